Background: an optimization exercise with open tools, aiming at small area. Do not read the settings as production practice.
At most, simulation tests tie the RTL to the original design; equivalence was not proved.
Order is by start time. A run may have started before the one above it ended, and the first run may already hold edits.
Not every run is shown, and edits may drop behaviour that the tests do not exercise.
Function not checked in runs 3 and 4: the RTL went through the layout flow alone.
The clock cells of runs 7 to 10 come from the design's own scripts or RTL, not from TritonCTS.
The clock port is modelled as an ideal driver, which makes a skipped or thinned clock tree look cheaper than it is; a real chip needs a root buffer or a tree.

--- design.v ---
package lrupr_pkg;
  localparam int FRAMES    = 8;
  localparam int PAGE_BITS = 16;
  localparam int CFG_W     = 4;
  localparam int IDX_W     = (FRAMES > 1) ? $clog2(FRAMES) : 1;
  localparam int RANK_W    = IDX_W;
  localparam int CNT_W     = $clog2(FRAMES + 1);
  localparam int NUM_W     = (CNT_W > CFG_W) ? CNT_W : CFG_W;
  typedef logic [PAGE_BITS-1:0] page_t;
  typedef logic [IDX_W-1:0]     idx_t;
  typedef logic [RANK_W-1:0]    rank_t;
  typedef logic [NUM_W-1:0]     num_t;
  typedef struct packed {
    logic  hit;
    idx_t  hit_idx;
    rank_t hit_rank;
    logic  empty;
    idx_t  empty_idx;
    idx_t  best_idx;
    rank_t best_rank;
    page_t best_page;
  } scan_rec_t;
  typedef struct packed {
    logic  en;
    idx_t  slot;
    rank_t limit;
    logic  lim_all;
    logic  write;
    page_t page;
  } upd_t;
endpackage
module lrupr_cell (
  input  logic                  clk,
  input  logic                  rst_n,
  input  lrupr_pkg::idx_t       cell_idx,
  input  lrupr_pkg::num_t       n_active,
  input  lrupr_pkg::page_t      cmp_page,
  input  logic                  clear,
  input  lrupr_pkg::upd_t       upd,
  input  lrupr_pkg::scan_rec_t  rec_i,
  output lrupr_pkg::scan_rec_t  rec_o
);
  lrupr_pkg::page_t     page_r;
  logic                 valid_r;
  lrupr_pkg::rank_t     rank_r;
  lrupr_pkg::scan_rec_t rec_nxt;
  logic                 active;
  assign active = (lrupr_pkg::NUM_W'(cell_idx) < n_active);
  always_comb begin
    rec_nxt = rec_i;
    if (!rec_i.hit && active && valid_r && (page_r == cmp_page)) begin
      rec_nxt.hit      = 1'b1;
      rec_nxt.hit_idx  = cell_idx;
      rec_nxt.hit_rank = rank_r;
    end
    if (!rec_i.empty && active && !valid_r) begin
      rec_nxt.empty     = 1'b1;
      rec_nxt.empty_idx = cell_idx;
    end
    if (active && ((cell_idx == '0) || (rank_r > rec_i.best_rank))) begin
      rec_nxt.best_idx  = cell_idx;
      rec_nxt.best_rank = rank_r;
      rec_nxt.best_page = page_r;
    end
  end
  always_ff @(posedge clk) begin
    rec_o <= rec_nxt;
  end
  always_ff @(posedge clk) begin
    if (upd.en && (upd.slot == cell_idx) && upd.write) begin
      page_r <= upd.page;
    end
  end
  always_ff @(posedge clk) begin
    if (!rst_n || clear) begin
      valid_r <= 1'b0;
      rank_r  <= '0;
    end else if (upd.en) begin
      if (upd.slot == cell_idx) begin
        rank_r <= '0;
        if (upd.write) begin
          valid_r <= 1'b1;
        end
      end else if (valid_r && (upd.lim_all || (rank_r < upd.limit))) begin
        rank_r <= rank_r + 1'b1;
      end
    end
  end
endmodule
module lru_page_replacement_unit (
  input  logic        clk,
  input  logic        rst_n,
  input  logic        cfg_valid,
  output logic        cfg_ready,
  input  logic [3:0]  cfg_data,
  input  logic        in_tvalid,
  output logic        in_tready,
  input  logic [15:0] in_tdata,    
  input  logic        in_tuser,    
  output logic        out_tvalid,
  input  logic        out_tready,
  output logic [55:0] out_tdata    
);
  typedef enum logic [1:0] {S_IDLE, S_SCAN, S_UPD} state_t;
  state_t                 state_r;
  lrupr_pkg::idx_t        cnt_r;
  lrupr_pkg::page_t       page_r;
  logic [31:0]            fault_r;
  logic [lrupr_pkg::CFG_W-1:0] active_r;
  logic                   out_tvalid_r;
  logic                   o_hit_r;
  logic [2:0]             o_slot_r;
  logic                   o_ev_r;
  logic [15:0]            o_ev_page_r;
  logic [31:0]            o_fault_r;
  logic                   in_xfer;
  logic                   clear;
  logic                   upd_go;
  lrupr_pkg::num_t        cfg_ext;
  lrupr_pkg::num_t        n_active;
  lrupr_pkg::upd_t        upd;
  lrupr_pkg::scan_rec_t   rec_init;
  localparam int SCAN_W = 2 + 3 * lrupr_pkg::IDX_W + 2 * lrupr_pkg::RANK_W + lrupr_pkg::PAGE_BITS;
  logic [lrupr_pkg::FRAMES*SCAN_W-1:0] rec;
  lrupr_pkg::scan_rec_t   fin;
  assign cfg_ready = 1'b1;
  always_ff @(posedge clk) begin
    if (!rst_n) begin
      active_r <= lrupr_pkg::CFG_W'(8);
    end else if (cfg_valid) begin
      active_r <= cfg_data;
    end
  end
  assign cfg_ext = lrupr_pkg::NUM_W'(active_r);
  always_comb begin
    priority if (cfg_ext == '0) begin
      n_active = lrupr_pkg::NUM_W'(1);
    end else if (cfg_ext > lrupr_pkg::NUM_W'(lrupr_pkg::FRAMES)) begin
      n_active = lrupr_pkg::NUM_W'(lrupr_pkg::FRAMES);
    end else begin
      n_active = cfg_ext;
    end
  end
  assign in_tready = (state_r == S_IDLE);
  assign in_xfer   = in_tvalid && in_tready;
  assign clear     = in_xfer && in_tuser;
  assign upd_go    = (state_r == S_UPD) && (!out_tvalid_r || out_tready);
  always_comb begin
    rec_init = '0;
  end
  assign fin = rec[(lrupr_pkg::FRAMES-1)*SCAN_W +: SCAN_W];
  always_comb begin
    upd         = '0;
    upd.en      = upd_go;
    upd.page    = page_r;
    priority if (fin.hit) begin
      upd.slot  = fin.hit_idx;
      upd.limit = fin.hit_rank;
    end else if (fin.empty) begin
      upd.slot    = fin.empty_idx;
      upd.lim_all = 1'b1;
      upd.write   = 1'b1;
    end else begin
      upd.slot  = fin.best_idx;
      upd.limit = fin.best_rank;
      upd.write = 1'b1;
    end
  end
  for (genvar k = 0; k < lrupr_pkg::FRAMES; k++) begin : g_cell
    lrupr_pkg::scan_rec_t rec_in;
    if (k == 0) begin : g_first
      assign rec_in = rec_init;
    end else begin : g_next
      assign rec_in = rec[(k-1)*SCAN_W +: SCAN_W];
    end
    lrupr_cell u_cell (
      .clk      (clk),
      .rst_n    (rst_n),
      .cell_idx (lrupr_pkg::IDX_W'(k)),
      .n_active (n_active),
      .cmp_page (page_r),
      .clear    (clear),
      .upd      (upd),
      .rec_i    (rec_in),
      .rec_o    (rec[k*SCAN_W +: SCAN_W])
    );
  end
  always_ff @(posedge clk) begin
    if (!rst_n) begin
      state_r      <= S_IDLE;
      cnt_r        <= '0;
      fault_r      <= '0;
      out_tvalid_r <= 1'b0;
    end else begin
      if (upd_go) begin
        out_tvalid_r <= 1'b1;
      end else if (out_tready) begin
        out_tvalid_r <= 1'b0;
      end
      unique case (state_r)
        S_IDLE: begin
          if (in_xfer) begin
            state_r <= S_SCAN;
            cnt_r   <= '0;
            if (in_tuser) begin
              fault_r <= '0;
            end
          end
        end
        S_SCAN: begin
          if (cnt_r == lrupr_pkg::IDX_W'(lrupr_pkg::FRAMES - 1)) begin
            state_r <= S_UPD;
          end else begin
            cnt_r <= cnt_r + 1'b1;
          end
        end
        S_UPD: begin
          if (upd_go) begin
            state_r <= S_IDLE;
            if (!fin.hit && (fault_r != '1)) begin
              fault_r <= fault_r + 32'd1;
            end
            o_hit_r     <= fin.hit;
            o_slot_r    <= 3'(upd.slot);
            o_ev_r      <= !fin.hit && !fin.empty;
            o_ev_page_r <= (!fin.hit && !fin.empty) ? 16'(fin.best_page) : 16'd0;
            o_fault_r   <= (!fin.hit && (fault_r != '1)) ? fault_r + 32'd1 : fault_r;
          end
        end
        default: begin
          state_r <= S_IDLE;
        end
      endcase
    end
  end
  always_ff @(posedge clk) begin
    if (in_xfer) begin
      page_r <= lrupr_pkg::PAGE_BITS'(in_tdata);
    end
  end
  assign out_tvalid = out_tvalid_r;
  assign out_tdata  = {3'b000, o_fault_r, o_ev_page_r, o_ev_r, o_slot_r, o_hit_r};
endmodule
--- config.mk ---
export PLATFORM = sky130hd
export DESIGN_NAME = lru_page_replacement_unit
export DESIGN_NICKNAME = lru_page_replacement_unit
export VERILOG_FILES = /design/flow/design.v
export SDC_FILE = /design/flow/constraint.sdc
export NUM_CORES = 4
export LEC_CHECK = 0
export CAP_MARGIN = 20
export CORE_MARGIN = 2
export CORE_UTILIZATION = 40
export SLEW_MARGIN = 20
--- constraint.sdc ---
create_clock -name core_clock -period 5.0 [get_ports {clk}]
set_input_delay 1.0000 -clock core_clock [delete_from_list [all_inputs] [get_ports {clk}]]
set_output_delay 1.0000 -clock core_clock [all_outputs]
set_load 0.01 [all_outputs]
--- run.sh ---
#!/bin/bash
# synth_recipe.tcl (not shown) runs the flow's synth.tcl, then flattens the netlist and writes it again
# the make line also repeats each setting of config.mk as NAME=value (left out here)
make -C /OpenROAD-flow-scripts/flow DESIGN_CONFIG=/design/flow/config.mk WORK_HOME=/design/flow/orfs CLKGATE_MAP_FILE= SYNTH_SCRIPT=/design/flow/synth_recipe.tcl finish
==> results of run 1 <==
==> area by class of cell <==
class                   count  area [um2]  area share, %
flip-flops and latches    514       12260          51.92
multi-input cells         962        7471          31.63
clock buffers              76        1493          6.320
repair buffers            121        1109          4.694
well taps                 672       840.8          3.560
clock inverters            20       251.5          1.065
inverters                  51       192.7         0.8158
==> state kept, by name, indices dropped and copies added (netlist names) <==
signal	count
active_r	4
cnt_r	3
fault_r	32
g_cell.u_cell.page_r	128
g_cell.u_cell.rank_r	24
g_cell.u_cell.rec_o	243
g_cell.u_cell.valid_r	8
o_ev_page_r	16
o_ev_r	1
o_fault_r	32
o_hit_r	1
o_slot_r	3
out_tvalid_r	1
page_r	16
state_r	2
==> cells in the mapped netlist (all sizes together), types with 10 or more instances <==
library cell	count	share of area [%]
dfxtp	317	31
edfxtp	197	29
mux2	153	8.5
xor2	83	3.6
xnor2	76	3.3
clkbuf	67	1.2
nand2	67	1.2
nor2	53	0.98
inv	51	0.95
ha	48	3.0
nand3	47	1.2
nor4	35	1.4
o21ai	34	0.84
a21oi	33	0.82
or2	33	1.0
nand4	31	1.0
and2	25	0.77
nor3	24	0.59
buf	22	0.66
nor2b	16	0.49
a21o	15	0.56
o21a	14	0.52
a31oi	13	0.40
nand2b	12	0.37
or4	12	0.46
mux2i	11	0.54
o211ai	10	0.37
==> kinds of logic after synthesis <==
logic type | Yosys count | synth area share, %
other | 2 | 0.03712
xor gates and xnor gates | 159 | 6.884
buffers and inverters | 140 | 2.857
and+or+nand+nor | 394 | 11.01
DFF | 514 | 60.61
AOI/OAI and AO/OA | 193 | 6.574
adders and majority gates | 48 | 2.969
muxes | 164 | 9.061
==> metrics by stage <==
step | std cells | instance area, um2
3_5_place_dp | 2320 | 21870
4_1_cts | 2416 | 23620
5_1_grt | 2416 | 23620
2_1_floorplan | 1616 | 20240
3_3_place_gp | 2320 | 21870
6_report | 2416 | 23620
==> routing by layer <==
layer	up-vias	global-route usage [%]
met5	-	0
met4	0	5.357
met3	77	2.969
met2	236	27.03
met1	5801	21.93
li1	5965	-
==> worst min path at each step <==
stage / start / endpoint / slack, ns / depth (start not counted)
2_1_floorplan: g_cell[4].u_cell.rec_o[22] / g_cell[5].u_cell.rec_o[22] / 0.39 / 1
3_3_place_gp: g_cell[0].u_cell.page_r[2] / g_cell[0].u_cell.rec_o[2] / 0.37 / 0
3_5_place_dp: g_cell[0].u_cell.page_r[11] / g_cell[0].u_cell.rec_o[11] / 0.38 / 0
4_1_cts: g_cell[0].u_cell.page_r[11] / g_cell[0].u_cell.rec_o[11] / 0.39 / 0
5_1_grt: g_cell[0].u_cell.page_r[9] / g_cell[0].u_cell.rec_o[9] / 0.40 / 0
6_report: g_cell[0].u_cell.page_r[11] / g_cell[0].u_cell.rec_o[11] / 0.39 / 0
==> reports/results.ini, run 1 <==
[flow_run]
drv_cap=0

[floorplanning]
io_pins=85
rows=82
die_width_um=228.9
die_h_um=228.9
dieArea_um2=52390
start_util_pct=40.41
core-area_um2=50070

[critical_path]
ff2ff_setup_slack_ns=1.37
crit_top_cell=nor2_1
crit_start=g_cell[7].u_cell.rec_o[32]
rr_endpoint=g_cell[6].u_cell.rank_r[2]
critPathCapture=g_cell[6].u_cell.rank_r[2]
path_buf_inv=0
ff2ff_path_depth=8
worstSetupStartpointType=flip-flop
critical_path_class=reg -> reg
worst_path_largest_cell_delay_ns=0.80
arrival_ns=4.14
end_kind=flip-flop
path_cells=nor2_1, a22oi_1, ha_1, a21o_1, a2111oi_2, nor2_1, or3b_2, o32ai_1
r2r_start=g_cell[7].u_cell.rec_o[32]
path_delay_family=compound AO/OA/AOI/OAI gates
slowest_stage=dfxtp_1
crit_required_ns=5.50
worst-path-stages=8
cp_max_fo=24

[clock_network]
clkLatencyLatePin_ns=0.61
htreeDepth=2
cts.sink_count=514
max-clock-path-buffers=3
post_cts_resized=0
clk_pin_slew_ns=0.06
post-cts-setup-buffers=0
cts_tree=done
root_buffer=clkbuf_16
cts_hold_buf=0
cts_buffers=52

[timing]
hold_viol=0
slew_headroom_pct=25.72
period_minus_slack_ns=3.633
layout_setup_ws_ns=1.367
worst_pin_slew_ns=1.104
rsz0062_at_grt=no
worst_hold_slack_ns=0.3875
setup_viol=0
fin_tns_setup_ns=0
max_freq_ghz=0.2753
clock_skew_ns=0.04152
slew_violations=0
period_share_pct=72.66

[final_layout]
drive_gt1_share_pct=19.38
final_nets=1776
final_common_cell=dfxtp_1
insertedDiodeCount=0
utilization_pct=47.17
fillers=4515
area_growth_pct=16.75
final_cell_mix=dfxtp_1 (317), edfxtp_1 (197), mux2_2 (153)

[yosys]
ys_types=75
synthFlopType=dfxtp_1
synthArstFlopShare_pct=0
synth_area_per_cell_um2=12.53
yosys_register_bits=514
synth_area_um2=20230
synth_edf_count=197
seq_area_frac_synth_pct=60.61
synth_warnings=2
netlist_instances=1614

[route]
top_layer=met4
drt-total-wl_um=43280
dr_total_vias=12080
drt_iter0_drc=824
met2_length_um=20430
drtPass1Iterations=5
met1_length_um=20030
postRouteAntennaNets=0
drc=0
met3WireLength_um=1701
routedWlPerCell_um=17.91
viasPerCell=5.000

[placement]
portBuffers=80
gp_congestion=0.8410
dp_slack_ns=1.475
dpl.hpwl_um=31160

[global_route]
first_global_vias=12280
grt_max_degree=59
grt.overflow.total=0
track_usage_pct=16.43
grt_pass1_wl_um=68410
antenna_found_initial=0

[outcome]
status=timing/DRC/antenna clean

[hold_path]
hold_class=reg -> reg

Power of run 1 is not shown: the default activity estimate is doubtful for this run.
==> inputs of run 2 (changes only) <==
==> design.v (replaced) <==
package lrupr_pkg;
  localparam int FRAMES    = 8;
  localparam int PAGE_BITS = 16;
endpackage
module lru_page_replacement_unit (
  input  logic        clk,
  input  logic        rst_n,
  input  logic        cfg_valid,
  output logic        cfg_ready,
  input  logic [3:0]  cfg_data,
  input  logic        in_tvalid,
  output logic        in_tready,
  input  logic [15:0] in_tdata,    
  input  logic        in_tuser,    
  output logic        out_tvalid,
  input  logic        out_tready,
  output logic [55:0] out_tdata    
);
  localparam logic [1:0] S_IDLE = 2'd0;
  localparam logic [1:0] S_SCAN = 2'd1;
  localparam logic [1:0] S_UPD  = 2'd2;
  localparam logic [1:0] S_PRES = 2'd3;
  logic [1:0]  state_r;
  logic [2:0]  phase_r;       
  logic [3:0]  valid_r;       
  logic [2:0]  nm1_r;         
  logic [31:0] fault_r;
  logic [15:0] pg_r;          
  logic        hit_r;
  logic        ev_r;
  logic [2:0]  slot_r;
  logic [2:0]  lim_r;
  logic [15:0] ring_pg [8];
  logic [2:0]  ring_rk [8];
  logic [15:0] cur_pg;
  logic [2:0]  cur_rk;
  logic [15:0] nxt_pg;
  logic [2:0]  nxt_rk;
  logic        cur_act;
  logic        cur_val;
  logic        at_slot;
  logic        empty;
  logic        last;
  logic        in_xfer;
  assign cfg_ready = 1'b1;
  assign cur_pg  = ring_pg[7];
  assign cur_rk  = ring_rk[7];
  assign cur_act = (phase_r <= nm1_r);
  assign cur_val = ({1'b0, phase_r} < valid_r);
  assign at_slot = (phase_r == slot_r);
  assign empty   = (valid_r <= {1'b0, nm1_r});
  assign last    = (phase_r == 3'd7);
  assign in_tready = (state_r == S_IDLE) && last;
  assign in_xfer   = in_tvalid && in_tready;
  always_comb begin
    nxt_pg = cur_pg;
    nxt_rk = cur_rk;
    if (state_r == S_UPD) begin
      if (at_slot) begin
        nxt_rk = 3'd0;
        if (!hit_r) begin
          nxt_pg = pg_r;
        end
      end else if (cur_val && ((!hit_r && empty) || (cur_rk < lim_r))) begin
        nxt_rk = cur_rk + 3'd1;
      end
    end
  end
  always_ff @(posedge clk) begin
    ring_pg[0] <= nxt_pg;
    ring_rk[0] <= nxt_rk;
    for (int i = 1; i < 8; i++) begin
      ring_pg[i] <= ring_pg[i-1];
      ring_rk[i] <= ring_rk[i-1];
    end
  end
  always_ff @(posedge clk) begin
    if (!rst_n) begin
      nm1_r <= 3'd7;
    end else if (cfg_valid) begin
      if (cfg_data[3]) begin
        nm1_r <= 3'd7;
      end else if (cfg_data[2:0] == 3'd0) begin
        nm1_r <= 3'd0;
      end else begin
        nm1_r <= cfg_data[2:0] - 3'd1;
      end
    end
  end
  always_ff @(posedge clk) begin
    if (!rst_n) begin
      state_r <= S_IDLE;
      phase_r <= 3'd0;
      valid_r <= 4'd0;
      fault_r <= 32'd0;
    end else begin
      phase_r <= phase_r + 3'd1;
      unique case (state_r)
        S_IDLE: begin
          if (in_xfer) begin
            state_r <= S_SCAN;
            if (in_tuser) begin
              valid_r <= 4'd0;
              fault_r <= 32'd0;
            end
          end
        end
        S_SCAN: begin
          if (last) begin
            state_r <= S_UPD;
          end
        end
        S_UPD: begin
          if (last) begin
            state_r <= S_PRES;
            if (!hit_r) begin
              if (empty) begin
                valid_r <= valid_r + 4'd1;
              end
              if (fault_r != 32'hFFFF_FFFF) begin
                fault_r <= fault_r + 32'd1;
              end
            end
          end
        end
        default: begin
          if (out_tready) begin
            state_r <= S_IDLE;
          end
        end
      endcase
    end
  end
  always_ff @(posedge clk) begin
    unique case (state_r)
      S_IDLE: begin
        if (in_xfer) begin
          pg_r   <= in_tdata;
          hit_r  <= 1'b0;
          slot_r <= 3'd0;
          lim_r  <= 3'd0;
        end
      end
      S_SCAN: begin
        if (!hit_r && cur_act) begin
          if (cur_val && (cur_pg == pg_r)) begin
            hit_r  <= 1'b1;
            slot_r <= phase_r;
            lim_r  <= cur_rk;
          end else if (!cur_val) begin
            if ({1'b0, phase_r} == valid_r) begin
              slot_r <= phase_r;
            end
          end else if (cur_rk > lim_r) begin
            slot_r <= phase_r;
            lim_r  <= cur_rk;
          end
        end
      end
      S_UPD: begin
        if (at_slot) begin
          pg_r <= (!hit_r && !empty) ? cur_pg : 16'd0;
        end
        if (last) begin
          ev_r <= !hit_r && !empty;
        end
      end
      default: begin
      end
    endcase
  end
  assign out_tvalid = (state_r == S_PRES);
  assign out_tdata  = {3'b000, fault_r, pg_r, ev_r, slot_r, hit_r};
endmodule
==> run 2 against run 1 <==
Net effect:
- still clean
- clock skew is 0.030 ns lower
- clock-buffer cell count is 47 lower
- via count is 55% lower
- core utilization is 3.4 points higher
- fmax is 12% higher
- critical endpoint is now in_tready
- largest cell class unchanged
==> reports/results.ini, run 2 <==
[final_layout]
largest_register_ffs=128
largest_register=ring_pg
final_common_cell=dfxtp_1
area_growth_pct=23.37
insertedDiodeCount=0
final_nets=802
reg_top3=ring_pg: 128 flops, fault_r: 32 flops, ring_rk: 24 flops
drive_gt1_share_pct=10.53
final_cell_mix=dfxtp_1 (196), clkdlybuf4s50_1 (80), nand2_1 (60)

[timing]
layout_setup_ws_ns=1.765
worst_hold_slack_ns=0.3171
worst_pin_slew_ns=0.8553
period_minus_slack_ns=3.235
setup_viol=0
slew_violations=0
hold_viol=0
slew_headroom_pct=42.24
fin_tns_setup_ns=0
clock_skew_ns=0.01189
max_freq_ghz=0.3091
period_share_pct=64.70
rsz0062_at_grt=no

[global_route]
track_usage_pct=17.48
grt.overflow.total=0
first_global_vias=5452
grt_pass1_wl_um=28500
antenna_found_initial=0
grt_max_degree=30

[yosys]
synth_top_cell_area_share_pct=50.83
yosysMostFrequentCell=dfxtp_1
yosysTopAreaCell=dfxtp_1
seq_area_frac_synth_pct=60.17
synth_area_per_cell_um2=11.49
yosys_register_bits=220
netlist_instances=672
synth_area_um2=7719
synthArstFlopShare_pct=0
synthFlopType=dfxtp_1
synthTopCellsByArea=dfxtp_1 (51%), edfxtp_1 (9.3%), ha_1 (3.9%), nand2_1 (2.9%), mux2_2 (2.3%)
synth_common_cells=dfxtp_1 (196), nand2_1 (60), nand3_1 (26)
ys_types=66
synth_edf_count=24
synth_warnings=3

[flow_run]
drv_cap=0

[critical_path]
arrival_ns=2.24
worst_path_largest_cell_delay_ns=0.55
worstSetupStartpointType=flip-flop
critical_path_class=reg -> out
crit_top_cell=ha_1
end_kind=primary output
slowest_stage=clkdlybuf4s50_1
crit_required_ns=4.00
cp_max_fo=7
path_cells=ha_1, ha_1, and2_1, clkdlybuf4s50_1

[clock_network]
post_cts_resized=0
clkLatencyLatePin_ns=0.50
root_buffer=clkbuf_16
post-cts-setup-buffers=0
cts.sink_count=220
max-clock-path-buffers=3
clk_pin_slew_ns=0.07
cts_tree=done
cts_buffers=23
htreeDepth=1
cts_hold_buf=0

[floorplanning]
io_pins=85
die_h_um=142.9
rows=50
start_util_pct=40.99
dieArea_um2=20420
die_width_um=142.9
core-area_um2=18830

[route]
drc=0
postRouteAntennaNets=0
drtPass1Iterations=5
drt_iter0_drc=334
routedWlPerCell_um=17.12
dr_total_vias=5414
viasPerCell=5.261
drt-total-wl_um=17620

[placement]
dp_slack_ns=1.748
dpl.hpwl_um=12020
portBuffers=80
gp_congestion=0.8652

[outcome]
status=timing/DRC/antenna clean

[hold_path]
hold_class=reg -> reg

[run 2: path summary, 6_finish.rpt]
| check | start | endpoint | slack (ns) | cells past startpoint |
|---|---|---|---|---|
| min | ring_pg[6][15] | ring_pg[7][15] | 0.32 | 0 |
| max | phase_r[1] | in_tready | 1.76 | 4 |
| max reg2reg | state_r[0] | fault_r[10] | 2.15 | 6 |
| min reg2reg | ring_pg[6][15] | ring_pg[7][15] | 0.32 | 0 |
[run 2: cell type report]
class / instances / area (um2)
repair buffers: 88 / 864.6
multi-input cells: 397 / 2829
fillers: 1700 / 9308
clock inverters: 13 / 148.9
inverters: 22 / 82.58
well taps: 260 / 325.3
clock buffers: 29 / 628.1
flip-flops and latches: 220 / 4644
[run 2: stage by stage]
stage	cells	utilization [%]	cell area (um2)
final	1029	50.57	9523
after detailed placement	987	46.45	8746
after global routing	1029	50.57	9523
after floorplan	674	-	7726
after CTS	1029	50.57	9523
after global placement	986	46.39	8735
[run 2: logic make-up (layout without fill, tap and decap cells)]
family                   count (synthesis)  after routing  synth area share, %
flip-flops                             220            220                60.17
AND/OR/NAND/NOR                        206            206                15.24
AO/OA/AOI/OAI                          124            124                12.22
buffers and inverters                   57            152                3.372
adder cells (fa/ha/maj)                 24             24                3.890
multiplexers                            20             20                2.853
XOR/XNOR                                19             19                2.156
other                                    2              4              0.09730
[run 2: critical path, delay by kind of cell, from the launching register on]
| family | cells | cell delay (ns) |
|---|---|---|
| buf+inv | 1 | 0.55 |
| fa+ha+maj | 2 | 0.51 |
| simple gates | 1 | 0.22 |
| flops | 1 | 0.45 |
[run 2: layer usage]
layer,part of all wire [%],GRT usage [%],up-vias
li1,-,-,2601
met1,46,22.92,2641
met2,47,29.34,139
met3,4.7,3.421,33
met4,2.3,5.107,0
met5,0,0,-
Power of run 2 is not shown: the default activity estimate is doubtful for this run.
==> inputs of run 3 (changes only) <==
--- a/design.v
+++ b/design.v
@@ -43,3 +43,3 @@
   logic        last;
-  logic        in_xfer;
+  logic        start;
   assign cfg_ready = 1'b1;
@@ -52,4 +52,4 @@
   assign last    = (phase_r == 3'd7);
-  assign in_tready = (state_r == S_IDLE) && last;
-  assign in_xfer   = in_tvalid && in_tready;
+  assign in_tready = (state_r == S_UPD) && last;
+  assign start     = (state_r == S_IDLE) && last && in_tvalid;
   always_comb begin
@@ -61,3 +61,3 @@
         if (!hit_r) begin
-          nxt_pg = pg_r;
+          nxt_pg = in_tdata;
         end
@@ -99,3 +99,3 @@
         S_IDLE: begin
-          if (in_xfer) begin
+          if (start) begin
             state_r <= S_SCAN;
@@ -136,4 +136,3 @@
       S_IDLE: begin
-        if (in_xfer) begin
-          pg_r   <= in_tdata;
+        if (start) begin
           hit_r  <= 1'b0;
@@ -145,3 +144,3 @@
         if (!hit_r && cur_act) begin
-          if (cur_val && (cur_pg == pg_r)) begin
+          if (cur_val && (cur_pg == in_tdata)) begin
             hit_r  <= 1'b1;
--- a/config.mk
+++ b/config.mk
@@ -7,5 +7,8 @@
 export LEC_CHECK = 0
+export ABC_AREA = 1
 export CAP_MARGIN = 20
 export CORE_MARGIN = 2
-export CORE_UTILIZATION = 40
+export CORE_UTILIZATION = 60
+export CTS_BUF_LIST = sky130_fd_sc_hd__clkbuf_2 sky130_fd_sc_hd__clkbuf_4
+export CTS_CLUSTER_SIZE = 20
 export SLEW_MARGIN = 20
==> run 3 against run 2 <==
Net effect:
- sequential cell count unchanged
- still clean on timing, DRC and antenna
- register-to-register slack got worse by 0.58 ns
- area after synthesis is 1.0% lower
- first-iteration DRC count shrank 4.2%
- highest routed layer unchanged
- fmax is 7.7% lower
- largest cell class unchanged
- worst setup slack worse by 0.27 ns
- global-route usage is 7.9 points higher
- core utilization up 23 points
- via count increased by 8.3%
- routed wire length fell by 4.7%
==> reports/results.ini, run 3 <==
[route]
drt_iter0_drc=320
top_layer=met4
met3WireLength_um=783
viasPerCell=4.991
drc=0
routedWlPerCell_um=14.28
met2_length_um=8056
drtPass1Iterations=4
drt-total-wl_um=16780
met1_length_um=7499
postRouteAntennaNets=0
dr_total_vias=5864

[final_layout]
largest_register_ffs=128
fillers=975
insertedDiodeCount=0
final_common_cell=dfxtp_1
final_cell_mix=dfxtp_1 (196), nand2_1 (175), nor2_1 (129)
largest_register=ring_pg
drive_gt1_share_pct=10.37
final_nets=1011
reg_top3=ring_pg: 128 flops, fault_r: 32 flops, ring_rk: 24 flops
area_growth_pct=21.19

[timing]
setup_viol=0
rsz0062_at_grt=no
hold_viol=0
period_share_pct=70.09
slew_violations=0
worst_pin_slew_ns=0.9987
period_minus_slack_ns=3.505
max_freq_ghz=0.2853
fin_tns_setup_ns=0
layout_setup_ws_ns=1.495
clock_skew_ns=0.04322
slew_headroom_pct=33.26

[yosys]
synthMuxAreaShare_pct=0
yosysMostFrequentCell=dfxtp_1
synthAdderAreaFrac_pct=3.930
synth_comb_area_leader=simple AND/OR/NAND/NOR gates
synthTopCellsByArea=dfxtp_1 (51%), edfxtp_1 (9.4%), nand2_1 (8.6%), nor2_1 (6.4%), inv_1 (5.1%)
synth_top_cell_area_share_pct=51.35
synthFlopType=dfxtp_1
synth_common_cells=dfxtp_1 (196), nand2_1 (175), nor2_1 (130)
synth_warnings=3
synth_area_um2=7641
ys_types=34
yosysTopAreaCell=dfxtp_1
yosys_register_bits=220
synth-simple-area-share_pct=21.09
synthXorXnorAreaFrac_pct=1.949
synth_area_per_cell_um2=9.043
synth_compound_area_share_pct=4.994
seq_area_frac_synth_pct=60.78
netlist_instances=845
synthArstFlopShare_pct=0
synth_edf_count=24

[floorplanning]
core-area_um2=12520
die_width_um=116.9
dieArea_um2=13650
start_util_pct=61.05
die_h_um=116.9
rows=41
io_pins=85

[clock_network]
max-clock-path-buffers=3
post_cts_resized=0
cts_hold_buf=0
clk_pin_slew_ns=0.07
htreeDepth=2
root_buffer=clkbuf_4
cts_tree=done
cts.sink_count=220
post-cts-setup-buffers=0
clkLatencyLatePin_ns=0.67
cts_buffers=52

[critical_path]
r2r_start=state_r[0]
rr_endpoint=fault_r[25]
ff2ff_path_depth=11
ff2ff_setup_slack_ns=1.57
end_kind=primary output
cp_max_fo=15
crit_required_ns=4.00
worstSetupStartpointType=flip-flop
worst-path-stages=5
arrival_ns=2.50
critical_path_class=reg -> out
critPathCapture=in_tready
worst_path_largest_cell_delay_ns=0.58
crit_start=state_r[0]
path_delay_family=buffers and inverters
crit_top_cell=inv_1
path_cells=inv_1, ha_1, nand2_1, inv_1, clkdlybuf4s50_1
slowest_stage=ha_1
path_buf_inv=3

[hold_path]
hold_class=reg -> reg
hold_start=ring_rk[3][1]

[global_route]
track_usage_pct=25.37
antenna_found_initial=0
grt_pass1_wl_um=26960
grt.overflow.total=0
first_global_vias=5823
grt_max_degree=33

[placement]
dp_slack_ns=1.487
portBuffers=80
dpl.hpwl_um=11690
gp_congestion=0.8735

[outcome]
status=timing/DRC/antenna clean

[flow_run]
drv_cap=0

## run 3: changes by cell type in the layout (fill, tap and decap cells not counted), moves of 19 or more
cell | before | now
clkbuf_16 | 23 | 0
nand3_1 | 26 | 45
clkbuf_4 | 0 | 80
inv_1 | 22 | 104
nor2_1 | 16 | 129
nand2_1 | 60 | 175
## run 3: routing by layer
layer	GRT usage (%)	up-vias
met5	0	-
met4	11.76	0
met3	5.664	40
met2	41.54	175
met1	32.27	2745
li1	-	2904
## run 3: worst min-delay path by stage
stage	to	slack (ns)	cells past startpoint
2_1_floorplan	ring_pg[1][0]	0.31	0
3_3_place_gp	ring_pg[1][13]	0.31	0
3_5_place_dp	ring_pg[1][0]	0.31	0
4_1_cts	ring_rk[4][1]	0.30	0
5_1_grt	ring_pg[5][15]	0.30	0
6_report	ring_rk[4][1]	0.29	0
## run 3: area by class of cell
cell class	instances	area, um2	share of cell area, %
clock buffer	80	600.6	6.486
clock inverter	16	118.9	1.284
sequential	220	4644	50.16
tap	172	215.2	2.324
inverter	110	412.9	4.459
timing repair buffer	81	808.3	8.729
multi-input combinational	496	2460	26.56
## run 3: cell families after synthesis
logic type               after synthesis
XOR/XNOR                              17
flip-flops                           220
adder cells (fa/ha/maj)               24
AO/OA/AOI/OAI                         66
other                                  2
AND/OR/NAND/NOR                      385
buffers and inverters                131
## run 3: stage by stage
stage / hold WS (ns) / cells / instance area, um2 / util [%]
4_1_cts: 0.2953 / 1175 / 9260 / 73.98
3_3_place_gp: 0.3097 / 1079 / 8541 / 68.23
6_report: 0.2877 / 1175 / 9260 / 73.98
5_1_grt: 0.3027 / 1175 / 9260 / 73.98
3_5_place_dp: 0.3121 / 1079 / 8541 / 68.23
2_1_floorplan: 0.3096 / 847 / 7649 / -
## run 3: worst reg2reg max path, cell delays in order (launching register included)
cell     delay, ns
dfxtp_1       0.35
inv_1         0.12
ha_1          0.58
inv_2         0.30
nand2_1       0.15
nand2_1       0.11
nor3_4        0.58
nand2_4       0.36
nand2_1       0.17
nand2_2       0.23
inv_2         0.26
nor2_1        0.08
Power of run 3 is not shown: the default activity estimate is doubtful for this run.
==> inputs of run 4 (changes only) <==
--- a/config.mk
+++ b/config.mk
@@ -11,4 +11,4 @@
 export CORE_UTILIZATION = 60
-export CTS_BUF_LIST = sky130_fd_sc_hd__clkbuf_2 sky130_fd_sc_hd__clkbuf_4
-export CTS_CLUSTER_SIZE = 20
+export CTS_BUF_LIST = sky130_fd_sc_hd__clkbuf_4 sky130_fd_sc_hd__clkbuf_8
+export CTS_CLUSTER_SIZE = 30
 export SLEW_MARGIN = 20
==> run 4 against run 3 <==
Net effect:
- via count decreased by 2.0%
- register-to-register slack better by 0.03 ns
- routed wire length rose by 1.3%
- non-clock buffer count did not move
- fmax increased by 3.1%
- first-iteration DRC count is the same
- clock skew is 0.019 ns lower
- still clean on timing, DRC and antenna
- core utilization is 0.17 points higher
- final cell count is 3.2% lower
==> reports/results.ini, run 4 <==
[critical_path]
critPathCapture=fault_r[25]
path_cells=inv_1, ha_1, inv_2, nand2_1, nand2_1, nor3_4, nand2_4, nand2_1, nand2_2, inv_2, nor2_1
critical_path_class=reg -> reg
worst_path_largest_cell_delay_ns=0.58
crit_required_ns=5.37
arrival_ns=3.77
rr_endpoint=fault_r[25]
ff2ff_setup_slack_ns=1.60
cp_max_fo=30
ff2ff_path_depth=11
r2r_start=state_r[0]
worstSetupStartpointType=flip-flop
end_kind=flip-flop
crit_start=state_r[0]
path_buf_inv=3
path_delay_family=simple AND/OR/NAND/NOR gates
slowest_stage=nor3_4
worst-path-stages=11
crit_top_cell=nand2_1

[yosys]
synthArstFlopShare_pct=0
ys_types=34
synth_warnings=3
synthXorXnorAreaFrac_pct=1.949
seq_area_frac_synth_pct=60.78
yosysTopAreaCell=dfxtp_1
synth_compound_area_share_pct=4.994
synth_top_cell_area_share_pct=51.35
synth_edf_count=24
synthTopCellsByArea=dfxtp_1 (51%), edfxtp_1 (9.4%), nand2_1 (8.6%), nor2_1 (6.4%), inv_1 (5.1%)
yosysMostFrequentCell=dfxtp_1
synthAdderAreaFrac_pct=3.930
synth_area_um2=7641
netlist_instances=845
synthMuxAreaShare_pct=0
synth-simple-area-share_pct=21.09
synth_common_cells=dfxtp_1 (196), nand2_1 (175), nor2_1 (130)
synth_area_per_cell_um2=9.043
synth_comb_area_leader=simple AND/OR/NAND/NOR gates
synthFlopType=dfxtp_1
yosys_register_bits=220

[floorplanning]
io_pins=85
core-area_um2=12520
dieArea_um2=13650
die_h_um=116.9
start_util_pct=61.05
rows=41
die_width_um=116.9

[final_layout]
reg_top3=ring_pg: 128 flops, fault_r: 32 flops, ring_rk: 24 flops
area_growth_pct=21.47
final_common_cell=dfxtp_1
drive_gt1_share_pct=8.083
final_cell_mix=dfxtp_1 (196), nand2_1 (175), nor2_1 (129)
largest_register_ffs=128
largest_register=ring_pg
insertedDiodeCount=0
final_nets=993

[timing]
hold_viol=0
clock_skew_ns=0.02423
period_minus_slack_ns=3.400
period_share_pct=68.01
slew_headroom_pct=32.18
slew_violations=0
rsz0062_at_grt=no
setup_viol=0
fin_tns_setup_ns=0
max_freq_ghz=0.2941
worst_pin_slew_ns=1.015

[clock_network]
cts_tree=done
post_cts_resized=0
max-clock-path-buffers=3
root_buffer=clkbuf_8
cts_hold_buf=0
post-cts-setup-buffers=0
clk_pin_slew_ns=0.07
htreeDepth=2
clkLatencyLatePin_ns=0.50
cts.sink_count=220
cts_buffers=34

[global_route]
first_global_vias=5648
track_usage_pct=25.11
grt.overflow.total=0
grt_pass1_wl_um=26720
grt_max_degree=33
antenna_found_initial=0

[route]
drc=0
dr_total_vias=5749
drt_iter0_drc=320
routedWlPerCell_um=14.96
viasPerCell=5.056
postRouteAntennaNets=0
drtPass1Iterations=5
drt-total-wl_um=17010

[placement]
gp_congestion=0.8735
portBuffers=80
dpl.hpwl_um=11690

[flow_run]
drv_cap=0

[hold_path]
hold_class=reg -> reg

[outcome]
status=timing/DRC/antenna clean

-- run 4: changes by cell type in the layout (fill, tap and decap cells not counted) --
| cell | previous run | this run |
|---|---|---|
| clkbuf_4 | 80 | 8 |
| clkbuf_8 | 0 | 43 |
| clkinv_1 | 13 | 1 |
| clkinv_2 | 1 | 4 |
-- run 4: stage by stage --
step | instance area, um2 | utilization [%] | instances | worst slack, ns | hold WS [ns]
finish | 9281 | 74.15 | 1137 | 1.600 | 0.3210
global route | 9281 | 74.15 | 1137 | 1.293 | 0.3242
CTS | 9281 | 74.15 | 1137 | 1.600 | 0.3219
detailed placement | 8541 | 68.23 | 1079 | 1.487 | 0.3121
global placement | 8541 | 68.23 | 1079 | 1.579 | 0.3097
floorplan | 7649 | - | 847 | 2.759 | 0.3096
-- run 4: routing by layer --
metal  vias up  GRT usage [%]  part of all wire (%)
met3        27          4.943                   6.2
met2       188          42.50                    49
met1      2698          32.21                    43
li1       2836              -                     -
met4         0          9.176                   1.8
met5         -              0                     0
-- run 4: area by class of cell --
type / count / area (um2)
Clock inverter: 7 / 88.84
Inverter: 110 / 412.9
Multi-Input combinational cell: 496 / 2460
Clock buffer: 51 / 651.9
Timing Repair Buffer: 81 / 808.3
Fill cell: 954 / 3236
Sequential cell: 220 / 4644
Tap cell: 172 / 215.2
-- run 4: worst register-to-register path, cell delays in order, from the launching register on --
cell	delay, ns
dfxtp_1	0.35
inv_1	0.12
ha_1	0.57
inv_2	0.29
nand2_1	0.15
nand2_1	0.11
nor3_4	0.58
nand2_4	0.35
nand2_1	0.17
nand2_2	0.24
inv_2	0.26
nor2_1	0.08
-- run 4: kinds of logic (layout without fill, tap and decap cells) --
| family | count (synthesis) | in the layout |
|---|---|---|
| adder cells (fa/ha/maj) | 24 | 24 |
| AND/OR/NAND/NOR | 385 | 385 |
| XOR/XNOR | 17 | 17 |
| flip-flops | 220 | 220 |
| other | 2 | 4 |
| AO/OA/AOI/OAI | 66 | 66 |
| buffers and inverters | 131 | 249 |
-- run 4: worst min-delay path by stage --
stage	start	to	slack, ns	cells after the start
2_1_floorplan	ring_pg[0][0]	ring_pg[1][0]	0.31	0
3_3_place_gp	ring_pg[0][13]	ring_pg[1][13]	0.31	0
3_5_place_dp	ring_pg[0][0]	ring_pg[1][0]	0.31	0
4_1_cts	ring_pg[2][6]	ring_pg[3][6]	0.32	0
5_1_grt	ring_pg[5][3]	ring_pg[6][3]	0.32	0
6_report	ring_pg[2][3]	ring_pg[3][3]	0.32	0
Power of run 4 is not shown: the default activity estimate is doubtful for this run.
==> inputs of run 5 (changes only) <==
--- a/design.v
+++ b/design.v
@@ -29,3 +29,2 @@
   logic        hit_r;
-  logic        ev_r;
   logic [2:0]  slot_r;
@@ -43,3 +42,20 @@
   logic        last;
+  logic        first;
   logic        start;
+  logic        scan;
+  logic        upd;
+  logic        wr;
+  logic        cap;
+  logic        capev;
+  logic        srch;        
+  logic        s_hit;
+  logic        s_ld;
+  logic        s_lim;
+  logic        fin;
+  logic        clr;
+  logic        inc;
+  logic [32:0] fc;
+  logic [31:0] fault_d;
+  logic        cfg_ld;
+  logic [2:0]  cfg_nm1;
   assign cfg_ready = 1'b1;
@@ -52,13 +68,14 @@
   assign last    = (phase_r == 3'd7);
-  assign in_tready = (state_r == S_UPD) && last;
+  assign first   = (phase_r == 3'd0);
+  assign scan    = (state_r == S_SCAN);
+  assign upd     = (state_r == S_UPD);
+  assign in_tready = upd && last;
   assign start     = (state_r == S_IDLE) && last && in_tvalid;
+  assign wr     = upd && at_slot;
+  assign nxt_pg = ({16{wr}} & in_tdata) | ({16{!wr}} & cur_pg);
   always_comb begin
-    nxt_pg = cur_pg;
     nxt_rk = cur_rk;
-    if (state_r == S_UPD) begin
+    if (upd) begin
       if (at_slot) begin
         nxt_rk = 3'd0;
-        if (!hit_r) begin
-          nxt_pg = in_tdata;
-        end
       end else if (cur_val && ((!hit_r && empty) || (cur_rk < lim_r))) begin
@@ -76,14 +93,22 @@
   end
+  assign cfg_ld  = cfg_valid || !rst_n;
+  assign cfg_nm1 = (cfg_data[3] || !rst_n) ? 3'd7 :
+                   (cfg_data[2:0] == 3'd0) ? 3'd0 : (cfg_data[2:0] - 3'd1);
   always_ff @(posedge clk) begin
-    if (!rst_n) begin
-      nm1_r <= 3'd7;
-    end else if (cfg_valid) begin
-      if (cfg_data[3]) begin
-        nm1_r <= 3'd7;
-      end else if (cfg_data[2:0] == 3'd0) begin
-        nm1_r <= 3'd0;
-      end else begin
-        nm1_r <= cfg_data[2:0] - 3'd1;
-      end
+    if (cfg_ld) begin
+      nm1_r <= cfg_nm1;
     end
+  end
+  assign fin = upd && last;
+  assign clr = !rst_n || (start && in_tuser);
+  assign inc = fin && !hit_r;
+  always_comb begin
+    fc[0] = inc && !(&fault_r);
+    for (int i = 0; i < 32; i++) begin
+      fault_d[i] = !clr && (fault_r[i] ^ fc[i]);
+      fc[i+1]    = fc[i] && fault_r[i];
+    end
+  end
+  always_ff @(posedge clk) begin
+    fault_r <= fault_d;
   end
@@ -94,3 +119,2 @@
       valid_r <= 4'd0;
-      fault_r <= 32'd0;
     end else begin
@@ -103,3 +127,2 @@
               valid_r <= 4'd0;
-              fault_r <= 32'd0;
             end
@@ -115,10 +138,2 @@
             state_r <= S_PRES;
-            if (!hit_r) begin
-              if (empty) begin
-                valid_r <= valid_r + 4'd1;
-              end
-              if (fault_r != 32'hFFFF_FFFF) begin
-                fault_r <= fault_r + 32'd1;
-              end
-            end
           end
@@ -128,2 +143,5 @@
             state_r <= S_IDLE;
+            if (!hit_r && empty) begin
+              valid_r <= valid_r + 4'd1;
+            end
           end
@@ -133,41 +151,20 @@
   end
+  assign srch  = scan && cur_act && (first || !hit_r);
+  assign s_hit = srch && cur_val && (cur_pg == in_tdata);
+  assign s_lim = srch && cur_val && (first || s_hit || (cur_rk > lim_r));
+  assign s_ld  = s_lim || (srch && ({1'b0, phase_r} == valid_r));
+  assign cap   = upd && at_slot;
+  assign capev = cap && !hit_r && !empty;
   always_ff @(posedge clk) begin
-    unique case (state_r)
-      S_IDLE: begin
-        if (start) begin
-          hit_r  <= 1'b0;
-          slot_r <= 3'd0;
-          lim_r  <= 3'd0;
-        end
-      end
-      S_SCAN: begin
-        if (!hit_r && cur_act) begin
-          if (cur_val && (cur_pg == in_tdata)) begin
-            hit_r  <= 1'b1;
-            slot_r <= phase_r;
-            lim_r  <= cur_rk;
-          end else if (!cur_val) begin
-            if ({1'b0, phase_r} == valid_r) begin
-              slot_r <= phase_r;
-            end
-          end else if (cur_rk > lim_r) begin
-            slot_r <= phase_r;
-            lim_r  <= cur_rk;
-          end
-        end
-      end
-      S_UPD: begin
-        if (at_slot) begin
-          pg_r <= (!hit_r && !empty) ? cur_pg : 16'd0;
-        end
-        if (last) begin
-          ev_r <= !hit_r && !empty;
-        end
-      end
-      default: begin
-      end
-    endcase
+    hit_r  <= s_hit || (!(scan && first) && hit_r);
+    if (s_ld) begin
+      slot_r <= phase_r;
+    end
+    if (s_lim) begin
+      lim_r <= cur_rk;
+    end
+    pg_r   <= ({16{capev}} & cur_pg) | ({16{!cap}} & pg_r);
   end
   assign out_tvalid = (state_r == S_PRES);
-  assign out_tdata  = {3'b000, fault_r, pg_r, ev_r, slot_r, hit_r};
+  assign out_tdata  = {3'b000, fault_r, pg_r, !hit_r && !empty, slot_r, hit_r};
 endmodule
==> flow/run.sh (new file) <==
#!/bin/bash
# Own layout flow: the standard flow (standard.sh, all ORFS steps) with
#  - synthesis: an area-oriented ABC script (flow/abc_area.script, picked by
#    ABC_AREA=1 in config.mk) and no extraction of half/full adder cells;
#    registers are mapped exactly as in the standard synthesis,
#  - the smallest buffer (buf_1) on every input and output port,
#  - a clock tree with larger sink clusters and no dummy loads.
# make's output goes to standard.log; ORFS keeps each step's log in orfs/logs.
set -euo pipefail
W=$(pwd)
rm -rf "$W/scripts"
cp -r "$FLOW_HOME/scripts" "$W/scripts"
cp "$W/flow/abc_area.script" "$W/scripts/abc_area.script"
export SCRIPTS_DIR="$W/scripts"
export ADDER_MAP_FILE=
export BUFFER_PORTS_ARGS="-buffer_cell sky130_fd_sc_hd__buf_1"
export CTS_ARGS="-sink_clustering_enable -repair_clock_nets -dont_use_dummy_load -sink_clustering_size 20 -sink_clustering_max_diameter 60 -buf_list {sky130_fd_sc_hd__clkbuf_8}"
bash "$W/standard.sh" > "$W/standard.log" 2>&1
==> flow/abc_area.script (new file) <==
&get -n
&st
&dch
&nf -R 1000
&st
&syn2
&dch
&nf -R 1000
&put
==> standard.sh (new file) <==
#!/bin/bash
# synth_recipe.tcl (not shown) runs the flow's synth.tcl, then flattens the netlist and writes it again
# the make line also repeats each setting of config.mk as NAME=value (left out here)
make -C /OpenROAD-flow-scripts/flow DESIGN_CONFIG=/design/flow/config.mk WORK_HOME=/design/flow/orfs CLKGATE_MAP_FILE= SYNTH_SCRIPT=/design/flow/synth_recipe.tcl "${@:-finish}"
--- a/config.mk
+++ b/config.mk
@@ -10,5 +10,3 @@
 export CORE_MARGIN = 2
-export CORE_UTILIZATION = 60
-export CTS_BUF_LIST = sky130_fd_sc_hd__clkbuf_4 sky130_fd_sc_hd__clkbuf_8
-export CTS_CLUSTER_SIZE = 30
+export CORE_UTILIZATION = 40
 export SLEW_MARGIN = 20
removed: run.sh
==> run 5 against run 4 <==
Net effect:
- final cell count decreased by 27%
- sequential share of layout area increased by 15 points
- worst hold slack got worse by 0.046 ns
- worst setup slack improved by 0.089 ns
- clock skew increased by 0.039 ns
- fmax increased by 2.7%
- non-clock buffer count increased by 2
- area after synthesis decreased by 19%
- clock-buffer cell count decreased by 35
==> reports/results.ini, run 5 <==
[outcome]
status=timing/DRC/antenna clean

[final_layout]
area_growth_pct=12.21
final_nets=669
final_common_cell=dfxtp_1
drive_gt1_share_pct=3.120
reg_top3=ring_pg: 128 flops, fault_r: 32 flops, ring_rk: 24 flops
largest_register=ring_pg
final_cell_mix=dfxtp_1 (210), nand2_1 (94), buf_1 (80)
largest_register_ffs=128
insertedDiodeCount=0

[yosys]
synth_area_um2=6158
ys_types=32
synth_warnings=3
synthArstFlopShare_pct=0
synth_edf_count=9
synthTopCellsByArea=dfxtp_1 (68%), nand2_1 (5.7%), edfxtp_1 (4.4%), xor2_1 (2.6%), nor2_1 (2.3%)
synth_common_cells=dfxtp_1 (210), nand2_1 (94), nor2_1 (38)
yosysTopAreaCell=dfxtp_1
synth_top_cell_area_share_pct=68.26
yosysMostFrequentCell=dfxtp_1
yosys_register_bits=219
synthFlopType=dfxtp_1
seq_area_frac_synth_pct=72.65
netlist_instances=545
synth_area_per_cell_um2=11.30

[critical_path]
end_kind=primary output
path_cells=clkinv_1, nor2_1, maj3_1, o21ai_0, nand2_1, nand2b_1, clkinv_1, buf_1
cp_max_fo=17
arrival_ns=2.31
worstSetupStartpointType=flip-flop
path_buf_inv=3
worst_path_largest_cell_delay_ns=0.57
crit_top_cell=clkinv_1
critical_path_class=reg -> out
path_delay_family=simple AND/OR/NAND/NOR gates
crit_required_ns=4.00
ff2ff_setup_slack_ns=1.99
slowest_stage=nand2b_1

[floorplanning]
start_util_pct=40.66
die_width_um=128.1
io_pins=85
core-area_um2=15150
rows=45
die_h_um=128.1
dieArea_um2=16400

[clock_network]
clk_pin_slew_ns=0.10
htreeDepth=1
cts_buffers=16
root_buffer=clkbuf_8
cts.sink_count=219
cts_hold_buf=0
cts_tree=done
clkLatencyLatePin_ns=0.49
post_cts_resized=0
max-clock-path-buffers=3
post-cts-setup-buffers=0

[timing]
fin_tns_setup_ns=0
setup_viol=0
hold_viol=0
worst_pin_slew_ns=0.7701
rsz0062_at_grt=no
period_minus_slack_ns=3.311
slew_violations=0
clock_skew_ns=0.06314
slew_headroom_pct=48.66
max_freq_ghz=0.3020
period_share_pct=66.23

[placement]
portBuffers=80
gp_congestion=0.8499
dpl.hpwl_um=7547

[flow_run]
drv_cap=0

[route]
drt-total-wl_um=10990
met2_length_um=4956
postRouteAntennaNets=0
met3WireLength_um=564
routedWlPerCell_um=13.26
dr_total_vias=3958
drt_iter0_drc=227
viasPerCell=4.774
drtPass1Iterations=4
drc=0
met1_length_um=5157
top_layer=met4

[global_route]
grt_pass1_wl_um=18220
track_usage_pct=13.61
grt_max_degree=35
antenna_found_initial=0
first_global_vias=3831
grt.overflow.total=0

[hold_path]
hold_class=reg -> reg

-- run 5: changes by cell type in the layout (fill, tap and decap cells not counted), sizes merged, moves of 39 or more --
cell,previous run,this run
nand2,178,94
buf,1,83
inv,110,0
clkdlybuf4s50,80,0
nand3,46,7
nor2,132,38
-- run 5: worst paths after layout --
check	startpoint	end	depth (start not counted)
worst max-delay path	valid_r[0]	out_tdata[4]	8
worst max register to register	phase_r[1]	fault_r[23]	8
worst min register to register	ring_pg[4][4]	ring_pg[5][4]	0
worst min-delay path	ring_pg[4][4]	ring_pg[5][4]	0
-- run 5: layout make-up --
class                      count  area (um2)
multi-input combinational    312        1617
tap                          188       235.2
clock buffer                  16       220.2
sequential                   219        4474
fill                        1415        8235
timing repair buffer          83       322.8
inverter                      11       41.29
-- run 5: through the flow --
| stage | cell area (um2) | hold slack (ns) | instances | setup WS [ns] | util (%) |
|---|---|---|---|---|---|
| after floorplan | 6166 | 0.3096 | 547 | 1.687 | - |
| after global placement | 6690 | 0.3097 | 813 | 2.132 | 44.17 |
| after detailed placement | 6690 | 0.3121 | 813 | 2.060 | 44.17 |
| after CTS | 6910 | 0.2743 | 829 | 1.647 | 45.63 |
| after global routing | 6910 | 0.2794 | 829 | 1.457 | 45.63 |
| final | 6910 | 0.2751 | 829 | 1.689 | 45.63 |
-- run 5: logic make-up after synthesis --
| family | count (synthesis) | synth area share (%) |
|---|---|---|
| xor+xnor | 27 | 3.840 |
| compound gates | 77 | 7.213 |
| buf+inv | 16 | 1.280 |
| fa+ha+maj | 1 | 0.1625 |
| simple gates | 203 | 14.73 |
| other cells | 2 | 0.1219 |
| flops | 219 | 72.65 |
-- run 5: layer usage --
layer / vias to the layer above / global-route usage, %
met5: - / 0
met1: 1833 / 18.16
li1: 2006 / -
met4: 0 / 4.783
met2: 94 / 21.93
met3: 25 / 3.005
Power of run 5 is not shown: the default activity estimate is doubtful for this run.
==> inputs of run 6 (changes only) <==
--- a/flow/run.sh
+++ b/flow/run.sh
@@ -16,3 +16,3 @@
 export BUFFER_PORTS_ARGS="-buffer_cell sky130_fd_sc_hd__buf_1"
-export CTS_ARGS="-sink_clustering_enable -repair_clock_nets -dont_use_dummy_load -sink_clustering_size 20 -sink_clustering_max_diameter 60 -buf_list {sky130_fd_sc_hd__clkbuf_8}"
+export CTS_ARGS="-sink_clustering_enable -repair_clock_nets -dont_use_dummy_load -sink_clustering_size 35 -sink_clustering_max_diameter 60 -buf_list {sky130_fd_sc_hd__clkbuf_16}"
 bash "$W/standard.sh" > "$W/standard.log" 2>&1
--- a/config.mk
+++ b/config.mk
@@ -10,3 +10,3 @@
 export CORE_MARGIN = 2
-export CORE_UTILIZATION = 40
+export CORE_UTILIZATION = 60
 export SLEW_MARGIN = 20
==> run 6 against run 5 <==
Net effect:
- clock skew fell by 0.030 ns
- die area shrank 32%
- area after synthesis is the same
- sequential share of layout area fell by 0.11 points
- global-route usage is 5.0 points higher
- via count decreased by 1.8%
- critical path type unchanged
- highest routed layer unchanged
==> reports/results.ini, run 6 <==
[route]
drt-total-wl_um=10480
routedWlPerCell_um=13.61
viasPerCell=5.049
postRouteAntennaNets=0
drtPass1Iterations=4
drt_iter0_drc=171
drc=0
dr_total_vias=3888

[timing]
period_minus_slack_ns=3.285
worst_pin_slew_ns=0.7221
worst_hold_slack_ns=0.2920
hold_viol=0
slew_violations=0
max_freq_ghz=0.3044
period_share_pct=65.71
setup_viol=0
slew_headroom_pct=51.86
fin_tns_setup_ns=0
clock_skew_ns=0.03342
rsz0062_at_grt=no

[clock_network]
cts_buffers=12
cts_tree=done
cts.sink_count=219
htreeDepth=1
cts_hold_buf=0
post-cts-setup-buffers=0
root_buffer=clkbuf_16
clkLatencyLatePin_ns=0.46
post_cts_resized=0
max-clock-path-buffers=3
clk_pin_slew_ns=0.10

[floorplanning]
dieArea_um2=11090
io_pins=85
core-area_um2=9864
die_h_um=105.3
start_util_pct=62.43
rows=36
die_width_um=105.3

[yosys]
netlist_instances=545
synthArstFlopShare_pct=0
synth_area_um2=6158
synthTopCellsByArea=dfxtp_1 (68%), nand2_1 (5.7%), edfxtp_1 (4.4%), xor2_1 (2.6%), nor2_1 (2.3%)
synth_common_cells=dfxtp_1 (210), nand2_1 (94), nor2_1 (38)
yosys_register_bits=219
synthFlopType=dfxtp_1
yosysTopAreaCell=dfxtp_1
synth_warnings=3
synth_area_per_cell_um2=11.30
ys_types=32
seq_area_frac_synth_pct=72.65
synth_top_cell_area_share_pct=68.26
yosysMostFrequentCell=dfxtp_1
synth_edf_count=9

[final_layout]
insertedDiodeCount=0
final_nets=665
largest_register_ffs=128
reg_top3=ring_pg: 128 flops, fault_r: 32 flops, ring_rk: 24 flops
area_growth_pct=12.39
drive_gt1_share_pct=2.512
final_common_cell=dfxtp_1
largest_register=ring_pg
utilization_pct=70.17
fillers=763
final_cell_mix=dfxtp_1 (210), nand2_1 (94), buf_1 (80)

[global_route]
first_global_vias=3553
grt.overflow.total=0
track_usage_pct=18.66
grt_max_degree=36
grt_pass1_wl_um=16960
antenna_found_initial=0

[outcome]
status=timing/DRC/antenna clean

[critical_path]
cp_max_fo=17
arrival_ns=2.29
end_kind=primary output
crit_required_ns=4.00
worstSetupStartpointType=flip-flop
critical_path_class=reg -> out

[placement]
portBuffers=80
gp_congestion=0.8508
dpl.hpwl_um=7022

[hold_path]
hold_class=reg -> reg

[flow_run]
drv_cap=0

-- run 6: worst max-delay path, cell delays in order, from the launching register on --
cell and delay (ns):
dfxtp_1 0.34, clkinv_1 0.08, nor2_1 0.05, maj3_1 0.34
o21ai_0 0.08, nand2_1 0.12, nand2b_1 0.54, clkinv_1 0.14
buf_1 0.16
-- run 6: routing by layer --
layer  share of wire [%]  global-route usage, %
met5                   0                      0
met4                 1.2                  4.095
met3                 4.3                  3.278
met2                  46                  30.41
met1                  49                  26.22
-- run 6: through the flow --
| stage | setup slack [ns] | cells | area [um2] |
|---|---|---|---|
| 6_report | 1.715 | 770 | 6922 |
| 5_1_grt | 1.489 | 770 | 6922 |
| 4_1_cts | 1.701 | 770 | 6922 |
| 3_5_place_dp | 2.001 | 758 | 6621 |
| 3_3_place_gp | 2.081 | 758 | 6621 |
| 2_1_floorplan | 1.687 | 547 | 6166 |
-- run 6: cell type report --
cell class | instances | area [um2] | area share [%]
Tap cell | 133 | 166.4 | 2.404
Sequential cell | 219 | 4474 | 64.64
Timing Repair Buffer | 83 | 322.8 | 4.664
Inverter | 11 | 41.29 | 0.5965
Multi-Input combinational cell | 312 | 1617 | 23.36
Clock buffer | 12 | 300.3 | 4.338
-- run 6: final timing paths --
path                            slack (ns)             end            from  cells after the start
worst max-delay path                  1.71    out_tdata[4]      valid_r[0]                      8
worst max register to register        2.05     fault_r[19]      phase_r[1]                      9
worst min register to register        0.29  ring_pg[1][15]  ring_pg[0][15]                      0
worst min-delay path                  0.29  ring_pg[1][15]  ring_pg[0][15]                      0
-- run 6: cell families after synthesis --
logic type	Yosys count	synth area share, %
buf+inv	16	1.280
other cells	2	0.1219
flops	219	72.65
xor+xnor	27	3.840
compound gates	77	7.213
fa+ha+maj	1	0.1625
simple gates	203	14.73
Power of run 6 is not shown: the default activity estimate is doubtful for this run.
==> inputs of run 7 (changes only) <==
--- a/flow/run.sh
+++ b/flow/run.sh
@@ -6,3 +6,6 @@
 #  - the smallest buffer (buf_1) on every input and output port,
-#  - a clock tree with larger sink clusters and no dummy loads.
+#  - a one-level clock tree (flow/manual_cts.tcl) in place of TritonCTS: a few
+#    clock buffers, each driving the flip-flops of one region, all fed from
+#    the clk port; the rest of the CTS step (placement legalisation, timing
+#    repair) is ORFS's own.
 # make's output goes to standard.log; ORFS keeps each step's log in orfs/logs.
@@ -13,2 +16,4 @@
 cp "$W/flow/abc_area.script" "$W/scripts/abc_area.script"
+grep -q 'log_cmd clock_tree_synthesis {\*}$cts_args' "$W/scripts/cts.tcl"
+sed -i 's|log_cmd clock_tree_synthesis {\*}$cts_args|source $::env(MANUAL_CTS_TCL)|' "$W/scripts/cts.tcl"
 export SCRIPTS_DIR="$W/scripts"
@@ -16,3 +21,6 @@
 export BUFFER_PORTS_ARGS="-buffer_cell sky130_fd_sc_hd__buf_1"
-export CTS_ARGS="-sink_clustering_enable -repair_clock_nets -dont_use_dummy_load -sink_clustering_size 35 -sink_clustering_max_diameter 60 -buf_list {sky130_fd_sc_hd__clkbuf_16}"
+export MANUAL_CTS_TCL="$W/flow/manual_cts.tcl"
+export MANUAL_CTS_GROUPS=7
+export MANUAL_CTS_ROOT=sky130_fd_sc_hd__clkbuf_8
+export MANUAL_CTS_CELL=sky130_fd_sc_hd__clkbuf_16
 bash "$W/standard.sh" > "$W/standard.log" 2>&1
==> flow/manual_cts.tcl (new file) <==
# A small clock tree in place of TritonCTS: the clock flip-flops are split into
# groups of nearby sinks (recursive halving by x and y median), and each group
# is driven by one clock buffer at its centre. The group buffers are fed from
# the clk port, or, with MANUAL_CTS_ROOT set, from one root buffer at the centre
# of the sinks. Every flip-flop gets its clock through the same kind and number
# of buffers, so the tree has no deliberate skew.
set mcts_groups [expr { [info exists ::env(MANUAL_CTS_GROUPS)] ? $::env(MANUAL_CTS_GROUPS) : 4 }]
set mcts_cell [expr { [info exists ::env(MANUAL_CTS_CELL)] ? $::env(MANUAL_CTS_CELL) : "sky130_fd_sc_hd__clkbuf_16" }]
set block [ord::get_db_block]
set db [ord::get_db]
set clk_port_net [$block findNet clk]
set master [$db findMaster $mcts_cell]
set mcts_root [expr { [info exists ::env(MANUAL_CTS_ROOT)] ? $::env(MANUAL_CTS_ROOT) : "" }]

set sinks {}
foreach it [$clk_port_net getITerms] {
  set inst [$it getInst]
  set bb [$inst getBBox]
  set x [expr { ([$bb xMin] + [$bb xMax]) / 2 }]
  set y [expr { ([$bb yMin] + [$bb yMax]) / 2 }]
  lappend sinks [list $it $x $y]
}
puts "manual cts: [llength $sinks] sinks on clk, $mcts_groups groups of $mcts_cell"

# split a list of sinks into n groups by alternating x / y median cuts
proc mcts_split { sinks n axis } {
  if { $n <= 1 || [llength $sinks] <= 1 } {
    return [list $sinks]
  }
  set idx [expr { $axis == 0 ? 1 : 2 }]
  set sorted [lsort -integer -index $idx $sinks]
  set n1 [expr { $n / 2 }]
  set n2 [expr { $n - $n1 }]
  set cut [expr { ([llength $sorted] * $n1) / $n }]
  set a [lrange $sorted 0 [expr { $cut - 1 }]]
  set b [lrange $sorted $cut end]
  set next [expr { 1 - $axis }]
  return [concat [mcts_split $a $n1 $next] [mcts_split $b $n2 $next]]
}

set bb [$block getDieArea]
set axis [expr { ([$bb xMax] - [$bb xMin]) >= ([$bb yMax] - [$bb yMin]) ? 0 : 1 }]
set groups [mcts_split $sinks $mcts_groups $axis]
set feed_net $clk_port_net
if { $mcts_root ne "" } {
  set rmaster [$db findMaster $mcts_root]
  set sx 0
  set sy 0
  foreach s $sinks {
    set sx [expr { $sx + [lindex $s 1] }]
    set sy [expr { $sy + [lindex $s 2] }]
  }
  set rinst [odb::dbInst_create $block $rmaster "clkbuf_root_clk"]
  set feed_net [odb::dbNet_create $block "clknet_root_clk"]
  $feed_net setSigType CLOCK
  [$rinst findITerm A] connect $clk_port_net
  [$rinst findITerm X] connect $feed_net
  $rinst setLocation [expr { $sx / [llength $sinks] - [$rmaster getWidth] / 2 }] [expr { $sy / [llength $sinks] - [$rmaster getHeight] / 2 }]
  $rinst setPlacementStatus PLACED
}
set k 0
foreach g $groups {
  if { [llength $g] == 0 } { continue }
  set sx 0
  set sy 0
  foreach s $g {
    set sx [expr { $sx + [lindex $s 1] }]
    set sy [expr { $sy + [lindex $s 2] }]
  }
  set cx [expr { $sx / [llength $g] }]
  set cy [expr { $sy / [llength $g] }]
  set inst [odb::dbInst_create $block $master "clkbuf_leaf_${k}_clk"]
  set net [odb::dbNet_create $block "clknet_leaf_${k}_clk"]
  $net setSigType CLOCK
  [$inst findITerm A] connect $feed_net
  [$inst findITerm X] connect $net
  foreach s $g {
    set it [lindex $s 0]
    $it disconnect
    $it connect $net
  }
  $inst setLocation [expr { $cx - [$master getWidth] / 2 }] [expr { $cy - [$master getHeight] / 2 }]
  $inst setPlacementStatus PLACED
  puts "manual cts: clkbuf_leaf_${k}_clk drives [llength $g] sinks at ($cx, $cy)"
  incr k
}
$clk_port_net setSigType CLOCK
global_connect
set_propagated_clock [all_clocks]
==> run 7 against run 6 <==
Net effect:
- register-to-register slack improved by 0.05 ns
- die area did not move
- worst hold slack improved by 0.038 ns
==> reports/results.ini, run 7 <==
[outcome]
status=timing/DRC/antenna clean

[critical_path]
worstSetupStartpointType=flip-flop
cp_max_fo=17
path_buf_inv=3
crit_required_ns=4.00
critical_path_class=reg -> out
path_cells=clkinv_1, nor2_1, maj3_1, o21ai_0, nand2_1, nand2b_1, clkinv_1, buf_1
arrival_ns=2.23
path_delay_family=simple AND/OR/NAND/NOR gates
crit_top_cell=clkinv_1
worst_path_largest_cell_delay_ns=0.51
end_kind=primary output
ff2ff_setup_slack_ns=2.10
slowest_stage=nand2b_1

[yosys]
synth_area_per_cell_um2=11.30
synthTopCellsByArea=dfxtp_1 (68%), nand2_1 (5.7%), edfxtp_1 (4.4%), xor2_1 (2.6%), nor2_1 (2.3%)
seq_area_frac_synth_pct=72.65
yosys_register_bits=219
synth_edf_count=9
ys_types=32
synthFlopType=dfxtp_1
netlist_instances=545
synth_common_cells=dfxtp_1 (210), nand2_1 (94), nor2_1 (38)
synth_area_um2=6158
yosysTopAreaCell=dfxtp_1
yosysMostFrequentCell=dfxtp_1
synth_top_cell_area_share_pct=68.26
synth_warnings=3
synthArstFlopShare_pct=0

[route]
drtPass1Iterations=4
routedWlPerCell_um=13.38
drc=0
viasPerCell=5.061
met2_length_um=4795
top_layer=met4
drt-total-wl_um=10250
postRouteAntennaNets=0
met3WireLength_um=483
drt_iter0_drc=186
met1_length_um=4823
dr_total_vias=3877

[timing]
slew_headroom_pct=54.34
period_minus_slack_ns=3.232
worst_hold_slack_ns=0.3297
setup_viol=0
slew_violations=0
hold_viol=0
worst_pin_slew_ns=0.6849
rsz0062_at_grt=no
fin_tns_setup_ns=0
clock_skew_ns=0.01400
period_share_pct=64.64
max_freq_ghz=0.3094

[floorplanning]
die_h_um=105.3
core-area_um2=9864
io_pins=85
die_width_um=105.3
rows=36
dieArea_um2=11090
start_util_pct=62.43

[final_layout]
final_nets=661
drive_gt1_share_pct=1.896
insertedDiodeCount=0
fillers=775
final_cells=766
largest_register=ring_pg
largest_register_ffs=128
final_common_cell=dfxtp_1
reg_top3=ring_pg: 128 flops, fault_r: 32 flops, ring_rk: 24 flops
area_growth_pct=10.59
final_cell_mix=dfxtp_1 (210), nand2_1 (94), buf_1 (80)

[global_route]
antenna_found_initial=0
grt.overflow.total=0
first_global_vias=3523
grt_pass1_wl_um=16820
track_usage_pct=17.99
grt_max_degree=36

[clock_network]
clkLatencyLatePin_ns=0.43
clk_pin_slew_ns=0.11
post_cts_resized=0
cts_hold_buf=0
post-cts-setup-buffers=0

[placement]
gp_congestion=0.8508
portBuffers=80
dpl.hpwl_um=7022
dp.cells=758

[hold_path]
hold_class=reg -> reg

[flow_run]
drv_cap=0

run 7: cell counts after synthesis:
No cell type changed its count.
run 7: final timing paths:
| kind | start | end | cells after the start |
|---|---|---|---|
| setup / recovery | valid_r[0] | out_tdata[4] | 8 |
| hold / removal | ring_rk[3][2] | ring_rk[4][2] | 0 |
| setup reg to reg | phase_r[1] | fault_r[19] | 9 |
| hold reg to reg | ring_rk[3][2] | ring_rk[4][2] | 0 |
run 7: cell families after synthesis:
kind of cell               after synthesis  synth area share [%]
other                                    2                0.1219
AOI/OAI and AO/OA                       77                 7.213
xor gates and xnor gates                27                 3.840
DFF                                    219                 72.65
and+or+nand+nor                        203                 14.73
buffers and inverters                   16                 1.280
adders and majority gates                1                0.1625
run 7: stage by stage:
stage                     setup WS (ns)  cell area, um2  util, %
after floorplan                   1.687            6166        -
after global placement            2.081            6621    67.12
after detailed placement          2.001            6621    67.12
after CTS                         1.721            6810    69.04
after global routing              1.487            6810    69.04
final                             1.768            6810    69.04
run 7: area by class of cell:
class | count | area, um2 | share of cell area, %
Tap cell | 133 | 166.4 | 2.444
Inverter | 11 | 41.29 | 0.6063
Multi-Input combinational cell | 312 | 1617 | 23.74
Timing Repair Buffer | 83 | 322.8 | 4.740
Buffer | 8 | 188.9 | 2.774
Sequential cell | 219 | 4474 | 65.70
run 7: per-layer routing:
metal	up-vias	global-route usage, %
li1	1991	-
met1	1793	25.55
met2	80	30.28
met3	13	2.350
met4	0	2.571
met5	-	0
Power of run 7 is not shown: the default activity estimate is doubtful for this run.
==> inputs of run 8 (changes only) <==
==> flow/abc_area.script (replaced) <==
&get -n
&st
&deepsyn -T 40
&dch
&nf -R 1000
&put
==> run 8 against run 7 <==
Net effect:
- first-iteration DRC count increased by 4.3%
- core utilization shrank 0.22 points
- still clean on timing, DRC and antenna
- routed wire length decreased by 2.7%
- worst setup slack lost 1.1 ns
- global-route usage decreased by 0.57 points
- sequential share of layout area is 0.51 points higher
- fmax is 25% lower
- area after synthesis fell by 0.75%
- clock skew decreased by 0.0045 ns
- critical path depth rose by 9
- critical path type is now reg -> reg
- sequential cell count stayed put
==> reports/results.ini, run 8 <==
[outcome]
status=timing/DRC/antenna clean

[final_layout]
insertedDiodeCount=0
fillers=800
final_nets=621
area_growth_pct=10.56
largest_register_ffs=128
final_cell_mix=dfxtp_1 (210), buf_1 (80), nor2_1 (41)
final_common_cell=dfxtp_1
drive_gt1_share_pct=2.024
reg_top3=ring_pg: 128 flops, fault_r: 32 flops, ring_rk: 24 flops
largest_register=ring_pg

[critical_path]
end_kind=flip-flop
arrival_ns=4.59
critical_path_class=reg -> reg
worstSetupStartpointType=flip-flop
worst_path_largest_cell_delay_ns=0.48
cp_max_fo=9
path_delay_family=simple AND/OR/NAND/NOR gates
path_cells=nand3_1, nor3_1, nand2_1, a21oi_1, and2_0, and4_1, and2_0, nor3b_1, and4_1, nand4_1, nor2_1, and3_1, and3_1, and4_1, and3_1, and3_1, nor3_1
slowest_stage=dfxtp_1
crit_required_ns=5.28
path_buf_inv=0
crit_top_cell=and3_1

[yosys]
synth_common_cells=dfxtp_1 (210), nor2_1 (41), a21oi_1 (34)
netlist_instances=507
synth-simple-area-share_pct=12.92
synthArstFlopShare_pct=0
synth_edf_count=9
synth_area_um2=6112
synthFlopType=dfxtp_1
synthMuxAreaShare_pct=1.105
seq_area_frac_synth_pct=73.20
synth_area_per_cell_um2=12.06
ys_types=34
yosysTopAreaCell=dfxtp_1
yosys_register_bits=219
synth_compound_area_share_pct=9.539
synthTopCellsByArea=dfxtp_1 (69%), edfxtp_1 (4.4%), a21oi_1 (2.8%), nor3_1 (2.7%), nor2_1 (2.5%)
synth_top_cell_area_share_pct=68.78
synthAdderAreaFrac_pct=0
synthXorXnorAreaFrac_pct=1.146
synth_comb_area_leader=simple AND/OR/NAND/NOR gates
yosysMostFrequentCell=dfxtp_1
synth_warnings=3

[route]
drc=0
drtPass1Iterations=4
drt_iter0_drc=194
postRouteAntennaNets=0
drt-total-wl_um=9971
routedWlPerCell_um=13.73
viasPerCell=5.209
dr_total_vias=3782

[clock_network]
clk_pin_slew_ns=0.11
post-cts-setup-buffers=0
clkLatencyLatePin_ns=0.42
cts_hold_buf=0
post_cts_resized=0

[global_route]
grt.overflow.total=0
first_global_vias=3420
grt_max_degree=47
antenna_found_initial=0
grt_pass1_wl_um=16230
track_usage_pct=17.41

[floorplanning]
die_width_um=104.9
die_h_um=104.9
core-area_um2=9819
rows=36
start_util_pct=62.25
io_pins=85
dieArea_um2=11010

[timing]
slew_violations=0
slew_headroom_pct=35.61
worst_pin_slew_ns=0.9647
clock_skew_ns=0.009522
setup_viol=0
period_minus_slack_ns=4.312
max_freq_ghz=0.2319
rsz0062_at_grt=no
fin_tns_setup_ns=0
period_share_pct=86.23
hold_viol=0

[flow_run]
drv_cap=0

[placement]
portBuffers=80
gp_congestion=0.8062
dpl.hpwl_um=6872

[hold_path]
hold_class=reg -> reg

## run 8: cell count changes after synthesis, moves of 5 or more
cell      change
o21ai_0      -12
clkinv_1     +11
and4_1        +8
nor3_1       +10
a21oi_1       +9
nand2_1      -74
a22o_1       +16
xor2_1       -15
mux2_1        +6
a211oi_1      -7
nor2b_1       -5
## run 8: area by class of cell
type	count	area [um2]	area share [%]
repair buffers	81	307.8	4.555
multi-input cells	263	1538	22.75
well taps	133	166.4	2.463
inverters	22	82.58	1.222
plain buffers	8	188.9	2.796
flip-flops and latches	219	4474	66.21
## run 8: worst paths after layout
path | startpoint | to | slack [ns] | cells after the start
worst max register to register | phase_r[0] | fault_r[30] | 0.69 | 17
worst min-delay path | ring_rk[3][2] | ring_rk[4][2] | 0.33 | 0
worst min register to register | ring_rk[3][2] | ring_rk[4][2] | 0.33 | 0
worst max-delay path | phase_r[0] | fault_r[30] | 0.69 | 17
## run 8: cell families (layout without fill, tap and decap cells)
group                     count (synthesis)  count (layout)
xor gates and xnor gates                  8               8
other                                     2               4
muxes                                     6               6
DFF                                     219             219
AOI/OAI and AO/OA                        91              91
buffers and inverters                    27             111
and+or+nand+nor                         154             154
## run 8: through the flow
step | instance area, um2 | cells | hold slack [ns] | util, % | setup slack (ns)
6_report | 6758 | 726 | 0.3333 | 68.82 | 0.6883
5_1_grt | 6758 | 726 | 0.3389 | 68.82 | 0.1729
4_1_cts | 6755 | 726 | 0.3326 | 68.79 | 0.7281
3_5_place_dp | 6566 | 718 | 0.3121 | 66.87 | 0.7637
3_3_place_gp | 6566 | 718 | 0.3103 | 66.87 | 0.9770
2_1_floorplan | 6120 | 509 | 0.3096 | - | 1.328
## run 8: layer usage
layer / routed length (um) / vias to the layer above / share of wire (%) / GRT usage [%]
met1: 4916 / 1760 / 49 / 25.90
met2: 4478 / 81 / 45 / 28.20
met4: 131 / 0 / 1.3 / 2.476
met5: 0 / - / 0 / 0
li1: - / 1931 / - / -
met3: 444 / 10 / 4.5 / 2.121
Power of run 8 is not shown: the default activity estimate is doubtful for this run.
==> inputs of run 9 (changes only) <==
--- a/design.v
+++ b/design.v
@@ -52,3 +52,3 @@
   logic        s_ld;
-  logic        s_lim;
+  logic        s_emp;
   logic        fin;
@@ -80,3 +80,3 @@
         nxt_rk = 3'd0;
-      end else if (cur_val && ((!hit_r && empty) || (cur_rk < lim_r))) begin
+      end else if (cur_rk < lim_r) begin
         nxt_rk = cur_rk + 3'd1;
@@ -153,4 +153,4 @@
   assign s_hit = srch && cur_val && (cur_pg == in_tdata);
-  assign s_lim = srch && cur_val && (first || s_hit || (cur_rk > lim_r));
-  assign s_ld  = s_lim || (srch && ({1'b0, phase_r} == valid_r));
+  assign s_emp = srch && ({1'b0, phase_r} == valid_r);
+  assign s_ld  = s_emp || (srch && cur_val && (first || s_hit || (cur_rk > lim_r)));
   assign cap   = upd && at_slot;
@@ -162,4 +162,4 @@
     end
-    if (s_lim) begin
-      lim_r <= cur_rk;
+    if (s_ld) begin
+      lim_r <= cur_rk | {3{s_emp}};
     end
--- a/flow/run.sh
+++ b/flow/run.sh
@@ -2,3 +2,3 @@
 # Own layout flow: the standard flow (standard.sh, all ORFS steps) with
-#  - synthesis: an area-oriented ABC script (flow/abc_area.script, picked by
+#  - synthesis: an area-oriented ABC script with a time-limited deepsyn pass (flow/abc_area.script, picked by
 #    ABC_AREA=1 in config.mk) and no extraction of half/full adder cells;
==> run 9 against run 8 <==
Net effect:
- still clean on timing, DRC and antenna
- core utilization about the same
- die area fell by 0.35%
- final cell count is the same
- synthesized cell count down 0.20%
- via count rose by 0.90%
- critical endpoint is now fault_r[31]
- highest routed layer unchanged
==> reports/results.ini, run 9 <==
[floorplanning]
die_h_um=104.7
rows=36
core-area_um2=9819
start_util_pct=62.02
dieArea_um2=10970
die_width_um=104.7
io_pins=85

[route]
drt-total-wl_um=10330
met1_length_um=4906
met3WireLength_um=435
routedWlPerCell_um=14.23
top_layer=met4
drtPass1Iterations=4
drt_iter0_drc=166
dr_total_vias=3816
postRouteAntennaNets=0
viasPerCell=5.256
met2_length_um=4857
drc=0

[critical_path]
cp_max_fo=9
crit_required_ns=5.31
arrival_ns=4.81
worstSetupStartpointType=flip-flop
end_kind=flip-flop
critical_path_class=reg -> reg

[final_layout]
final_cell_mix=dfxtp_1 (207), buf_1 (80), nor2_1 (41)
drive_gt1_share_pct=3.373
area_growth_pct=10.99
largest_register_ffs=128
insertedDiodeCount=0
fin_area_um2=6759
reg_top3=ring_pg: 128 flops, fault_r: 32 flops, ring_rk: 24 flops
largest_register=ring_pg
final_nets=621
final_common_cell=dfxtp_1

[yosys]
yosysTopAreaCell=dfxtp_1
synthTopCellsByArea=dfxtp_1 (69%), edfxtp_1 (4.4%), nor2_1 (2.5%), a21oi_1 (2.5%), nor3_1 (2.4%)
synth_top_cell_area_share_pct=69.04
ys_types=41
synth_edf_count=9
synth_area_um2=6090
synth_area_per_cell_um2=12.03
synthArstFlopShare_pct=0
netlist_instances=506
yosys_register_bits=219
seq_area_frac_synth_pct=73.47
synth_common_cells=dfxtp_1 (210), nor2_1 (41), a21oi_1 (30)
yosysMostFrequentCell=dfxtp_1
synth_warnings=3
synthFlopType=dfxtp_1

[timing]
period_share_pct=89.94
setup_viol=0
clock_skew_ns=0.01246
max_freq_ghz=0.2224
slew_headroom_pct=35.43
rsz0062_at_grt=no
worst_pin_slew_ns=0.9442
slew_violations=0
period_minus_slack_ns=4.497
fin_tns_setup_ns=0
hold_viol=0

[global_route]
first_global_vias=3650
track_usage_pct=18.71
grt_max_degree=46
grt.overflow.total=0
grt_pass1_wl_um=17380
antenna_found_initial=0

[hold_path]
hold_class=reg -> reg

[flow_run]
drv_cap=0

[outcome]
status=timing/DRC/antenna clean

[clock_network]
clk_pin_slew_ns=0.11
post-cts-setup-buffers=0
clkLatencyLatePin_ns=0.43

[placement]
portBuffers=80
placed_area_um2=6555
dpl.hpwl_um=7178
gp_congestion=0.8468

==> run 9: worst paths after layout <==
path / startpoint / to / slack (ns) / cells past startpoint
setup / recovery: fault_r[20] / fault_r[31] / 0.50 / 18
hold / removal: ring_pg[3][8] / ring_pg[4][8] / 0.33 / 0
setup reg to reg: fault_r[20] / fault_r[31] / 0.50 / 18
hold reg to reg: ring_pg[3][8] / ring_pg[4][8] / 0.33 / 0
==> run 9: layout make-up <==
cell class	count	area [um2]
well taps	133	166.4
inverters	23	86.33
repair buffers	82	315.3
multi-input cells	261	1524
fillers	788	3060
plain buffers	8	188.9
flip-flops and latches	219	4478
==> run 9: logic make-up (layout without fill, tap and decap cells) <==
| logic type | Yosys count | in the layout | share of synthesized area, % |
|---|---|---|---|
| and+or+nand+nor | 157 | 157 | 13.01 |
| adders and majority gates | 1 | 1 | 0.1644 |
| xor gates and xnor gates | 6 | 6 | 0.8631 |
| buffers and inverters | 28 | 113 | 2.034 |
| AOI/OAI and AO/OA | 93 | 93 | 10.33 |
| DFF | 219 | 219 | 73.47 |
| other | 2 | 4 | 0.1233 |
==> run 9: worst max-delay path: stages, from the launching register on <==
cell and delay [ns]:
dfxtp_1 0.49, nand4_1 0.13, nor4_1 0.49, a21oi_2 0.14, and3_1 0.25, and3_1 0.21
and2_1 0.21, and4_1 0.24, and3_1 0.20, and4_1 0.22, and2_0 0.17, and3_1 0.20
and4_2 0.28, and4_1 0.22, and3_1 0.20, and3_1 0.21, and3_2 0.25, a31oi_1 0.19
nor2_1 0.06
==> run 9: timing repair <==
action,CTS,global route
hold buffers,0,0
endpoints found under the hold margin,0,0
setup endpoints to repair,0,4
resized for setup,0,8
==> run 9: metal layers <==
metal	GRT usage, %	vias to the layer above
li1	-	1934
met1	26.86	1792
met2	31.54	77
met3	2.246	13
met4	2.381	0
met5	0	-
==> run 9: through the flow <==
| stage | utilization (%) | setup slack (ns) | hold slack [ns] | instances |
|---|---|---|---|---|
| floorplan | - | 0.8333 | 0.3096 | 508 |
| global placement | 66.76 | 0.5287 | 0.3099 | 718 |
| detailed placement | 66.76 | 0.2864 | 0.3121 | 718 |
| CTS | 68.68 | 0.2303 | 0.3293 | 726 |
| global route | 68.83 | 0.06181 | 0.3340 | 726 |
| finish | 68.83 | 0.5029 | 0.3307 | 726 |
Power of run 9 is not shown: the default activity estimate is doubtful for this run.
==> inputs of run 10 (changes only) <==
--- a/flow/run.sh
+++ b/flow/run.sh
@@ -22,3 +22,3 @@
 export MANUAL_CTS_TCL="$W/flow/manual_cts.tcl"
-export MANUAL_CTS_GROUPS=7
+export MANUAL_CTS_GROUPS=6
 export MANUAL_CTS_ROOT=sky130_fd_sc_hd__clkbuf_8
--- a/config.mk
+++ b/config.mk
@@ -10,3 +10,3 @@
 export CORE_MARGIN = 2
-export CORE_UTILIZATION = 60
+export CORE_UTILIZATION = 75
 export SLEW_MARGIN = 20
==> run 10 against run 9 <==
Net effect:
- first-iteration DRC count increased by 30%
- worst setup slack got worse by 0.21 ns
- final cell count down 4.1%
- synthesized cell count did not move
- clock skew is 0.0017 ns lower
- critical endpoint is now fault_r[29]
- fmax fell by 4.5%
- still clean
- die area shrank 19%
- largest cell class unchanged
==> reports/results.ini, run 10 <==
[yosys]
yosys_register_bits=219
synthMuxAreaShare_pct=0
synth_edf_count=9
yosysTopAreaCell=dfxtp_1
synth_area_um2=6090
netlist_instances=506
ys_types=41
synth_area_per_cell_um2=12.03
synthAdderAreaFrac_pct=0.1644
synth_comb_area_leader=simple AND/OR/NAND/NOR gates
synth_top_cell_area_share_pct=69.04
seq_area_frac_synth_pct=73.47
synthXorXnorAreaFrac_pct=0.8630
synth-simple-area-share_pct=13.01
synthTopCellsByArea=dfxtp_1 (69%), edfxtp_1 (4.4%), nor2_1 (2.5%), a21oi_1 (2.5%), nor3_1 (2.4%)
synthFlopType=dfxtp_1
yosysMostFrequentCell=dfxtp_1
synth_common_cells=dfxtp_1 (210), nor2_1 (41), a21oi_1 (30)
synthArstFlopShare_pct=0
synth_compound_area_share_pct=10.33
synth_warnings=3

[final_layout]
area_growth_pct=10.09
final_nets=622
largest_register=ring_pg
final_common_cell=dfxtp_1
largest_register_ffs=128
drive_gt1_share_pct=3.367
insertedDiodeCount=0
reg_top3=ring_pg: 128 flops, fault_r: 32 flops, ring_rk: 24 flops
final_cell_mix=dfxtp_1 (207), buf_1 (80), nor2_1 (41)

[clock_network]
clk_pin_slew_ns=0.12
cts_hold_buf=0
clkLatencyLatePin_ns=0.41
post-cts-setup-buffers=0

[global_route]
grt_pass1_wl_um=19800
grt.overflow.total=0
grt_max_degree=46
first_global_vias=3995
track_usage_pct=28.42
antenna_found_initial=0

[critical_path]
slowest_stage=dfxtp_1
worstSetupStartpointType=flip-flop
worst_path_largest_cell_delay_ns=0.37
arrival_ns=5.03
cp_max_fo=7
path_cells=nand2b_1, nor3_1, nand2_1, a21oi_2, and3_1, and3_1, and2_1, and4_1, and3_1, and4_1, and2_0, and3_1, and4_2, and4_1, and3_1, and3_1, and3_2, nor2_1, a211oi_2
critical_path_class=reg -> reg
crit_required_ns=5.33
crit_top_cell=and3_1
end_kind=flip-flop

[route]
drt_iter0_drc=215
routedWlPerCell_um=18.00
dr_total_vias=4087
postRouteAntennaNets=0
drc=0
drtPass1Iterations=4
drt-total-wl_um=12530
viasPerCell=5.872

[timing]
worst_pin_slew_ns=0.5310
rsz0062_at_grt=no
period_minus_slack_ns=4.707
setup_viol=0
clock_skew_ns=0.01075
period_share_pct=94.13
slew_violations=0
hold_viol=0
fin_tns_setup_ns=0
slew_headroom_pct=64.27
max_freq_ghz=0.2125

[placement]
dpl.hpwl_um=8403
portBuffers=80
gp_congestion=0.8849

[floorplanning]
io_pins=85
rows=32
dieArea_um2=8857
start_util_pct=78.00
die_h_um=94.11
core-area_um2=7807
die_width_um=94.11

[flow_run]
drv_cap=0

[hold_path]
hold_class=reg -> reg

[outcome]
status=timing/DRC/antenna clean

run 10: cell counts after synthesis:
Identical to the previous run, type by type.
run 10: kinds of logic after synthesis:
group	count (synthesis)
AOI/OAI and AO/OA	93
xor gates and xnor gates	6
adders and majority gates	1
buffers and inverters	28
DFF	219
other	2
and+or+nand+nor	157
run 10: final timing paths:
path / cells past startpoint / from / endpoint / slack [ns]
worst min-delay path: 0 / ring_pg[1][11] / ring_pg[2][11] / 0.33
worst max-delay path: 19 / state_r[0] / fault_r[29] / 0.29
worst max register to register: 19 / state_r[0] / fault_r[29] / 0.29
worst min register to register: 0 / ring_pg[1][11] / ring_pg[2][11] / 0.33
run 10: per-stage QoR:
stage / worst slack (ns) / hold slack (ns) / util, % / area, um2 / cells
global route: 0.003223 / 0.3434 / 85.87 / 6704 / 696
floorplan: 0.8333 / 0.3096 / - / 6097 / 508
finish: 0.2933 / 0.3333 / 85.87 / 6704 / 696
detailed placement: 0.1059 / 0.3121 / 83.49 / 6519 / 688
CTS: 0.04479 / 0.3381 / 85.63 / 6685 / 695
global placement: 0.5699 / 0.3097 / 83.49 / 6519 / 688
run 10: area by class of cell:
| type | count | area, um2 |
|---|---|---|
| Inverter | 23 | 86.33 |
| Timing Repair Buffer | 84 | 327.8 |
| Sequential cell | 219 | 4478 |
| Fill cell | 383 | 1104 |
| Multi-Input combinational cell | 261 | 1520 |
| Buffer | 7 | 163.9 |
| Tap cell | 102 | 127.6 |
run 10: worst max-delay path: cells and delay by family (launching register included):
family          cells  cell delay (ns)
compound gates      2             0.45
flops               1             0.37
simple gates       17             3.79
run 10: timing repair:
item / 4_1_cts / 5_1_grt
resized for setup: 2 / 6
pin swaps: 0 / 0
setup endpoints to repair: 1 / 4
run 10: layer usage:
metal,track usage (%),up-vias,part of all wire [%]
li1,-,1937,-
met1,36.17,1949,40
met2,50.83,157,51
met3,2.809,44,4.6
met4,9.541,0,3.9
met5,0,-,0
Power of run 10 is not shown: the default activity estimate is doubtful for this run.

port drivers added, routing unchanged:
In the flow no input, the clock included, has a driving cell. The finished layouts below were timed again as built, in two steps.
Step 1 sets driving cells, clkbuf_16 on the clock port and buf_2 on the other inputs (assumed; they add their load-dependent delay and slew).
Step 2 times the ports against the registers' clock, not the clock port: input delays grow and output delays shrink by t, the midpoint of the rising clock arrivals with the driver on.
Slacks: ideal ports / drivers / drivers and shift; pairs: ideal ports / drivers.
run | shift t [ns] | setup slack, ns | worst hold slack (ns) | worst setup path after step 2 | cell pins on the clock port's net
run 1 | 0.646 | 1.367 / 1.367 / 1.367 | 0.387 / 0.387 / 0.387 | register to register | 1
run 2 | 0.544 | 1.765 / 1.719 / 1.756 | 0.317 / 0.317 / 0.317 | input to register | 1
run 3 | 0.678 | 1.495 / 1.462 / 1.448 | 0.288 / 0.288 / 0.288 | input to register | 1
run 4 | 0.530 | 1.600 / 1.588 / 1.456 | 0.321 / 0.321 / 0.321 | input to register | 1
run 5 | 0.497 | 1.689 / 1.654 / 1.992 | 0.275 / 0.275 / 0.275 | register to register | 1
run 6 | 0.476 | 1.715 / 1.679 / 2.045 | 0.292 / 0.292 / 0.292 | register to register | 1
run 7 | 0.452 | 1.768 / 1.739 / 2.083 | 0.330 / 0.330 / 0.330 | input to register | 1
run 8 | 0.447 | 0.688 / 0.688 / 0.688 | 0.333 / 0.333 / 0.333 | register to register | 1
run 9 | 0.455 | 0.503 / 0.503 / 0.503 | 0.331 / 0.331 / 0.331 | register to register | 1
run 10 | 0.436 | 0.293 / 0.293 / 0.293 | 0.333 / 0.333 / 0.333 | register to register | 1
After both steps setup and hold are still met in every run listed. The setup slack of run 4, which loses most, moves by -0.012 ns with the drivers and by -0.144 ns with both steps.
